This design comes from an exercise in tuning for small area, a short achievable clock period and few clock cycles per item on the open sky130 flow, not from production work.
Only simulation tests tie the RTL to the original design; equivalence was not proved.
The runs stand in the order in which they began. Some may have run side by side, so a run need not build on the results above it, and the first need not be the original design.
Some runs may be left out. An edit can pass the tests and still lose a function that they never use.

==> design/flow/design.v <==
module hilo_muldiv_unit #(
  parameter int WIDTH      = 32,
  parameter int MUL_STAGES = 2
) (
  input  logic               clk,
  input  logic               rst,
  input  logic               start,
  input  logic [2:0]         op,
  input  logic [WIDTH-1:0]   a,
  input  logic [WIDTH-1:0]   b,
  input  logic               flush,
  output logic               busy,
  output logic               done,
  output logic               div_by_zero,
  output logic [WIDTH-1:0]   hi,
  output logic [WIDTH-1:0]   lo
);
  localparam logic [2:0] OP_MULT  = 3'd1;
  localparam logic [2:0] OP_MULTU = 3'd2;
  localparam logic [2:0] OP_DIV   = 3'd3;
  localparam logic [2:0] OP_DIVU  = 3'd4;
  localparam logic [2:0] OP_MTHI  = 3'd5;
  localparam logic [2:0] OP_MTLO  = 3'd6;
  localparam int CMAX = (WIDTH > MUL_STAGES) ? WIDTH : MUL_STAGES;
  localparam int CW   = $clog2(CMAX + 1);
  localparam int PW   = 2 * WIDTH;
  typedef enum logic [1:0] {
    IDLE = 2'd0,
    MUL  = 2'd1,
    DIV  = 2'd2
  } state_t;
  state_t           state_q, state_d;
  logic [CW-1:0]    cnt_q, cnt_d;
  logic [WIDTH-1:0] hi_q, hi_d;
  logic [WIDTH-1:0] lo_q, lo_d;
  logic             done_q, done_d;
  logic             dz_q, dz_d;
  logic [WIDTH-1:0] rem_q, rem_d;
  logic [WIDTH-1:0] quo_q, quo_d;
  logic [WIDTH-1:0] dvs_q, dvs_d;
  logic             qneg_q, qneg_d;
  logic             rneg_q, rneg_d;
  logic [PW-1:0]    pipe_q [MUL_STAGES];
  logic [PW-1:0]    pipe0_d;
  logic             accept;
  logic             op_valid;
  logic             sgn;
  logic [PW-1:0]    ax, bx, prod;
  logic [WIDTH-1:0] amag, bmag;
  logic [WIDTH:0]   sh, diff;
  logic             ge;
  logic [WIDTH-1:0] rem_n, quo_n;
  assign busy        = (state_q != IDLE);
  assign done        = done_q;
  assign div_by_zero = dz_q;
  assign hi          = hi_q;
  assign lo          = lo_q;
  always_comb begin
    op_valid = (op != 3'd0) && (op != 3'd7);
    accept   = start && !busy && !flush && op_valid;
    sgn      = (op == OP_MULT) || (op == OP_DIV);
    ax   = sgn ? {{WIDTH{a[WIDTH-1]}}, a} : {{WIDTH{1'b0}}, a};
    bx   = sgn ? {{WIDTH{b[WIDTH-1]}}, b} : {{WIDTH{1'b0}}, b};
    prod = ax * bx;
    amag = (sgn && a[WIDTH-1]) ? -a : a;
    bmag = (sgn && b[WIDTH-1]) ? -b : b;
  end
  always_comb begin
    sh    = {rem_q, quo_q[WIDTH-1]};
    diff  = sh - {1'b0, dvs_q};
    ge    = !diff[WIDTH];
    rem_n = ge ? diff[WIDTH-1:0] : sh[WIDTH-1:0];
    quo_n = {quo_q[WIDTH-2:0], ge};
  end
  always_comb begin
    state_d = state_q;
    cnt_d   = cnt_q;
    hi_d    = hi_q;
    lo_d    = lo_q;
    done_d  = 1'b0;
    dz_d    = 1'b0;
    rem_d   = rem_q;
    quo_d   = quo_q;
    dvs_d   = dvs_q;
    qneg_d  = qneg_q;
    rneg_d  = rneg_q;
    pipe0_d = pipe_q[0];
    unique case (state_q)
      IDLE: begin
        if (accept) begin
          case (op)
            OP_MULT, OP_MULTU: begin
              state_d = MUL;
              cnt_d   = CW'(MUL_STAGES);
              pipe0_d = prod;
            end
            OP_DIV, OP_DIVU: begin
              if (b == '0) begin
                done_d = 1'b1;
                dz_d   = 1'b1;
              end else begin
                state_d = DIV;
                cnt_d   = CW'(WIDTH);
                rem_d   = '0;
                quo_d   = amag;
                dvs_d   = bmag;
                qneg_d  = sgn && (a[WIDTH-1] ^ b[WIDTH-1]);
                rneg_d  = sgn && a[WIDTH-1];
              end
            end
            OP_MTHI: begin
              hi_d   = a;
              done_d = 1'b1;
            end
            OP_MTLO: begin
              lo_d   = a;
              done_d = 1'b1;
            end
            default: ;
          endcase
        end
      end
      MUL: begin
        if (flush) begin
          state_d = IDLE;
          cnt_d   = '0;
        end else if (cnt_q == CW'(1)) begin
          {hi_d, lo_d} = pipe_q[MUL_STAGES-1];
          done_d  = 1'b1;
          state_d = IDLE;
          cnt_d   = '0;
        end else begin
          cnt_d = cnt_q - CW'(1);
        end
      end
      DIV: begin
        if (flush) begin
          state_d = IDLE;
          cnt_d   = '0;
        end else begin
          rem_d = rem_n;
          quo_d = quo_n;
          cnt_d = cnt_q - CW'(1);
          if (cnt_q == CW'(1)) begin
            hi_d    = rneg_q ? -rem_n : rem_n;
            lo_d    = qneg_q ? -quo_n : quo_n;
            done_d  = 1'b1;
            state_d = IDLE;
          end
        end
      end
      default: state_d = IDLE;
    endcase
  end
  always_ff @(posedge clk or posedge rst) begin
    if (rst) begin
      state_q <= IDLE;
      cnt_q   <= '0;
      hi_q    <= '0;
      lo_q    <= '0;
      done_q  <= 1'b0;
      dz_q    <= 1'b0;
      rem_q   <= '0;
      quo_q   <= '0;
      dvs_q   <= '0;
      qneg_q  <= 1'b0;
      rneg_q  <= 1'b0;
    end else begin
      state_q <= state_d;
      cnt_q   <= cnt_d;
      hi_q    <= hi_d;
      lo_q    <= lo_d;
      done_q  <= done_d;
      dz_q    <= dz_d;
      rem_q   <= rem_d;
      quo_q   <= quo_d;
      dvs_q   <= dvs_d;
      qneg_q  <= qneg_d;
      rneg_q  <= rneg_d;
    end
  end
  always_ff @(posedge clk or posedge rst) begin
    if (rst) begin
      for (int i = 0; i < MUL_STAGES; i++) begin
        pipe_q[i] <= '0;
      end
    end else begin
      pipe_q[0] <= pipe0_d;
      for (int i = 1; i < MUL_STAGES; i++) begin
        pipe_q[i] <= pipe_q[i-1];
      end
    end
  end
endmodule
==> design/flow/run.sh <==
#!/bin/bash
# synth_recipe.tcl (not shown) runs the flow's synth.tcl, then flattens the netlist and writes it again
# the make line also repeats each setting of config.mk as NAME=value (left out here)
make -C /OpenROAD-flow-scripts/flow DESIGN_CONFIG=/design/flow/config.mk WORK_HOME=/design/flow/orfs CLKGATE_MAP_FILE= SYNTH_SCRIPT=/design/flow/synth_recipe.tcl finish
==> design/flow/config.mk <==
export PLATFORM = sky130hd
export DESIGN_NAME = hilo_muldiv_unit
export DESIGN_NICKNAME = hilo_muldiv_unit
export VERILOG_FILES = /design/flow/design.v
export SDC_FILE = /design/flow/constraint.sdc
export NUM_CORES = 4
export LEC_CHECK = 0
export CAP_MARGIN = 20
export CORE_MARGIN = 2
export CORE_UTILIZATION = 40
export SLEW_MARGIN = 20
==> design/flow/constraint.sdc <==
create_clock -name core_clock -period 12.5 [get_ports {clk}]
set_input_delay 2.5000 -clock core_clock [delete_from_list [all_inputs] [get_ports {clk}]]
set_output_delay 2.5000 -clock core_clock [all_outputs]
set_load 0.01 [all_outputs]
==> results.py, run 1 <==
metrics = {
    "sta": {
        "worstMarginPinSlew_ns": 1.15,
        "min_period_ns": 11.71,
        "slew_violations": 0,
        "fmax_ghz": 0.0854,
        "period_share": 0.937,
        "grt_setup_unrepaired": "false",
        "slew_headroom": 0.234,
        "setup_viol": 0,
        "setup_ws_ns": 0.789,
        "tns_ns": 0,
        "skew_ns": 0.0145,
        "hold_violations": 0,
    },
    "layout": {
        "layout-drive-gt1-share": 0.0528,
        "nets": 8826,
        "area_growth_syn_to_layout_pct": 8.16,
        "design_area_sq_um": 69300,
        "fin_util": 0.436,
    },
    "setup_path": {
        "crit_required_ns": 12.97,
        "slowest_delay_ns": 0.58,
        "endpoint_kind": "register",
        "cp_max_fo": 8,
        "r2r-start": "quo_q[31]",
        "timing.rr.end": "hi_q[12]",
        "path_class": "primary input to register",
        "startpoint_type": "primary input",
        "cp.arrival_ns": 12.18,
        "worst_path_max_delay_cell": "fa_1",
        "reg2regPathDepth": 18,
        "ff2ff_setup_slack_ns": 6.75,
        "cpMostUsedCell": "fa_1",
    },
    "status": {
        "outcome": "no timing/DRC/antenna violations",
    },
    "clock_network": {
        "cts.sinks": 300,
        "clk_path_buf_depth": 3,
        "clkSlewWorstSetupHoldPaths_ns": 0.06,
        "postCtsSetupBuffers": 0,
        "htreeDepth": 1,
        "worstSkewPairLatency_ns": 0.58,
        "root_buffer": "clkbuf_16",
        "cts_tree": "done",
        "holdBufCountCts": 0,
        "cts_resized": 0,
        "cts_inserted_buffers": 30,
    },
    "global_routing": {
        "grt_remaining_overflow": 0,
        "grt_usage": 0.255,
        "grt_pass1_vias": 51100,
        "antenna_found_initial": 9,
        "grt_pass1_wl_mm": 316,
        "grt_max_degree": 190,
    },
    "synthesis": {
        "synth.distinct_cells": 88,
        "synth_nets": 8836,
        "synth_seq_area_share": 0.117,
        "ys_ff_latch": 300,
        "yosys_warnings": 2,
        "syn_avg_cell_area_sq_um": 9.16,
        "ys_dominant_reg_cell": "dfrtp_1",
        "synth_edf_count": 0,
        "synthArstFlopShare": 1.00,
        "netlist_area_sq_um": 64000,
        "synthCells": 6992,
    },
    "die": {
        "die_w_um": 404,
        "dieArea_sq_um": 163000,
        "initial_utilization": 0.403,
        "die_h_um": 404,
        "core_area_sq_um": 159000,
        "row_count": 146,
        "boundaryPins": 138,
    },
    "routing": {
        "drt-pass1-iter-count": 7,
        "via_count": 47300,
        "drt_iter0_markers": 3498,
        "drt-total-wl_mm": 203,
        "vias_per_cell": 5.22,
        "avgRoutedWirePerCell_um": 22.4,
        "ant_nets": 0,
        "drc": 0,
    },
    "worst_hold_path": {
        "hold_path.class": "register to register",
        "hp-start": "pipe_q[0][38]",
        "hold_path_depth": 0,
        "min_to": "pipe_q[1][38]",
    },
    "placed_design": {
        "dpl-instance-area_sq_um": 68200,
        "place_congestion": 0.959,
        "dp_slack_ns": 0.250,
        "numPortBuffers": 137,
        "post-dp-hpwl_mm": 167,
    },
    "flow_run": {
        "maxCapViolations": 0,
    },
}
[metrics by stage]
stage	std cells	hold slack (ns)
2_1_floorplan	6992	0.346
3_5_place_dp	9021	0.358
3_3_place_gp	9021	0.354
4_1_cts	9074	0.373
6_report	9078	0.371
5_1_grt	9075	0.378
[logic make-up after synthesis]
group,synth area share
buffers and inverters,0.118
AND/OR/NAND/NOR,0.132
adder cells (fa/ha/maj),0.513
AO/OA/AOI/OAI,0.0815
flip-flops,0.117
XOR/XNOR,0.0347
multiplexers,0.00395
[worst max-delay path by stage]
| stage | cells after the start | end | startpoint | slack (ns) |
|---|---|---|---|---|
| after floorplan | 32 | pipe_q[0][60] | op[0] | 0.67 |
| final | 35 | pipe_q[0][60] | op[0] | 0.79 |
| after global routing | 35 | pipe_q[0][60] | op[0] | 0.17 |
| after detailed placement | 35 | pipe_q[0][60] | op[0] | 0.25 |
| after CTS | 35 | pipe_q[0][60] | op[0] | 0.84 |
| after global placement | 34 | pipe_q[0][62] | op[0] | 0.20 |
[layout make-up]
cell class                      count  area, sq um
Tap cell                         2072         2590
Fill cell                       15500        89500
Multi-Input combinational cell   4701        49000
Inverter                         1606         6040
Timing Repair Buffer              343         3030
Antenna cell                        3         7.51
Sequential cell                   300         7510
Clock buffer                       38          842
Clock inverter                     15          205
[registers in the layout (all words and copies together), names as in the netlist, 2 cells and up]
register / count
lo_q: 32
dvs_q: 32
hi_q: 32
pipe_q: 128
rem_q: 32
quo_q: 32
state_q: 2
cnt_q: 6
[placed cells by master (no fill, tap or decap), types with 15 or more instances in the layout]
cell / n
o21a_1: 19
xnor2_1: 171
or4_1: 18
clkdlybuf4s50_1: 91
a21o_1: 63
o21ai_0: 239
nor2b_1: 15
and2_1: 358
inv_1: 1604
a21oi_1: 196
fa_1: 1419
o21bai_1: 19
nand2_1: 1065
nand2b_1: 18
xor2_1: 83
or3_1: 31
buf_12: 26
nor2_1: 176
dfrtp_1: 300
a211oi_1: 20
nor3_1: 34
o31ai_1: 91
clkbuf_16: 31
buf_4: 179
buf_2: 46
ha_1: 351
nand3_1: 25
and3_1: 34
a221oi_1: 37
[per-layer routing]
metal,track usage,part of all wire,vias up
met5,0,0.00016,-
met4,0.0845,0.038,4
met3,0.0285,0.061,302
met2,0.432,0.48,1540
met1,0.340,0.42,24600
li1,-,-,20900
[worst max-delay path: cells and delay by family]
family / cells / cell delay (ns)
simple gates: 7 / 1.67
buf+inv: 10 / 1.36
compound gates: 6 / 0.99
mux: 1 / 0.21
fa+ha+maj: 11 / 5.40
[synthesized netlist by cell type, types with 54 or more instances]
library cell | count | area (sq um)
inv_1 | 1605 | 6020
fa_1 | 1419 | 28400
nand2_1 | 1067 | 4010
and2_1 | 359 | 2250
ha_1 | 354 | 4430
clkbuf_1 | 308 | 1160
dfrtp_1 | 300 | 7510
o21ai_0 | 240 | 1200
a21oi_1 | 196 | 981
nor2_1 | 176 | 661
xnor2_1 | 171 | 1500
o31ai_1 | 91 | 683
xor2_1 | 83 | 727
a21o_1 | 63 | 473
buf_1 | 54 | 203
Testbench counts, summed over its fixed seeds: cycles 46,830, items 4,800.
Power of run 1 is left out: the tool's default activity adds up to more than one toggle a clock period on the data nets, which glitch-free logic cannot reach.
==> run 2, diff against run 1 <==
==> design/flow/design.v (replaced) <==
module hilo_muldiv_unit #(
  parameter int WIDTH      = 32,
  parameter int MUL_STAGES = 2
) (
  input  logic               clk,
  input  logic               rst,
  input  logic               start,
  input  logic [2:0]         op,
  input  logic [WIDTH-1:0]   a,
  input  logic [WIDTH-1:0]   b,
  input  logic               flush,
  output logic               busy,
  output logic               done,
  output logic               div_by_zero,
  output logic [WIDTH-1:0]   hi,
  output logic [WIDTH-1:0]   lo
);
  localparam logic [2:0] OP_MULT  = 3'd1;
  localparam logic [2:0] OP_MULTU = 3'd2;
  localparam logic [2:0] OP_DIV   = 3'd3;
  localparam logic [2:0] OP_DIVU  = 3'd4;
  localparam logic [2:0] OP_MTHI  = 3'd5;
  localparam logic [2:0] OP_MTLO  = 3'd6;
  typedef enum logic [3:0] {
    S_IDLE = 4'd0,
    S_MUL  = 4'd1,    
    S_MCOR = 4'd2,    
    S_DSW  = 4'd3,    
    S_DNA  = 4'd4,    
    S_DNB  = 4'd5,    
    S_NORM = 4'd6,    
    S_DIT  = 4'd7,    
    S_NQ   = 4'd8,    
    S_NR   = 4'd9     
  } state_t;
  state_t       state_q, state_d;
  logic         busy_q, busy_d;
  logic         done_q, done_d;
  logic         dz_q, dz_d;
  logic [31:0]  hi_q, lo_q;
  logic         hi_en, lo_en;
  logic [31:0]  hi_d, lo_d;
  logic [5:0]   cnt_q, cnt_d;
  logic         sgn_q, qneg_q, rneg_q;
  logic         qneg_d, rneg_d, sgn_d;
  logic [31:0]  x_q, x_d;      
  logic [32:0]  ph_q, ph_d;    
  logic [31:0]  pl_q, pl_d;    
  logic         pb_q, pb_d;    
  assign busy        = busy_q;
  assign done        = done_q;
  assign div_by_zero = dz_q;
  assign hi          = hi_q;
  assign lo          = lo_q;
  logic        gate_a;
  logic        ext;
  logic        one0, two0, neg0, one1, two1, neg1;
  logic [7:0]  ctl_q, ctl_d;
  logic        ga_n, ext_n;
  logic [2:0]  d0_n, d1_n;
  logic [36:0] av, xs, m0, m1, p0, p1, t, c;
  logic [37:0] sum_w;
  logic [36:0] s;
  always_comb begin
    av = gate_a ? 37'd0 : {{4{ph_q[32]}}, ph_q};
    xs = {{5{ext}}, x_q};
    m0 = ({37{one0}} & xs) | ({37{two0}} & {xs[35:0], 1'b0});
    m1 = ({37{one1}} & xs) | ({37{two1}} & {xs[35:0], 1'b0});
    p0 = m0 ^ {37{neg0}};
    p1 = {m1[34:0] ^ {35{neg1}}, 2'b00};
    t  = av ^ p0 ^ (p1 | {35'd0, neg1, neg0});
    c  = {(av[35:0] & p0[35:0]) | (av[35:0] & (p1[35:0] | {34'd0, neg1, neg0}))
          | (p0[35:0] & (p1[35:0] | {34'd0, neg1, neg0})), neg1};
    sum_w = {t, 1'b1} + {c, neg1};
    s  = sum_w[37:1];
  end
  function automatic logic [5:0] clz32(input logic [31:0] v);
    logic [5:0] n;
    n = 6'd32;
    for (int i = 0; i < 32; i++) begin
      if (v[i]) n = 6'd31 - i[5:0];
    end
    clz32 = n;
  endfunction
  logic [5:0]  zx, zp;
  logic [5:0]  sh_amt;
  logic        x_zero;
  logic [31:0] x_norm;
  logic        ge;
  logic        op_valid, accept, is_mul, is_div, op_sgn;
  always_comb begin
    zx     = clz32(x_q);
    zp     = clz32(ph_q[31:0]);
    x_zero = (x_q == 32'd0);
    sh_amt = (zx > zp) ? (zx - zp) : 6'd0;
    x_norm = x_q << sh_amt[4:0];
    ge     = ~s[36];
  end
  always_comb begin
    op_valid = (op != 3'd0) && (op != 3'd7);
    accept   = start && !busy_q && !flush && op_valid;
    is_mul   = (op == OP_MULT) || (op == OP_MULTU);
    is_div   = (op == OP_DIV) || (op == OP_DIVU);
    op_sgn   = (op == OP_MULT) || (op == OP_DIV);
  end
  function automatic logic [2:0] booth(input logic b2, input logic b1, input logic b0);
    logic o, w, n;
    o = b1 ^ b0;
    w = (b2 & ~b1 & ~b0) | (~b2 & b1 & b0);
    n = b2;
    booth = {n, w, o};
  endfunction
  always_comb begin
    state_d = state_q;
    busy_d  = busy_q;
    done_d  = 1'b0;
    dz_d    = 1'b0;
    cnt_d   = cnt_q;
    qneg_d  = qneg_q;
    rneg_d  = rneg_q;
    hi_en   = 1'b0;
    lo_en   = 1'b0;
    hi_d    = ph_d[31:0];
    lo_d    = pl_d;
    x_d     = x_q;
    ph_d    = ph_q;
    pl_d    = pl_q;
    pb_d    = pb_q;
    {gate_a, ext, neg0, two0, one0, neg1, two1, one1} = ctl_q;
    unique case (state_q)
      S_IDLE: begin
        x_d  = b;
        ph_d = {1'b0, a};
        pl_d = a;
        pb_d = 1'b0;
        cnt_d = 6'd7;
        if (accept) begin
          if (op == OP_MTHI) begin
            hi_d   = a;
            hi_en  = 1'b1;
            done_d = 1'b1;
          end else if (op == OP_MTLO) begin
            lo_d   = a;
            lo_en  = 1'b1;
            done_d = 1'b1;
          end else if (is_mul) begin
            state_d = S_MUL;
            busy_d  = 1'b1;
          end else if (op == OP_DIV && a[31]) begin
            state_d = S_DSW;
            busy_d  = 1'b1;
          end else if (op == OP_DIV && b[31]) begin
            state_d = S_DNB;
            busy_d  = 1'b1;
          end else begin
            state_d = S_NORM;
            busy_d  = 1'b1;
          end
        end
      end
      S_MUL: begin
        ph_d  = s[36:4];
        pl_d  = {s[3:0], pl_q[31:4]};
        pb_d  = pl_q[3];
        cnt_d = cnt_q - 6'd1;
        if (cnt_q == 6'd0) begin
          if (sgn_q || !pl_q[3]) begin
            hi_en   = 1'b1;
            lo_en   = 1'b1;
            done_d  = 1'b1;
            state_d = S_IDLE;
            busy_d  = 1'b0;
          end else begin
            state_d = S_MCOR;
          end
        end
      end
      S_MCOR: begin
        ph_d    = s[32:0];
        hi_en   = 1'b1;
        lo_en   = 1'b1;
        done_d  = 1'b1;
        state_d = S_IDLE;
        busy_d  = 1'b0;
      end
      S_DSW: begin
        x_d     = pl_q;    
        pl_d    = x_q;     
        state_d = S_DNA;
      end
      S_DNA: begin
        ph_d    = s[32:0];
        x_d     = pl_q;
        state_d = pl_q[31] ? S_DNB : S_NORM;
      end
      S_DNB: begin
        x_d     = s[31:0];
        state_d = S_NORM;
      end
      S_NORM: begin
        if (x_zero) begin
          done_d  = 1'b1;
          dz_d    = 1'b1;
          state_d = S_IDLE;
          busy_d  = 1'b0;
        end else begin
          x_d     = x_norm;
          cnt_d   = sh_amt;
          pl_d    = 32'd0;
          state_d = S_DIT;
        end
      end
      S_DIT: begin
        ph_d  = ge ? s[32:0] : ph_q;
        pl_d  = {pl_q[30:0], ge};
        x_d   = {1'b0, x_q[31:1]};
        cnt_d = cnt_q - 6'd1;
        if (cnt_q == 6'd0) begin
          if (qneg_q || rneg_q) begin
            x_d     = pl_d;
            state_d = S_NQ;
          end else begin
            hi_en   = 1'b1;
            lo_en   = 1'b1;
            done_d  = 1'b1;
            state_d = S_IDLE;
            busy_d  = 1'b0;
          end
        end
      end
      S_NQ: begin
        pl_d    = s[31:0];
        x_d     = ph_q[31:0];
        state_d = S_NR;
      end
      S_NR: begin
        ph_d    = s[32:0];
        hi_en   = 1'b1;
        lo_en   = 1'b1;
        done_d  = 1'b1;
        state_d = S_IDLE;
        busy_d  = 1'b0;
      end
      default: begin
        state_d = S_IDLE;
        busy_d  = 1'b0;
      end
    endcase
    sgn_d = (state_q == S_IDLE) ? op_sgn : sgn_q;
    if (state_q == S_IDLE) begin
      qneg_d = (op == OP_DIV) && (a[31] ^ b[31]);
      rneg_d = (op == OP_DIV) && a[31];
    end
    if (busy_q && flush) begin
      state_d = S_IDLE;
      busy_d  = 1'b0;
      hi_en   = 1'b0;
      lo_en   = 1'b0;
      done_d  = 1'b0;
      dz_d    = 1'b0;
    end
    ga_n  = 1'b0;
    ext_n = 1'b0;
    d0_n  = 3'b000;
    d1_n  = 3'b000;
    unique case (state_d)
      S_MUL: begin
        ga_n  = (state_q == S_IDLE);
        ext_n = sgn_d & x_d[31];
        d0_n  = booth(pl_d[1], pl_d[0], pb_d);
        d1_n  = booth(pl_d[3], pl_d[2], pl_d[1]);
      end
      S_MCOR: d0_n = 3'b001;
      S_DNA: begin
        ga_n  = 1'b1;
        ext_n = sgn_d & x_d[31];
        d0_n  = 3'b101;
      end
      S_DNB: begin
        ga_n = 1'b1;
        d0_n = 3'b101;
      end
      S_DIT: d0_n = 3'b101;
      S_NQ: begin
        ga_n = 1'b1;
        d0_n = {qneg_d, 2'b01};
      end
      S_NR: begin
        ga_n = 1'b1;
        d0_n = {rneg_d, 2'b01};
      end
      default: ;
    endcase
    ctl_d = {ga_n, ext_n, d0_n, d1_n};
  end
  always_ff @(posedge clk or posedge rst) begin
    if (rst) begin
      state_q <= S_IDLE;
      ctl_q   <= 8'd0;
      busy_q  <= 1'b0;
      done_q  <= 1'b0;
      dz_q    <= 1'b0;
      hi_q    <= 32'd0;
      lo_q    <= 32'd0;
    end else begin
      state_q <= state_d;
      ctl_q   <= ctl_d;
      busy_q  <= busy_d;
      done_q  <= done_d;
      dz_q    <= dz_d;
      if (hi_en) hi_q <= hi_d;
      if (lo_en) lo_q <= lo_d;
    end
  end
  always_ff @(posedge clk) begin
    x_q    <= x_d;
    ph_q   <= ph_d;
    pl_q   <= pl_d;
    pb_q   <= pb_d;
    cnt_q  <= cnt_d;
    qneg_q <= qneg_d;
    rneg_q <= rneg_d;
    sgn_q  <= sgn_d;
  end
endmodule
==> run 2 against run 1 <==
Wire length shrank 60%. Setup slack improved by 4.9 ns. Area after synthesis fell by 74%. Critical endpoint is now ctl_q[6].
==> results.py, run 2 <==
metrics = {
    "global_routing": {
        "antenna_found_initial": 3,
        "grt_pass1_vias": 16600,
        "grt_pass1_wl_mm": 117,
        "grt_max_degree": 80,
        "grt_remaining_overflow": 0,
        "grt_usage": 0.365,
    },
    "layout": {
        "largest_register_ffs": 33,
        "most-common-layout-cells": "nand2_1 (196), clkdlybuf4s50_1 (137), a21oi_1 (131), nor2_1 (126), mux2i_1 (122)",
        "layout-drive-gt1-share": 0.103,
        "mostFrequentLayoutCell": "nand2_1",
        "largest-register": "ph_q",
        "area_growth_syn_to_layout_pct": 13.8,
        "nets": 2154,
        "nFillCells": 4124,
    },
    "sta": {
        "setup_viol": 0,
        "fmax_ghz": 0.148,
        "worstMarginPinSlew_ns": 1.37,
        "skew_ns": 0.0155,
        "slew_violations": 0,
        "tns_ns": 0,
        "min_period_ns": 6.78,
        "period_share": 0.542,
        "hold_violations": 0,
        "grt_setup_unrepaired": "false",
        "slew_headroom": 0.0847,
    },
    "synthesis": {
        "synth_seq_area_share": 0.266,
        "synth_common_cells": "nand2_1 (196), a21oi_1 (132), nor2_1 (128), mux2i_1 (122), clkbuf_1 (115)",
        "synth_most_common_cell": "nand2_1",
        "yosys_warnings": 1,
        "yosys-top-cells-area": "dfrtp_1 (12%), dfxtp_1 (8.2%), mux2i_1 (7.2%), edfxtp_1 (6.7%), xnor2_1 (4.9%)",
        "synth_comb_area_leader": "compound AO/OA/AOI/OAI gates",
        "ys_ff_latch": 186,
        "synthArstFlopShare": 0.425,
        "synthSimpleGateAreaFrac": 0.159,
        "yosysTopAreaCell": "dfrtp_1",
        "synth_nets": 2125,
        "synth_fa_ha_area_frac": 0.0765,
        "synth_compound_area_frac": 0.271,
        "synth_xor_area_frac": 0.0619,
        "yosysTopAreaCellShare": 0.117,
        "synth_edf_count": 38,
        "ys_dominant_reg_cell": "dfrtp_1",
        "synthCells": 1972,
        "netlist_area_sq_um": 16900,
        "syn_avg_cell_area_sq_um": 8.59,
        "synth.distinct_cells": 98,
        "muxShareOfSynthArea": 0.113,
    },
    "die": {
        "die_w_um": 210,
        "row_count": 75,
        "dieArea_sq_um": 44000,
        "boundaryPins": 138,
        "initial_utilization": 0.405,
        "die_h_um": 210,
        "core_area_sq_um": 41900,
    },
    "routing": {
        "wl_met2_mm": 33.8,
        "drt-total-wl_mm": 81.7,
        "drt-pass1-iter-count": 10,
        "ant_nets": 0,
        "vias_per_cell": 6.81,
        "drc": 0,
        "met3_length_mm": 10.0,
        "avgRoutedWirePerCell_um": 31.9,
        "top_layer_used": "met4",
        "via_count": 17400,
        "drt_iter0_markers": 2692,
        "wl_met1_mm": 32.1,
    },
    "clock_network": {
        "postCtsSetupBuffers": 0,
        "worstSkewPairLatency_ns": 0.47,
        "holdBufCountCts": 0,
        "cts.sinks": 186,
        "clk_path_buf_depth": 2,
        "cts_inserted_buffers": 17,
        "root_buffer": "clkbuf_16",
        "cts_tree": "done",
        "cts_resized": 0,
        "htreeDepth": 4,
        "clkSlewWorstSetupHoldPaths_ns": 0.08,
    },
    "setup_path": {
        "path_class": "register to register",
        "r2r-start": "ph_q[0]",
        "ff2ff_setup_slack_ns": 5.72,
        "crit_path_end": "ctl_q[6]",
        "cp_max_fo": 21,
        "timing.rr.end": "ctl_q[6]",
        "worstSetupStartpoint": "ph_q[0]",
        "startpoint_type": "register",
        "cp.arrival_ns": 7.18,
        "endpoint_kind": "register",
        "crit_required_ns": 12.90,
        "reg2regPathDepth": 19,
    },
    "placed_design": {
        "place_congestion": 1.02,
        "post-dp-hpwl_mm": 61.0,
        "numPortBuffers": 137,
    },
    "worst_hold_path": {
        "hp-start": "sgn_q",
        "hold_path.class": "register to register",
    },
    "flow_run": {
        "maxCapViolations": 0,
    },
    "status": {
        "outcome": "no timing/DRC/antenna violations",
    },
}
-- run 2: changes by cell type after synthesis, sizes merged, moves of 221 or more --
cell / delta
ha: -308
inv: -1563
dfrtp: -221
fa: -1383
and2: -352
nand2: -869
-- run 2: cell type report --
type,count,area [sq um],area share
antenna,3,7.51,0.000389
clock buffer,18,429,0.0223
clock inverter,14,175,0.00909
inverter,43,163,0.00844
multi-input combinational,1575,11600,0.604
sequential,186,4510,0.234
tap,539,674,0.0350
timing repair buffer,178,1680,0.0873
-- run 2: per-layer routing --
layer | up-vias | GRT usage
met5 | - | 0
met4 | 0 | 0.217
met3 | 250 | 0.109
met2 | 1209 | 0.521
met1 | 8456 | 0.485
li1 | 7485 | -
-- run 2: worst max-delay path, cell delays in order, from the launching register on --
cell and delay (ns):
dfxtp_1 0.58, nand2b_1 0.10, a21oi_1 0.15, o21bai_1 0.07
a21oi_1 0.15, o21bai_1 0.07, a21oi_1 0.16, o21ai_0 0.09
a311oi_1 0.26, o21ai_0 0.11, a211oi_1 0.60, ha_1 0.59
nand2_1 0.15, o22ai_1 0.63, a21oi_1 0.28, nand2_1 0.81
nand2_1 0.59, o221ai_1 0.73, o41a_1 0.34, and3_1 0.23
-- run 2: through the flow --
stage | hold WS (ns) | utilization | instances | area, sq um | setup WS [ns]
global route | 0.525 | 0.460 | 2553 | 19300 | 5.43
CTS | 0.479 | 0.460 | 2553 | 19200 | 6.07
finish | 0.481 | 0.461 | 2556 | 19300 | 5.72
global placement | 0.458 | 0.445 | 2521 | 18600 | 6.03
detailed placement | 0.464 | 0.445 | 2521 | 18600 | 6.09
floorplan | 0.435 | - | 1972 | 16900 | 7.67
-- run 2: worst min path at each step --
| stage | cells after the start | endpoint | slack [ns] |
|---|---|---|---|
| finish | 2 | sgn_q | 0.48 |
| global route | 2 | qneg_q | 0.53 |
| CTS | 2 | sgn_q | 0.48 |
| detailed placement | 2 | sgn_q | 0.46 |
| global placement | 2 | sgn_q | 0.46 |
| floorplan | 2 | sgn_q | 0.43 |
-- run 2: cells by family (layout without fill, tap and decap cells) --
kind of cell    after synthesis  count (layout)
buf+inv                     211             253
flops                       186             186
mux                         183             183
other cells                   0               3
fa+ha+maj                    82              82
simple gates                550             550
xor+xnor                    118             118
compound gates              642             642
Testbench counts for the RTL of run 2, summed over its fixed seeds: cycles 33,333, items 4,800.
Power of run 2 is left out for the same reason.
==> run 3, diff against run 2 <==
--- a/design/flow/design.v
+++ b/design/flow/design.v
@@ -54,25 +54,34 @@
   assign lo          = lo_q;
   logic        gate_a;
   logic        ext;
-  logic        one0, two0, neg0, one1, two1, neg1;
-  logic [7:0]  ctl_q, ctl_d;
+  logic [2:0]  dg [4];          
+  logic [13:0] ctl_q, ctl_d;
   logic        ga_n, ext_n;
-  logic [2:0]  d0_n, d1_n;
-  logic [36:0] av, xs, m0, m1, p0, p1, t, c;
-  logic [37:0] sum_w;
-  logic [36:0] s;
+  logic [2:0]  dn [4];
+  logic [40:0] av, xs, nb;
+  logic [40:0] pp [4];
+  logic [40:0] t1, c1, t2, c2, t3, c3, t4, c4;
+  logic [41:0] sum_w;
+  logic [40:0] s;
   always_comb begin
-    av = gate_a ? 37'd0 : {{4{ph_q[32]}}, ph_q};
-    xs = {{5{ext}}, x_q};
-    m0 = ({37{one0}} & xs) | ({37{two0}} & {xs[35:0], 1'b0});
-    m1 = ({37{one1}} & xs) | ({37{two1}} & {xs[35:0], 1'b0});
-    p0 = m0 ^ {37{neg0}};
-    p1 = {m1[34:0] ^ {35{neg1}}, 2'b00};
-    t  = av ^ p0 ^ (p1 | {35'd0, neg1, neg0});
-    c  = {(av[35:0] & p0[35:0]) | (av[35:0] & (p1[35:0] | {34'd0, neg1, neg0}))
-          | (p0[35:0] & (p1[35:0] | {34'd0, neg1, neg0})), neg1};
-    sum_w = {t, 1'b1} + {c, neg1};
-    s  = sum_w[37:1];
+    av = gate_a ? 41'd0 : {{8{ph_q[32]}}, ph_q};
+    xs = {{9{ext}}, x_q};
+    nb = 41'd0;
+    for (int i = 0; i < 4; i++) begin
+      pp[i] = ((({41{dg[i][0]}} & xs) | ({41{dg[i][1]}} & {xs[39:0], 1'b0}))
+               ^ {41{dg[i][2]}}) << (2 * i);
+      nb[2 * i] = dg[i][2];
+    end
+    t1 = av ^ pp[0] ^ pp[1];
+    c1 = ((av & pp[0]) | (av & pp[1]) | (pp[0] & pp[1])) << 1;
+    t2 = pp[2] ^ pp[3] ^ nb;
+    c2 = ((pp[2] & pp[3]) | (pp[2] & nb) | (pp[3] & nb)) << 1;
+    t3 = t1 ^ c1 ^ t2;
+    c3 = ((t1 & c1) | (t1 & t2) | (c1 & t2)) << 1;
+    t4 = t3 ^ c3 ^ c2;
+    c4 = ((t3 & c3) | (t3 & c2) | (c3 & c2)) << 1;
+    sum_w = {t4, 1'b1} + {c4, 1'b0};
+    s  = sum_w[41:1];
   end
   function automatic logic [5:0] clz32(input logic [31:0] v);
     logic [5:0] n;
@@ -94,7 +103,7 @@
     x_zero = (x_q == 32'd0);
     sh_amt = (zx > zp) ? (zx - zp) : 6'd0;
     x_norm = x_q << sh_amt[4:0];
-    ge     = ~s[36];
+    ge     = ~s[40];
   end
   always_comb begin
     op_valid = (op != 3'd0) && (op != 3'd7);
@@ -126,14 +135,14 @@
     ph_d    = ph_q;
     pl_d    = pl_q;
     pb_d    = pb_q;
-    {gate_a, ext, neg0, two0, one0, neg1, two1, one1} = ctl_q;
+    {gate_a, ext, dg[0], dg[1], dg[2], dg[3]} = ctl_q;
     unique case (state_q)
       S_IDLE: begin
         x_d  = b;
         ph_d = {1'b0, a};
         pl_d = a;
         pb_d = 1'b0;
-        cnt_d = 6'd7;
+        cnt_d = 6'd3;
         if (accept) begin
           if (op == OP_MTHI) begin
             hi_d   = a;
@@ -159,12 +168,12 @@
         end
       end
       S_MUL: begin
-        ph_d  = s[36:4];
-        pl_d  = {s[3:0], pl_q[31:4]};
-        pb_d  = pl_q[3];
+        ph_d  = s[40:8];
+        pl_d  = {s[7:0], pl_q[31:8]};
+        pb_d  = pl_q[7];
         cnt_d = cnt_q - 6'd1;
         if (cnt_q == 6'd0) begin
-          if (sgn_q || !pl_q[3]) begin
+          if (sgn_q || !pl_q[7]) begin
             hi_en   = 1'b1;
             lo_en   = 1'b1;
             done_d  = 1'b1;
@@ -261,42 +270,43 @@
     end
     ga_n  = 1'b0;
     ext_n = 1'b0;
-    d0_n  = 3'b000;
-    d1_n  = 3'b000;
+    for (int i = 0; i < 4; i++) dn[i] = 3'b000;
     unique case (state_d)
       S_MUL: begin
         ga_n  = (state_q == S_IDLE);
-        ext_n = sgn_d & x_d[31];
-        d0_n  = booth(pl_d[1], pl_d[0], pb_d);
-        d1_n  = booth(pl_d[3], pl_d[2], pl_d[1]);
+        ext_n = sgn_d & ((state_q == S_IDLE) ? b[31] : x_q[31]);
+        dn[0] = booth(pl_d[1], pl_d[0], pb_d);
+        dn[1] = booth(pl_d[3], pl_d[2], pl_d[1]);
+        dn[2] = booth(pl_d[5], pl_d[4], pl_d[3]);
+        dn[3] = booth(pl_d[7], pl_d[6], pl_d[5]);
       end
-      S_MCOR: d0_n = 3'b001;
+      S_MCOR: dn[0] = 3'b001;
       S_DNA: begin
         ga_n  = 1'b1;
-        ext_n = sgn_d & x_d[31];
-        d0_n  = 3'b101;
+        ext_n = 1'b1;
+        dn[0] = 3'b101;
       end
       S_DNB: begin
         ga_n = 1'b1;
-        d0_n = 3'b101;
+        dn[0] = 3'b101;
       end
-      S_DIT: d0_n = 3'b101;
+      S_DIT: dn[0] = 3'b101;
       S_NQ: begin
         ga_n = 1'b1;
-        d0_n = {qneg_d, 2'b01};
+        dn[0] = {qneg_d, 2'b01};
       end
       S_NR: begin
         ga_n = 1'b1;
-        d0_n = {rneg_d, 2'b01};
+        dn[0] = {rneg_d, 2'b01};
       end
       default: ;
     endcase
-    ctl_d = {ga_n, ext_n, d0_n, d1_n};
+    ctl_d = {ga_n, ext_n, dn[0], dn[1], dn[2], dn[3]};
   end
   always_ff @(posedge clk or posedge rst) begin
     if (rst) begin
       state_q <= S_IDLE;
-      ctl_q   <= 8'd0;
+      ctl_q   <= 14'd0;
       busy_q  <= 1'b0;
       done_q  <= 1'b0;
       dz_q    <= 1'b0;
==> design/flow/flow/run.sh (new file) <==
#!/bin/bash
# Standard ORFS layout, asking repair_timing for extra setup slack so that
# the achieved period is optimised rather than just the 12.5 ns target.
set -euo pipefail
bash standard.sh SETUP_SLACK_MARGIN=8.0 finish > standard_flow.log 2>&1
==> design/flow/standard.sh (new file) <==
#!/bin/bash
# synth_recipe.tcl (not shown) runs the flow's synth.tcl, then flattens the netlist and writes it again
# the make line also repeats each setting of config.mk as NAME=value (left out here)
make -C /OpenROAD-flow-scripts/flow DESIGN_CONFIG=/design/flow/config.mk WORK_HOME=/design/flow/orfs CLKGATE_MAP_FILE= SYNTH_SCRIPT=/design/flow/synth_recipe.tcl "${@:-finish}"
--- a/design/flow/config.mk
+++ b/design/flow/config.mk
@@ -9,3 +9,4 @@
 export CORE_MARGIN = 2
 export CORE_UTILIZATION = 40
 export SLEW_MARGIN = 20
+export TNS_END_PERCENT = 0
removed: design/flow/run.sh
==> run 3 against run 2 <==
Critical endpoint is now x_q[14]. Register-to-register slack improved by 1.1 ns. Hold slack worse by 0.014 ns. Flip-flop and latch count increased by 6. Highest routed layer is now met5. Cell area is 26% higher. First-iteration DRC count increased by 6.5%.
==> results.py, run 3 <==
metrics = {
    "synthesis": {
        "yosysTopAreaCell": "fa_1",
        "synthCells": 2297,
        "ys_ff_latch": 192,
        "synth_most_common_cell": "nand2_1",
        "netlist_area_sq_um": 20100,
        "yosys-top-cells-area": "fa_1 (11%), dfrtp_1 (11%), dfxtp_1 (6.8%), a22oi_1 (6.2%), edfxtp_1 (5.8%)",
        "synth_edf_count": 39,
        "synth_common_cells": "nand2_1 (187), clkbuf_1 (177), a22oi_1 (167), nor2_1 (151), xnor2_1 (132)",
        "syn_avg_cell_area_sq_um": 8.76,
        "synth.distinct_cells": 82,
        "yosysTopAreaCellShare": 0.106,
        "yosys_warnings": 4,
        "synth_nets": 2563,
        "ys_dominant_reg_cell": "dfrtp_1",
        "synth_seq_area_share": 0.232,
        "synthArstFlopShare": 0.443,
    },
    "die": {
        "die_h_um": 228,
        "row_count": 82,
        "core_area_sq_um": 49900,
        "dieArea_sq_um": 52100,
        "boundaryPins": 138,
        "initial_utilization": 0.404,
        "die_w_um": 228,
    },
    "routing": {
        "drt_iter0_markers": 2867,
        "avgRoutedWirePerCell_um": 30.8,
        "via_count": 20500,
        "drt-total-wl_mm": 94.6,
        "drc": 0,
        "vias_per_cell": 6.69,
        "drt-pass1-iter-count": 7,
        "ant_nets": 0,
    },
    "setup_path": {
        "cp.arrival_ns": 5.85,
        "startpoint_type": "register",
        "r2r-start": "x_q[5]",
        "timing.critical_path.max_delay_family": "adder cells",
        "crit_required_ns": 12.71,
        "ff2ff_setup_slack_ns": 6.86,
        "worst_path_max_delay_cell": "o221ai_1",
        "endpoint_kind": "register",
        "path_class": "register to register",
        "slowest_delay_ns": 0.56,
        "crit_chain": "buf_4, a22oi_2, xnor2_1, fa_1, inv_1, fa_1, inv_1, fa_1, inv_1, ha_4, a21oi_2, nor3b_4, a211oi_4, buf_4, nor3_2, xor2_2, o221ai_1, o22a_1",
        "worstSetupStartpoint": "x_q[5]",
        "timing.rr.end": "x_q[14]",
        "reg2regPathDepth": 18,
        "cp_max_fo": 17,
        "cp_num_buf_inv": 5,
    },
    "layout": {
        "largest_register_ffs": 33,
        "mostFrequentLayoutCell": "nand2_1",
        "most-common-layout-cells": "nand2_1 (183), a22oi_1 (156), nor2_1 (147), clkdlybuf4s50_1 (137), xnor2_1 (122)",
        "nets": 2649,
        "nFillCells": 4794,
        "largest-register": "ph_q",
        "area_growth_syn_to_layout_pct": 20.8,
        "layout-drive-gt1-share": 0.159,
    },
    "clock_network": {
        "worstSkewPairLatency_ns": 0.46,
        "cts.sinks": 192,
        "clk_path_buf_depth": 2,
        "clkSlewWorstSetupHoldPaths_ns": 0.07,
        "root_buffer": "clkbuf_16",
        "holdBufCountCts": 0,
        "cts_tree": "done",
        "cts_inserted_buffers": 17,
        "htreeDepth": 4,
    },
    "global_routing": {
        "grt_pass1_vias": 19600,
        "antenna_found_initial": 2,
        "grt_usage": 0.352,
        "grt_max_degree": 52,
        "grt_remaining_overflow": 0,
        "grt_pass1_wl_mm": 136,
    },
    "sta": {
        "fin_hold_ws_ns": 0.467,
        "worstMarginPinSlew_ns": 1.18,
        "slew_headroom": 0.211,
        "min_period_ns": 5.64,
        "setup_ws_ns": 6.86,
        "slew_violations": 0,
        "fmax_ghz": 0.177,
        "grt_setup_unrepaired": "true",
        "skew_ns": 0.0131,
        "period_share": 0.452,
        "setup_viol": 0,
        "hold_violations": 0,
        "tns_ns": 0,
    },
    "worst_hold_path": {
        "hp-start": "sgn_q",
        "hold_path_depth": 2,
        "min_to": "sgn_q",
        "hold_path.class": "register to register",
    },
    "status": {
        "outcome": "no timing/DRC/antenna violations",
    },
    "placed_design": {
        "dp_slack_ns": 5.90,
        "numPortBuffers": 137,
        "post-dp-hpwl_mm": 67.2,
        "place_congestion": 1.01,
    },
    "flow_run": {
        "maxCapViolations": 0,
    },
}
[run 3: cell families (layout without fill, tap and decap cells)]
family                     after synthesis  in the layout  share of synthesized area
adders and majority gates              195            195                      0.161
DFF                                    192            192                      0.232
xor gates and xnor gates               184            184                     0.0801
AOI/OAI and AO/OA                      704            706                      0.252
muxes                                  148            148                     0.0861
other                                    0              2                          0
buffers and inverters                  315            412                     0.0596
and+or+nand+nor                        559            559                      0.130
[run 3: through the flow]
step	area, sq um	util	cells
CTS	23800	0.478	3046
floorplan	20500	-	2297
global placement	22300	0.447	2962
detailed placement	22400	0.449	2965
finish	24300	0.487	3070
global route	24300	0.487	3068
[run 3: cell type report]
type | count | area (sq um) | share of cell area
Clock buffer | 19 | 433 | 0.0178
Clock inverter | 13 | 196 | 0.00808
Multi-Input combinational cell | 1792 | 15100 | 0.621
Timing Repair Buffer | 268 | 2620 | 0.108
Tap cell | 672 | 841 | 0.0346
Sequential cell | 192 | 4680 | 0.193
Inverter | 112 | 430 | 0.0177
Antenna cell | 2 | 5.00 | 0.000206
[run 3: metal layers]
layer / routed length (um) / global-route usage
met5: 13 / 0
met4: 7050 / 0.207
met3: 11400 / 0.0842
met1: 37100 / 0.472
met2: 39000 / 0.514
[run 3: worst reg2reg max path, stage by stage (launching register included)]
cell	delay, ns
edfxtp_1	0.33
buf_4	0.37
a22oi_2	0.17
xnor2_1	0.17
fa_1	0.55
inv_1	0.05
fa_1	0.48
inv_1	0.05
fa_1	0.47
inv_1	0.06
ha_4	0.24
a21oi_2	0.15
nor3b_4	0.26
a211oi_4	0.12
buf_4	0.17
nor3_2	0.36
xor2_2	0.46
o221ai_1	0.57
o22a_1	0.36
[run 3: worst max-delay path by stage]
stage | slack (ns) | endpoint | depth (start not counted)
3_5_place_dp | 5.90 | hi_q[18] | 15
6_report | 6.86 | x_q[14] | 18
4_1_cts | 6.96 | hi_q[22] | 18
3_3_place_gp | 5.81 | hi_q[29] | 16
5_1_grt | 6.76 | hi_q[26] | 19
2_1_floorplan | 7.38 | hi_q[16] | 18
[run 3: timing repair]
action	4_1_cts	5_1_grt
pin swaps	19	23
gates resized for setup	81	48
gates cloned	3	1
endpoints found under the setup margin	176	175
endpoints found under the hold margin	0	0
setup buffers	46	21
Testbench counts for the RTL of run 3, summed over its fixed seeds: cycles 23,721, items 4,800.
Power of run 3 is left out for the same reason.
==> run 4, diff against run 3 <==
--- a/design/flow/config.mk
+++ b/design/flow/config.mk
@@ -5,6 +5,7 @@
 export SDC_FILE = /design/flow/constraint.sdc
 export NUM_CORES = 4
 export LEC_CHECK = 0
+export ABC_AREA = 1
 export CAP_MARGIN = 20
 export CORE_MARGIN = 2
 export CORE_UTILIZATION = 40
==> run 4 against run 3 <==
Final cell count rose by 19%. Die area rose by 0.70%. Sequential share of layout area decreased by 0.88 points. Clock-buffer cell count fell by 1. Critical endpoint is now hi_q[11]. Still clean on timing, DRC and antenna.
==> results.py, run 4 <==
metrics = {
    "status": {
        "outcome": "no timing/DRC/antenna violations",
    },
    "synthesis": {
        "ys_ff_latch": 192,
        "synth.distinct_cells": 83,
        "yosys-top-cells-area": "nand2_1 (12%), fa_1 (11%), dfrtp_1 (10%), xor2_1 (6.9%), dfxtp_1 (6.7%)",
        "ys_dominant_reg_cell": "dfrtp_1",
        "synth_edf_count": 39,
        "yosysTopAreaCellShare": 0.121,
        "yosysTopAreaCell": "nand2_1",
        "synthArstFlopShare": 0.443,
        "synth_nets": 3044,
        "synthCells": 2778,
        "synth_seq_area_share": 0.230,
        "syn_avg_cell_area_sq_um": 7.30,
        "yosys_warnings": 4,
        "synth_common_cells": "nand2_1 (656), inv_1 (339), o21ai_0 (201), nor2_1 (181), xor2_1 (159)",
        "netlist_area_sq_um": 20300,
        "synth_most_common_cell": "nand2_1",
    },
    "routing": {
        "avgRoutedWirePerCell_um": 30.0,
        "drc": 0,
        "drt-pass1-iter-count": 8,
        "ant_nets": 0,
        "vias_per_cell": 6.22,
        "via_count": 22800,
        "drt_iter0_markers": 3167,
        "drt-total-wl_mm": 110,
    },
    "setup_path": {
        "endpoint_kind": "register",
        "path_class": "register to register",
        "cp_max_fo": 18,
        "cp.arrival_ns": 6.03,
        "crit_required_ns": 12.93,
        "startpoint_type": "register",
    },
    "clock_network": {
        "clkSlewWorstSetupHoldPaths_ns": 0.09,
        "cts_inserted_buffers": 17,
        "cts_tree": "done",
        "worstSkewPairLatency_ns": 0.50,
        "holdBufCountCts": 0,
        "clk_path_buf_depth": 2,
        "htreeDepth": 4,
        "cts.sinks": 192,
        "root_buffer": "clkbuf_16",
    },
    "die": {
        "core_area_sq_um": 50100,
        "boundaryPins": 138,
        "die_h_um": 229,
        "dieArea_sq_um": 52500,
        "die_w_um": 229,
        "row_count": 82,
        "initial_utilization": 0.405,
    },
    "layout": {
        "largest_register_ffs": 33,
        "layout-drive-gt1-share": 0.171,
        "largest-register": "ph_q",
        "nFillCells": 5046,
        "most-common-layout-cells": "nand2_1 (652), inv_1 (295), nor2_1 (176), o21ai_0 (172), buf_4 (165)",
        "area_growth_syn_to_layout_pct": 25.2,
        "nets": 3244,
        "mostFrequentLayoutCell": "nand2_1",
    },
    "global_routing": {
        "grt_pass1_wl_mm": 154,
        "grt_max_degree": 64,
        "grt_pass1_vias": 21700,
        "antenna_found_initial": 2,
        "grt_remaining_overflow": 0,
        "grt_usage": 0.405,
    },
    "placed_design": {
        "post-dp-hpwl_mm": 77.2,
        "dp_slack_ns": 5.54,
        "numPortBuffers": 137,
        "place_congestion": 1.06,
    },
    "sta": {
        "slew_headroom": 0.172,
        "setup_viol": 0,
        "fmax_ghz": 0.179,
        "slew_violations": 0,
        "setup_ws_ns": 6.90,
        "min_period_ns": 5.60,
        "hold_violations": 0,
        "tns_ns": 0,
        "worstMarginPinSlew_ns": 1.23,
        "grt_setup_unrepaired": "true",
        "period_share": 0.448,
        "skew_ns": 0.0251,
    },
    "worst_hold_path": {
        "hold_path.class": "register to register",
    },
    "flow_run": {
        "maxCapViolations": 0,
    },
}
## run 4: changes by cell type after synthesis, moves of 28 or more
cell / delta
a22oi_1: -164
clkbuf_1: -54
inv_1: +228
mux2_2: -61
mux2i_1: -67
nand2_1: +469
nand2b_1: -43
nor2_1: +30
o21ai_0: +110
o21ai_1: +28
o22ai_1: +141
xnor2_1: -125
xor2_1: +107
## run 4: cell families (layout without fill, tap and decap cells)
logic type / count (synthesis) / after routing / share of synthesized area
and+or+nand+nor: 961 / 966 / 0.196
other: 0 / 3 / 0
DFF: 192 / 192 / 0.230
AOI/OAI and AO/OA: 734 / 734 / 0.236
buffers and inverters: 520 / 728 / 0.100
xor gates and xnor gates: 170 / 170 / 0.0755
muxes: 6 / 6 / 0.00296
adders and majority gates: 195 / 195 / 0.160
## run 4: per-layer routing
metal	GRT usage	share of wire	vias up
li1	-	-	9710
met1	0.550	0.40	11200
met2	0.575	0.41	1605
met3	0.100	0.11	332
met4	0.251	0.071	4
met5	0.00827	0.00058	-
## run 4: area by class of cell
type / instances / area, sq um / area share
timing repair inverter: 2 / 15.0 / 0.000592
inverter: 359 / 1520 / 0.0600
antenna: 3 / 7.51 / 0.000296
clock inverter: 14 / 195 / 0.00769
sequential: 192 / 4660 / 0.184
timing repair buffer: 335 / 3230 / 0.127
multi-input combinational: 2071 / 14500 / 0.570
tap: 672 / 841 / 0.0331
clock buffer: 18 / 439 / 0.0173
## run 4: path summary, 6_finish.rpt
kind | startpoint | end | slack (ns) | depth (start not counted)
max | x_q[18] | hi_q[11] | 6.90 | 22
min | lo_q[26] | lo_q[26] | 0.49 | 2
max reg2reg | x_q[18] | hi_q[11] | 6.90 | 22
min reg2reg | lo_q[26] | lo_q[26] | 0.49 | 2
max in group asynchronous | rst | lo_q[20] | 8.93 | 3
min in group asynchronous | rst | hi_q[20] | 2.39 | 2
## run 4: per-stage QoR
step / util / hold slack, ns / cell area [sq um] / std cells
floorplan: - / 0.447 / 20300 / 2778
global placement: 0.443 / 0.465 / 22200 / 3470
detailed placement: 0.443 / 0.464 / 22200 / 3470
CTS: 0.493 / 0.490 / 24700 / 3633
global route: 0.507 / 0.514 / 25400 / 3663
finish: 0.507 / 0.485 / 25400 / 3666
## run 4: repair_timing
action / 4_1_cts / 5_1_grt
setup buffers: 124 / 24
setup endpoints to repair: 176 / 177
endpoints found under the hold margin: 0 / 0
resized for setup: 164 / 86
pin swaps: 28 / 22
cloned: 7 / 6
## run 4: worst max-delay path: stages (launching register included)
cell        delay, ns
edfxtp_1         0.49
clkinvlp_4       0.31
o22ai_2          0.23
xor2_1           0.21
fa_1             0.46
inv_1            0.08
fa_1             0.44
fa_1             0.46
ha_1             0.36
a21oi_2          0.24
o21ai_0          0.16
a21oi_2          0.24
o21ai_0          0.14
nand2_1          0.11
nand3_2          0.16
xor2_4           0.23
nor2_4           0.20
inv_4            0.07
nand2_4          0.07
clkinv_4         0.21
o21ai_1          0.49
nand2_1          0.09
nand2_1          0.08
Power of run 4 is left out for the same reason.
==> run 5, diff against run 4 <==
--- a/design/flow/config.mk
+++ b/design/flow/config.mk
@@ -5,9 +5,8 @@
 export SDC_FILE = /design/flow/constraint.sdc
 export NUM_CORES = 4
 export LEC_CHECK = 0
-export ABC_AREA = 1
 export CAP_MARGIN = 20
 export CORE_MARGIN = 2
-export CORE_UTILIZATION = 40
+export CORE_UTILIZATION = 55
 export SLEW_MARGIN = 20
 export TNS_END_PERCENT = 0
==> run 5 against run 4 <==
Die area shrank 27%. Core utilization is 15 points higher. Area after synthesis fell by 0.71%. Sequential share of layout area is 1.3 points higher. Final cell count down 22%. Clock skew decreased by 0.0073 ns. Hold slack better by 0.0080 ns. Maximum frequency up 1.7%. Clock-buffer cell count unchanged. Setup slack improved by 0.093 ns. Global-route usage increased by 4.0 points.
==> results.py, run 5 <==
metrics = {
    "sta": {
        "period_share": 0.441,
        "tns_ns": 0,
        "setup_viol": 0,
        "fmax_ghz": 0.182,
        "skew_ns": 0.0178,
        "slew_headroom": 0.207,
        "min_period_ns": 5.51,
        "grt_setup_unrepaired": "true",
        "slew_violations": 0,
        "hold_violations": 0,
        "worstMarginPinSlew_ns": 1.19,
    },
    "synthesis": {
        "synth.distinct_cells": 82,
        "yosysTopAreaCell": "fa_1",
        "synth_seq_area_share": 0.232,
        "yosys_warnings": 4,
        "ys_ff_latch": 192,
        "synthArstFlopShare": 0.443,
        "yosysTopAreaCellShare": 0.106,
        "synth_common_cells": "nand2_1 (187), clkbuf_1 (177), a22oi_1 (167), nor2_1 (151), xnor2_1 (132)",
        "synth_most_common_cell": "nand2_1",
        "synth_nets": 2563,
        "ys_dominant_reg_cell": "dfrtp_1",
        "synthCells": 2297,
        "synth_edf_count": 39,
        "netlist_area_sq_um": 20100,
        "yosys-top-cells-area": "fa_1 (11%), dfrtp_1 (11%), dfxtp_1 (6.8%), a22oi_1 (6.2%), edfxtp_1 (5.8%)",
        "syn_avg_cell_area_sq_um": 8.76,
    },
    "layout": {
        "most-common-layout-cells": "nand2_1 (184), a22oi_1 (154), nor2_1 (147), clkdlybuf4s50_1 (137), xnor2_1 (123)",
        "mostFrequentLayoutCell": "nand2_1",
        "largest_register_ffs": 33,
        "largest-register": "ph_q",
        "layout-drive-gt1-share": 0.150,
        "area_growth_syn_to_layout_pct": 17.9,
        "nets": 2629,
    },
    "setup_path": {
        "crit_required_ns": 12.72,
        "worstSetupStartpoint": "x_q[5]",
        "cp.arrival_ns": 5.73,
        "path_class": "register to register",
        "r2r-start": "x_q[5]",
        "endpoint_kind": "register",
        "startpoint_type": "register",
        "cp_max_fo": 5,
    },
    "routing": {
        "vias_per_cell": 7.22,
        "drt_iter0_markers": 3406,
        "drc": 0,
        "drt-pass1-iter-count": 11,
        "drt-total-wl_mm": 86.1,
        "ant_nets": 0,
        "via_count": 20500,
        "avgRoutedWirePerCell_um": 30.3,
    },
    "clock_network": {
        "cts_inserted_buffers": 17,
        "htreeDepth": 4,
        "clk_path_buf_depth": 2,
        "cts_tree": "done",
        "holdBufCountCts": 0,
        "root_buffer": "clkbuf_16",
        "cts.sinks": 192,
        "worstSkewPairLatency_ns": 0.47,
        "clkSlewWorstSetupHoldPaths_ns": 0.09,
    },
    "worst_hold_path": {
        "hp-start": "sgn_q",
        "hold_path.class": "register to register",
    },
    "die": {
        "boundaryPins": 138,
        "core_area_sq_um": 36300,
        "dieArea_sq_um": 38100,
        "initial_utilization": 0.554,
        "die_h_um": 195,
        "row_count": 70,
        "die_w_um": 195,
    },
    "global_routing": {
        "grt_pass1_vias": 19600,
        "met2_usage": 0.647,
        "grt_remaining_overflow": 0,
        "grt_usage": 0.445,
        "antenna_found_initial": 0,
        "grt-busiest-layer": "met2",
        "use_met3": 0.125,
        "grt_pass1_wl_mm": 126,
        "met1_usage": 0.600,
        "grt_max_degree": 61,
    },
    "placed_design": {
        "numPortBuffers": 137,
        "post-dp-hpwl_mm": 62.0,
        "place_congestion": 1.03,
    },
    "status": {
        "outcome": "no timing/DRC/antenna violations",
    },
    "flow_run": {
        "maxCapViolations": 0,
    },
}
==> run 5: logic make-up after synthesis <==
group	after synthesis	synth area share
fa+ha+maj	195	0.161
xor+xnor	184	0.0801
mux	148	0.0861
flops	192	0.232
simple gates	559	0.130
buf+inv	315	0.0596
compound gates	704	0.252
==> run 5: stage by stage <==
stage	utilization	hold slack [ns]	setup slack [ns]	area, sq um	cells
2_1_floorplan	-	0.436	7.38	20500	2297
3_3_place_gp	0.605	0.474	6.30	22000	2753
3_5_place_dp	0.606	0.476	6.21	22000	2754
4_1_cts	0.643	0.489	7.06	23400	2831
5_1_grt	0.653	0.498	6.90	23700	2844
6_report	0.653	0.493	6.99	23700	2845
==> run 5: cell type report <==
cell class                      instances  area, sq um
Antenna cell                            1         2.50
Clock buffer                           18          450
Multi-Input combinational cell       1793        15000
Timing Repair inverter                  1         8.76
Tap cell                              468          586
Clock inverter                         14          160
Timing Repair Buffer                  246         2370
Fill cell                            3072        12600
Inverter                              112          449
Sequential cell                       192         4680
==> run 5: what timing repair did <==
item	in CTS	in global routing
hold endpoints to repair	0	0
setup endpoints to repair	175	175
cloned	4	0
gates resized for setup	78	54
setup buffers	41	11
pin swaps	13	28
==> run 5: per-layer routing <==
layer	routed length (um)	vias to the layer above
li1	-	8576
met1	32500	9880
met2	36000	1708
met3	12200	384
met4	5460	0
met5	0	-
==> run 5: worst paths after layout <==
path / slack [ns] / to / cells past startpoint
setup / recovery: 6.99 / x_q[13] / 19
max in group asynchronous: 8.92 / ctl_q[1] / 3
min in group asynchronous: 2.35 / lo_q[7] / 2
setup reg to reg: 6.99 / x_q[13] / 19
hold reg to reg: 0.49 / sgn_q / 2
hold / removal: 0.49 / sgn_q / 2
==> run 5: critical path, stage by stage (launching register included) <==
cell	delay, ns
edfxtp_1	0.42
buf_12	0.17
buf_4	0.14
a22oi_2	0.18
xnor2_1	0.10
fa_1	0.50
inv_1	0.05
fa_1	0.48
inv_1	0.05
fa_1	0.37
ha_1	0.36
a21oi_1	0.24
o21a_1	0.15
o21ai_0	0.14
a21o_1	0.23
a221o_1	0.33
xnor2_2	0.45
o221ai_1	0.46
a21oi_1	0.35
nor2_1	0.08
Power of run 5 is left out for the same reason.
==> run 6, diff against run 5 <==
--- a/design/flow/design.v
+++ b/design/flow/design.v
@@ -94,6 +94,7 @@
   logic [5:0]  zx, zp;
   logic [5:0]  sh_amt;
   logic        x_zero;
+  logic        a_lt_b;
   logic [31:0] x_norm;
   logic        ge;
   logic        op_valid, accept, is_mul, is_div, op_sgn;
@@ -102,6 +103,7 @@
     zp     = clz32(ph_q[31:0]);
     x_zero = (x_q == 32'd0);
     sh_amt = (zx > zp) ? (zx - zp) : 6'd0;
+    a_lt_b = (zx < zp);    
     x_norm = x_q << sh_amt[4:0];
     ge     = ~s[40];
   end
@@ -212,6 +214,18 @@
           dz_d    = 1'b1;
           state_d = S_IDLE;
           busy_d  = 1'b0;
+        end else if (a_lt_b) begin
+          pl_d = 32'd0;
+          if (rneg_q) begin
+            x_d     = ph_q[31:0];
+            state_d = S_NR;
+          end else begin
+            hi_en   = 1'b1;
+            lo_en   = 1'b1;
+            done_d  = 1'b1;
+            state_d = S_IDLE;
+            busy_d  = 1'b0;
+          end
         end else begin
           x_d     = x_norm;
           cnt_d   = sh_amt;
--- a/design/flow/config.mk
+++ b/design/flow/config.mk
@@ -7,6 +7,6 @@
 export LEC_CHECK = 0
 export CAP_MARGIN = 20
 export CORE_MARGIN = 2
-export CORE_UTILIZATION = 55
+export CORE_UTILIZATION = 40
 export SLEW_MARGIN = 20
 export TNS_END_PERCENT = 0
==> run 6 against run 5 <==
Setup slack got worse by 0.031 ns. Critical path type unchanged. Synthesized cell count rose by 5.4%. Area after synthesis rose by 3.8%. Highest routed layer is now met5. Still clean on timing, DRC and antenna.
==> results.py, run 6 <==
metrics = {
    "routing": {
        "drt_iter0_markers": 2980,
        "drc": 0,
        "via_count": 21500,
        "ant_nets": 0,
        "vias_per_cell": 6.70,
        "avgRoutedWirePerCell_um": 31.7,
        "drt-total-wl_mm": 102,
        "drt-pass1-iter-count": 8,
    },
    "clock_network": {
        "worstSkewPairLatency_ns": 0.48,
        "root_buffer": "clkbuf_16",
        "clk_path_buf_depth": 2,
        "clkSlewWorstSetupHoldPaths_ns": 0.08,
        "cts_tree": "done",
        "cts_inserted_buffers": 17,
        "htreeDepth": 4,
        "cts.sinks": 192,
    },
    "status": {
        "outcome": "no timing/DRC/antenna violations",
    },
    "synthesis": {
        "synthCells": 2421,
        "synth_most_common_cell": "a22oi_1",
        "synth_common_cells": "a22oi_1 (188), nand2_1 (187), clkbuf_1 (160), nor2_1 (154), xnor2_1 (133)",
        "ys_dominant_reg_cell": "dfrtp_1",
        "netlist_area_sq_um": 20900,
        "yosysTopAreaCellShare": 0.103,
        "synth.distinct_cells": 107,
        "synth_seq_area_share": 0.223,
        "yosys-top-cells-area": "fa_1 (10%), dfrtp_1 (10%), a22oi_1 (6.8%), dfxtp_1 (6.5%), edfxtp_1 (5.6%)",
        "synthArstFlopShare": 0.443,
        "syn_avg_cell_area_sq_um": 8.63,
        "ys_ff_latch": 192,
        "synth_nets": 2687,
        "synth_edf_count": 39,
        "yosysTopAreaCell": "fa_1",
        "yosys_warnings": 4,
    },
    "layout": {
        "mostFrequentLayoutCell": "nand2_1",
        "layout-drive-gt1-share": 0.174,
        "most-common-layout-cells": "nand2_1 (183), a22oi_1 (172), nor2_1 (145), clkdlybuf4s50_1 (137), xnor2_1 (125)",
        "nets": 2776,
        "fin_util": 0.492,
        "design_area_sq_um": 25400,
        "area_growth_syn_to_layout_pct": 21.5,
        "largest_register_ffs": 33,
        "nFillCells": 4984,
        "largest-register": "ph_q",
    },
    "sta": {
        "period_share": 0.443,
        "grt_setup_unrepaired": "true",
        "slew_headroom": 0.256,
        "setup_viol": 0,
        "min_period_ns": 5.54,
        "worstMarginPinSlew_ns": 1.11,
        "slew_violations": 0,
        "hold_violations": 0,
        "skew_ns": 0.0201,
        "fmax_ghz": 0.181,
        "tns_ns": 0,
    },
    "worst_hold_path": {
        "hold_path_depth": 2,
        "hold_path.class": "register to register",
        "hp-start": "lo_q[1]",
        "min_to": "lo_q[1]",
    },
    "setup_path": {
        "path_class": "register to register",
        "timing.rr.end": "hi_q[5]",
        "worst_path_max_delay_cell": "fa_1",
        "slowest_delay_ns": 0.48,
        "reg2regPathDepth": 19,
        "cp_num_buf_inv": 4,
        "cp.depth": 19,
        "r2r-start": "ctl_q[10]",
        "cp_max_fo": 16,
        "crit_required_ns": 12.86,
        "timing.critical_path.max_delay_family": "adder cells",
        "endpoint_kind": "register",
        "startpoint_type": "register",
        "cpMostUsedCell": "fa_1",
        "ff2ff_setup_slack_ns": 6.96,
        "cp.arrival_ns": 5.90,
        "crit_chain": "buf_12, o21ai_2, xor2_2, fa_1, inv_2, fa_1, fa_1, ha_1, a21oi_1, o21a_1, nor2_1, a31oi_1, nor2_1, a211oi_4, buf_6, buf_4, nand2_4, a221o_1, mux2_2",
    },
    "placed_design": {
        "dpl-instance-area_sq_um": 22900,
        "post-dp-hpwl_mm": 73.0,
        "numPortBuffers": 137,
        "place_congestion": 1.02,
    },
    "global_routing": {
        "grt_pass1_wl_mm": 146,
        "grt_max_degree": 59,
        "grt_usage": 0.371,
        "grt_remaining_overflow": 0,
        "grt_pass1_vias": 20900,
        "antenna_found_initial": 4,
    },
    "die": {
        "row_count": 83,
        "die_h_um": 232,
        "initial_utilization": 0.405,
        "core_area_sq_um": 51500,
        "boundaryPins": 138,
        "die_w_um": 232,
        "dieArea_sq_um": 54000,
    },
    "flow_run": {
        "maxCapViolations": 0,
    },
}
run 6: cell count changes in the layout (fill, tap and decap cells not counted), moves of 15 or more:
cell | previous run | this run
buf_4 | 87 | 121
ha_4 | 7 | 24
a21oi_1 | 106 | 123
mux2i_1 | 70 | 91
a22oi_1 | 154 | 172
ha_1 | 73 | 57
o21ai_0 | 87 | 102
run 6: stage by stage:
stage          cells  worst slack, ns  hold WS [ns]
6_report        3205             6.96         0.495
5_1_grt         3203             6.85         0.527
4_1_cts         3179             7.10         0.496
3_5_place_dp    3092             5.24         0.475
3_3_place_gp    3090             5.44         0.472
2_1_floorplan   2421             7.44         0.441
run 6: cell type report:
class | instances | area, sq um | area share
antenna | 2 | 5.00 | 0.000197
sequential | 192 | 4680 | 0.184
clock inverter | 14 | 216 | 0.00853
tap | 680 | 851 | 0.0335
inverter | 113 | 433 | 0.0171
timing repair buffer | 293 | 2830 | 0.111
clock buffer | 18 | 450 | 0.0178
multi-input combinational | 1893 | 15900 | 0.627
run 6: how the worst max path moves through the flow:
| stage | startpoint | to | slack [ns] |
|---|---|---|---|
| 2_1_floorplan | x_q[9] | hi_q[29] | 7.44 |
| 3_3_place_gp | ctl_q[8] | hi_q[0] | 5.44 |
| 3_5_place_dp | ctl_q[8] | hi_q[0] | 5.24 |
| 4_1_cts | ctl_q[9] | hi_q[14] | 7.10 |
| 5_1_grt | ctl_q[10] | hi_q[19] | 6.85 |
| 6_report | ctl_q[10] | hi_q[5] | 6.96 |
run 6: what timing repair did:
| action | 4_1_cts | 5_1_grt |
|---|---|---|
| setup buffers | 51 | 23 |
| hold buffers | 0 | 0 |
| setup endpoints to repair | 222 | 218 |
| cloned | 4 | 1 |
| pin swaps | 42 | 31 |
| gates resized for setup | 166 | 56 |
run 6: tightest hold or removal path: stages (launching register included):
cell	delay, ns
dfrtp_1	0.35
nand2_1	0.05
o21ai_0	0.06
run 6: cells by family (layout without fill, tap and decap cells):
logic type / Yosys count / after routing / synth area share
mux: 150 / 150 / 0.0780
buf+inv: 338 / 438 / 0.0660
flops: 192 / 192 / 0.223
xor+xnor: 182 / 182 / 0.0763
other cells: 0 / 2 / 0
fa+ha+maj: 195 / 195 / 0.155
compound gates: 772 / 772 / 0.264
simple gates: 592 / 594 / 0.137
run 6: routing by layer:
layer  global-route usage  wire length, um  vias to the layer above
met5                    0               23                        -
met4                0.235             7350                        4
met3                0.105            11600                      371
met2                0.531            42100                     1489
met1                0.490            40700                    10600
li1                     -                -                     9023
Testbench counts for the RTL of run 6, summed over its fixed seeds: cycles 23,003, items 4,800.
Power of run 6 is left out for the same reason.
==> run 7, diff against run 6 <==
--- a/design/flow/design.v
+++ b/design/flow/design.v
@@ -25,9 +25,7 @@
     S_IDLE = 4'd0,
     S_MUL  = 4'd1,    
     S_MCOR = 4'd2,    
-    S_DSW  = 4'd3,    
     S_DNA  = 4'd4,    
-    S_DNB  = 4'd5,    
     S_NORM = 4'd6,    
     S_DIT  = 4'd7,    
     S_NQ   = 4'd8,    
@@ -55,8 +53,9 @@
   logic        gate_a;
   logic        ext;
   logic [2:0]  dg [4];          
-  logic [13:0] ctl_q, ctl_d;
-  logic        ga_n, ext_n;
+  logic [14:0] ctl_q, ctl_d;
+  logic        ga_n, ext_n, nb0_n, nb0;
+  logic        xm1_q, xm1_d;    
   logic [2:0]  dn [4];
   logic [40:0] av, xs, nb;
   logic [40:0] pp [4];
@@ -72,6 +71,7 @@
                ^ {41{dg[i][2]}}) << (2 * i);
       nb[2 * i] = dg[i][2];
     end
+    nb[0] = nb0;
     t1 = av ^ pp[0] ^ pp[1];
     c1 = ((av & pp[0]) | (av & pp[1]) | (pp[0] & pp[1])) << 1;
     t2 = pp[2] ^ pp[3] ^ nb;
@@ -100,11 +100,12 @@
   logic        op_valid, accept, is_mul, is_div, op_sgn;
   always_comb begin
     zx     = clz32(x_q);
+    if (zx[5]) zx = 6'd31;    
     zp     = clz32(ph_q[31:0]);
-    x_zero = (x_q == 32'd0);
+    x_zero = (x_q == 32'd0) && !xm1_q;
     sh_amt = (zx > zp) ? (zx - zp) : 6'd0;
     a_lt_b = (zx < zp);    
-    x_norm = x_q << sh_amt[4:0];
+    x_norm = ({x_q, {32{xm1_q}}} << sh_amt[4:0]) >> 32;
     ge     = ~s[40];
   end
   always_comb begin
@@ -137,11 +138,13 @@
     ph_d    = ph_q;
     pl_d    = pl_q;
     pb_d    = pb_q;
-    {gate_a, ext, dg[0], dg[1], dg[2], dg[3]} = ctl_q;
+    xm1_d   = xm1_q;
+    {nb0, gate_a, ext, dg[0], dg[1], dg[2], dg[3]} = ctl_q;
     unique case (state_q)
       S_IDLE: begin
-        x_d  = b;
-        ph_d = {1'b0, a};
+        x_d   = b ^ {32{(op == OP_DIV) & b[31]}};
+        xm1_d = (op == OP_DIV) & b[31];
+        ph_d  = {1'b0, a ^ {32{(op == OP_DIV) & a[31]}}};
         pl_d = a;
         pb_d = 1'b0;
         cnt_d = 6'd3;
@@ -158,10 +161,7 @@
             state_d = S_MUL;
             busy_d  = 1'b1;
           end else if (op == OP_DIV && a[31]) begin
-            state_d = S_DSW;
-            busy_d  = 1'b1;
-          end else if (op == OP_DIV && b[31]) begin
-            state_d = S_DNB;
+            state_d = S_DNA;
             busy_d  = 1'b1;
           end else begin
             state_d = S_NORM;
@@ -194,18 +194,8 @@
         state_d = S_IDLE;
         busy_d  = 1'b0;
       end
-      S_DSW: begin
-        x_d     = pl_q;    
-        pl_d    = x_q;     
-        state_d = S_DNA;
-      end
       S_DNA: begin
         ph_d    = s[32:0];
-        x_d     = pl_q;
-        state_d = pl_q[31] ? S_DNB : S_NORM;
-      end
-      S_DNB: begin
-        x_d     = s[31:0];
         state_d = S_NORM;
       end
       S_NORM: begin
@@ -284,6 +274,7 @@
     end
     ga_n  = 1'b0;
     ext_n = 1'b0;
+    nb0_n = 1'b0;
     for (int i = 0; i < 4; i++) dn[i] = 3'b000;
     unique case (state_d)
       S_MUL: begin
@@ -293,34 +284,32 @@
         dn[1] = booth(pl_d[3], pl_d[2], pl_d[1]);
         dn[2] = booth(pl_d[5], pl_d[4], pl_d[3]);
         dn[3] = booth(pl_d[7], pl_d[6], pl_d[5]);
+        nb0_n = dn[0][2];
       end
       S_MCOR: dn[0] = 3'b001;
-      S_DNA: begin
-        ga_n  = 1'b1;
-        ext_n = 1'b1;
-        dn[0] = 3'b101;
-      end
-      S_DNB: begin
-        ga_n = 1'b1;
+      S_DNA:  nb0_n = 1'b1;
+      S_DIT: begin
         dn[0] = 3'b101;
+        nb0_n = ~xm1_d;
       end
-      S_DIT: dn[0] = 3'b101;
       S_NQ: begin
-        ga_n = 1'b1;
+        ga_n  = 1'b1;
         dn[0] = {qneg_d, 2'b01};
+        nb0_n = qneg_d;
       end
       S_NR: begin
-        ga_n = 1'b1;
+        ga_n  = 1'b1;
         dn[0] = {rneg_d, 2'b01};
+        nb0_n = rneg_d;
       end
       default: ;
     endcase
-    ctl_d = {ga_n, ext_n, dn[0], dn[1], dn[2], dn[3]};
+    ctl_d = {nb0_n, ga_n, ext_n, dn[0], dn[1], dn[2], dn[3]};
   end
   always_ff @(posedge clk or posedge rst) begin
     if (rst) begin
       state_q <= S_IDLE;
-      ctl_q   <= 14'd0;
+      ctl_q   <= 15'd0;
       busy_q  <= 1'b0;
       done_q  <= 1'b0;
       dz_q    <= 1'b0;
@@ -341,6 +330,7 @@
     ph_q   <= ph_d;
     pl_q   <= pl_d;
     pb_q   <= pb_d;
+    xm1_q  <= xm1_d;
     cnt_q  <= cnt_d;
     qneg_q <= qneg_d;
     rneg_q <= rneg_d;
==> design/flow/flow/run.sh (replaced) <==
#!/bin/bash
# Standard ORFS layout, asking repair_timing for extra setup slack so that
# the achieved period is optimised rather than just the 12.5 ns target, and
# buffering the ports with the smallest plain buffer.
set -euo pipefail
bash standard.sh SETUP_SLACK_MARGIN=8.0 \
  "BUFFER_PORTS_ARGS=-buffer_cell sky130_fd_sc_hd__buf_1" \
  finish > standard_flow.log 2>&1
--- a/design/flow/config.mk
+++ b/design/flow/config.mk
@@ -7,6 +7,6 @@
 export LEC_CHECK = 0
 export CAP_MARGIN = 20
 export CORE_MARGIN = 2
-export CORE_UTILIZATION = 40
+export CORE_UTILIZATION = 55
 export SLEW_MARGIN = 20
 export TNS_END_PERCENT = 0
==> run 7 against run 6 <==
Clock skew increased by 0.00061 ns. Clock-buffer cell count unchanged. Critical path type unchanged. Maximum frequency shrank 1.5%. Non-clock buffer count up 43. Core utilization rose by 17 points. Largest cell class unchanged. Die area decreased by 28%. Still clean on timing, DRC and antenna. First-iteration DRC count rose by 14%. Synthesized cell count fell by 2.6%.
==> results.py, run 7 <==
metrics = {
    "status": {
        "outcome": "no timing/DRC/antenna violations",
    },
    "routing": {
        "drt-pass1-iter-count": 11,
        "vias_per_cell": 7.15,
        "via_count": 21500,
        "ant_nets": 0,
        "drc": 0,
        "avgRoutedWirePerCell_um": 30.3,
        "drt-total-wl_mm": 91.1,
        "drt_iter0_markers": 3404,
    },
    "synthesis": {
        "yosysTopAreaCell": "dfrtp_1",
        "syn_avg_cell_area_sq_um": 8.77,
        "synth_seq_area_share": 0.227,
        "yosys_warnings": 4,
        "synth_edf_count": 39,
        "ys_ff_latch": 194,
        "synthArstFlopShare": 0.443,
        "ys_dominant_reg_cell": "dfrtp_1",
        "synth_most_common_cell": "nand2_1",
        "netlist_area_sq_um": 20700,
        "synth.distinct_cells": 91,
        "synth_common_cells": "nand2_1 (240), xnor2_1 (160), clkbuf_1 (155), a22oi_1 (139), inv_1 (117)",
        "synth_nets": 2624,
        "yosysTopAreaCellShare": 0.104,
        "yosys-top-cells-area": "dfrtp_1 (10%), fa_1 (10%), xnor2_1 (6.8%), dfxtp_1 (6.7%), edfxtp_1 (5.7%)",
        "synthCells": 2359,
    },
    "clock_network": {
        "htreeDepth": 4,
        "cts_inserted_buffers": 17,
        "worstSkewPairLatency_ns": 0.48,
        "cts_tree": "done",
        "clkSlewWorstSetupHoldPaths_ns": 0.09,
        "root_buffer": "clkbuf_16",
        "clk_path_buf_depth": 2,
        "cts.sinks": 194,
    },
    "layout": {
        "mostFrequentLayoutCell": "nand2_1",
        "largest_register_ffs": 33,
        "nets": 2787,
        "area_growth_syn_to_layout_pct": 19.0,
        "fin_util": 0.660,
        "nFillCells": 3081,
        "largest-register": "ph_q",
        "most-common-layout-cells": "nand2_1 (240), buf_4 (167), xnor2_1 (151), buf_1 (137), a22oi_1 (124)",
        "layout-drive-gt1-share": 0.202,
        "final_cells": 3012,
    },
    "setup_path": {
        "crit_required_ns": 12.71,
        "r2r-start": "x_q[5]",
        "reg2regPathDepth": 22,
        "crit_chain": "buf_12, nor2_1, o31ai_4, a211oi_2, o31ai_2, a211oi_1, o31ai_1, a211oi_2, o31a_1, o21a_1, fa_2, and2b_1, o21a_1, o21ai_4, a211oi_4, buf_4, buf_16, mux4_2, mux2i_1, mux2i_2, o221ai_2, nand2_1",
        "startpoint_type": "register",
        "cp_max_fo": 6,
        "timing.critical_path.max_delay_family": "compound AO/OA/AOI/OAI gates",
        "worst_path_max_delay_cell": "edfxtp_1",
        "path_class": "register to register",
        "endpoint_kind": "register",
        "cp.arrival_ns": 5.84,
        "slowest_delay_ns": 0.61,
        "timing.rr.end": "x_q[27]",
        "cp_num_buf_inv": 3,
        "ff2ff_setup_slack_ns": 6.88,
    },
    "global_routing": {
        "grt_pass1_wl_mm": 132,
        "grt_pass1_vias": 20100,
        "grt_max_degree": 70,
        "grt_usage": 0.462,
        "antenna_found_initial": 4,
        "grt_remaining_overflow": 0,
    },
    "sta": {
        "setup_viol": 0,
        "min_period_ns": 5.62,
        "fmax_ghz": 0.178,
        "period_share": 0.450,
        "grt_setup_unrepaired": "true",
        "worstMarginPinSlew_ns": 1.11,
        "slew_violations": 0,
        "slew_headroom": 0.254,
        "tns_ns": 0,
        "hold_violations": 0,
        "skew_ns": 0.0207,
        "setup_ws_ns": 6.88,
    },
    "die": {
        "die_h_um": 198,
        "initial_utilization": 0.554,
        "die_w_um": 198,
        "row_count": 71,
        "dieArea_sq_um": 39200,
        "boundaryPins": 138,
        "core_area_sq_um": 37300,
    },
    "worst_hold_path": {
        "min_to": "sgn_q",
        "hold_path.class": "register to register",
        "hold_path_depth": 2,
        "hp-start": "sgn_q",
    },
    "placed_design": {
        "dp.cells": 2824,
        "numPortBuffers": 137,
        "post-dp-hpwl_mm": 64.4,
        "dp_slack_ns": 6.03,
        "place_congestion": 1.01,
    },
    "flow_run": {
        "maxCapViolations": 0,
    },
}
run 7: cell type report:
cell class              count  area, sq um  share of cell area
diodes                      3         7.51            0.000305
clock buffers              18          439              0.0178
clock inverters            14          181             0.00737
inverters                 118          474              0.0193
multi-input cells        1854        15800               0.642
flip-flops and latches    194         4720               0.192
well taps                 474          593              0.0241
repair buffers            336         2380              0.0968
repair inverters            1         8.76            0.000356
run 7: how the worst max path moves through the flow:
stage / start / endpoint / depth (start not counted)
detailed placement: x_q[31] / lo_q[20] / 16
global placement: ctl_q[8] / hi_q[21] / 16
floorplan: ctl_q[6] / hi_q[23] / 19
finish: x_q[5] / x_q[27] / 22
CTS: ctl_q[9] / lo_q[30] / 21
global route: x_q[1] / x_q[12] / 23
run 7: cell families after synthesis:
family                   Yosys count  share of synthesized area
AO/OA/AOI/OAI                    703                      0.243
XOR/XNOR                         211                     0.0893
adder cells (fa/ha/maj)          194                      0.156
buffers and inverters            313                     0.0593
flip-flops                       194                      0.227
multiplexers                     160                     0.0928
AND/OR/NAND/NOR                  584                      0.132
run 7: worst reg2reg max path, cell delays in order (launching register included):
cell	delay [ns]
edfxtp_1	0.61
buf_12	0.17
nor2_1	0.07
o31ai_4	0.07
a211oi_2	0.13
o31ai_2	0.25
a211oi_1	0.11
o31ai_1	0.30
a211oi_2	0.12
o31a_1	0.38
o21a_1	0.21
fa_2	0.34
and2b_1	0.22
o21a_1	0.24
o21ai_4	0.14
a211oi_4	0.40
buf_4	0.20
buf_16	0.13
mux4_2	0.57
mux2i_1	0.20
mux2i_2	0.15
o221ai_2	0.27
nand2_1	0.10
run 7: stage by stage:
stage	area, sq um	hold slack [ns]
3_5_place_dp	21500	0.460
3_3_place_gp	21500	0.447
6_report	24600	0.476
2_1_floorplan	21000	0.436
4_1_cts	24100	0.474
5_1_grt	24600	0.511
run 7: per-layer routing:
layer | routed length, um | part of all wire | track usage
met3 | 12900 | 0.14 | 0.146
met1 | 34100 | 0.37 | 0.614
met5 | 45 | 0.00049 | 0.00255
met2 | 37700 | 0.41 | 0.660
met4 | 6410 | 0.070 | 0.265
run 7: repair_timing:
action	in CTS	in global routing
gates resized for setup	159	75
cloned	6	0
hold buffers	0	0
setup endpoints to repair	224	222
endpoints found under the hold margin	0	0
pin swaps	34	31
setup buffers	126	21
Testbench counts for the RTL of run 7, summed over its fixed seeds: cycles 22,445, items 4,800.
Power of run 7 is left out for the same reason.
==> run 8, diff against run 7 <==
==> design/flow/flow/run.sh (replaced) <==
#!/bin/bash
# Standard ORFS layout, asking repair_timing for extra setup slack so that
# the achieved period is optimised rather than just the 12.5 ns target.
set -euo pipefail
bash standard.sh SETUP_SLACK_MARGIN=8.0 finish > standard_flow.log 2>&1
==> run 8 against run 7 <==
Still clean on timing, DRC and antenna. First-iteration DRC count is 1.1% higher. Register-to-register slack better by 0.02 ns. Hold slack got worse by 0.0043 ns. Critical path depth down 7.
==> results.py, run 8 <==
metrics = {
    "status": {
        "outcome": "no timing/DRC/antenna violations",
    },
    "worst_hold_path": {
        "hp-start": "sgn_q",
        "hold_path_depth": 2,
        "min_to": "sgn_q",
        "hold_path.class": "register to register",
    },
    "sta": {
        "slew_violations": 0,
        "fin_hold_ws_ns": 0.472,
        "min_period_ns": 5.60,
        "grt_setup_unrepaired": "true",
        "hold_violations": 0,
        "skew_ns": 0.0143,
        "period_share": 0.448,
        "tns_ns": 0,
        "fmax_ghz": 0.179,
        "setup_ws_ns": 6.90,
        "setup_viol": 0,
        "slew_headroom": 0.276,
        "worstMarginPinSlew_ns": 1.08,
    },
    "die": {
        "die_w_um": 198,
        "dieArea_sq_um": 39200,
        "core_area_sq_um": 37300,
        "boundaryPins": 138,
        "die_h_um": 198,
        "initial_utilization": 0.554,
        "row_count": 71,
    },
    "global_routing": {
        "antenna_found_initial": 7,
        "grt_usage": 0.468,
        "grt_remaining_overflow": 0,
        "grt_pass1_wl_mm": 134,
        "grt_pass1_vias": 20400,
        "grt_max_degree": 71,
    },
    "synthesis": {
        "synth.distinct_cells": 91,
        "synthCells": 2359,
        "netlist_area_sq_um": 20700,
        "synth_comb_area_leader": "compound AO/OA/AOI/OAI gates",
        "yosys-top-cells-area": "dfrtp_1 (10%), fa_1 (10%), xnor2_1 (6.8%), dfxtp_1 (6.7%), edfxtp_1 (5.7%)",
        "synth_edf_count": 39,
        "yosysTopAreaCell": "dfrtp_1",
        "synth_nets": 2624,
        "synthSimpleGateAreaFrac": 0.132,
        "synthArstFlopShare": 0.443,
        "ys_ff_latch": 194,
        "synth_most_common_cell": "nand2_1",
        "muxShareOfSynthArea": 0.0928,
        "synth_fa_ha_area_frac": 0.156,
        "yosysTopAreaCellShare": 0.104,
        "synth_seq_area_share": 0.227,
        "synth_compound_area_frac": 0.243,
        "synth_xor_area_frac": 0.0893,
        "ys_dominant_reg_cell": "dfrtp_1",
        "synth_common_cells": "nand2_1 (240), xnor2_1 (160), clkbuf_1 (155), a22oi_1 (139), inv_1 (117)",
        "syn_avg_cell_area_sq_um": 8.77,
        "yosys_warnings": 4,
    },
    "layout": {
        "layout-drive-gt1-share": 0.176,
        "largest-register": "ph_q",
        "area_growth_syn_to_layout_pct": 19.8,
        "most-common-layout-cells": "nand2_1 (240), xnor2_1 (153), buf_4 (148), clkdlybuf4s50_1 (137), a22oi_1 (125)",
        "design_area_sq_um": 24800,
        "nets": 2756,
        "largest_register_ffs": 33,
        "mostFrequentLayoutCell": "nand2_1",
    },
    "setup_path": {
        "r2r-start": "ph_q[30]",
        "path_class": "register to register",
        "endpoint_kind": "register",
        "reg2regPathDepth": 15,
        "startpoint_type": "register",
        "ff2ff_setup_slack_ns": 6.90,
        "cp.arrival_ns": 5.96,
        "cp_max_fo": 9,
        "crit_required_ns": 12.86,
        "timing.rr.end": "hi_q[17]",
        "worstSetupStartpoint": "ph_q[30]",
    },
    "clock_network": {
        "worstSkewPairLatency_ns": 0.47,
        "clkSlewWorstSetupHoldPaths_ns": 0.09,
        "htreeDepth": 4,
        "clk_path_buf_depth": 2,
        "cts_inserted_buffers": 17,
        "cts.sinks": 194,
        "root_buffer": "clkbuf_16",
        "cts_tree": "done",
    },
    "routing": {
        "ant_nets": 0,
        "vias_per_cell": 7.28,
        "drt_iter0_markers": 3442,
        "drc": 0,
        "drt-total-wl_mm": 92.2,
        "avgRoutedWirePerCell_um": 30.9,
        "via_count": 21700,
        "drt-pass1-iter-count": 10,
    },
    "placed_design": {
        "dpl-instance-area_sq_um": 22400,
        "place_congestion": 1.02,
        "post-dp-hpwl_mm": 64.5,
        "dp_slack_ns": 6.07,
        "numPortBuffers": 137,
    },
    "flow_run": {
        "maxCapViolations": 0,
    },
}
## run 8: how the worst max path moves through the flow
stage / endpoint / slack, ns
6_report: hi_q[17] / 6.90
5_1_grt: hi_q[25] / 6.86
4_1_cts: lo_q[30] / 7.08
3_5_place_dp: x_q[0] / 6.07
3_3_place_gp: hi_q[21] / 5.77
2_1_floorplan: hi_q[23] / 7.44
## run 8: worst max-delay path, cell delays in order (launching register included)
cell	delay, ns
dfxtp_1	0.89
nand2b_1	0.20
fa_1	0.56
inv_2	0.04
fa_1	0.47
fa_1	0.53
ha_4	0.32
nand2_4	0.07
or3_4	0.37
a2111o_1	0.48
and2_4	0.18
a21o_4	0.23
mux2_4	0.38
a221o_1	0.33
a21o_1	0.19
mux2_4	0.26
## run 8: cells by family after synthesis
logic type               Yosys count
AO/OA/AOI/OAI                    703
AND/OR/NAND/NOR                  584
buffers and inverters            313
XOR/XNOR                         211
adder cells (fa/ha/maj)          194
flip-flops                       194
multiplexers                     160
## run 8: layout make-up
cell class / count / area [sq um]
multi-input cells: 1854 / 15500
fillers: 3072 / 12500
flip-flops and latches: 194 / 4720
repair buffers: 305 / 2820
well taps: 474 / 593
inverters: 118 / 474
clock buffers: 17 / 425
clock inverters: 15 / 215
diodes: 4 / 10.0
repair inverters: 1 / 8.76
## run 8: timing repair
| item | in CTS | in global routing |
|---|---|---|
| endpoints found under the setup margin | 224 | 221 |
| pin swaps | 17 | 19 |
| resized for setup | 98 | 58 |
| setup buffers | 107 | 15 |
| hold buffers | 0 | 0 |
| cloned | 3 | 0 |
## run 8: metrics by stage
step,utilization,std cells
floorplan,-,2359
CTS,0.654,2963
global route,0.664,2978
detailed placement,0.600,2821
finish,0.664,2982
global placement,0.600,2821
## run 8: per-layer routing
layer	track usage	up-vias	share of wire
met2	0.660	1942	0.40
met4	0.283	8	0.078
met3	0.154	476	0.15
met5	0	-	0.00064
li1	-	8953	-
met1	0.621	10300	0.37
Power of run 8 is left out for the same reason.
==> run 9, diff against run 8 <==
--- a/design/flow/config.mk
+++ b/design/flow/config.mk
@@ -7,6 +7,6 @@
 export LEC_CHECK = 0
 export CAP_MARGIN = 20
 export CORE_MARGIN = 2
-export CORE_UTILIZATION = 55
+export CORE_UTILIZATION = 65
 export SLEW_MARGIN = 20
 export TNS_END_PERCENT = 0
==> run 9 against run 8 <==
Still clean on timing, DRC and antenna. Final cell count is 1.7% lower. Non-clock buffer count is 11 higher. Flip-flop and latch count stayed put. Setup slack worse by 0.17 ns. Maximum frequency is 2.9% lower. Wire length is 1.9% higher. First-iteration DRC count is 49% higher. Hold slack better by 0.022 ns. Sequential share of layout area hardly changed. Via count is 4.5% higher. Critical path depth is 2 higher. Register-to-register slack worse by 0.17 ns.
==> results.py, run 9 <==
metrics = {
    "status": {
        "outcome": "no timing/DRC/antenna violations",
    },
    "routing": {
        "via_count": 22700,
        "ant_nets": 0,
        "drt-total-wl_mm": 93.9,
        "vias_per_cell": 7.74,
        "drt-pass1-iter-count": 14,
        "drt_iter0_markers": 5130,
        "avgRoutedWirePerCell_um": 32.0,
        "drc": 0,
    },
    "layout": {
        "nets": 2767,
        "layout-drive-gt1-share": 0.172,
        "most-common-layout-cells": "nand2_1 (240), buf_4 (159), xnor2_1 (153), clkdlybuf4s50_1 (137), a22oi_1 (127)",
        "largest_register_ffs": 33,
        "mostFrequentLayoutCell": "nand2_1",
        "area_growth_syn_to_layout_pct": 19.5,
        "largest-register": "ph_q",
    },
    "synthesis": {
        "synthCells": 2359,
        "synth_edf_count": 39,
        "synth_nets": 2624,
        "yosys_warnings": 4,
        "synth_seq_area_share": 0.227,
        "ys_dominant_reg_cell": "dfrtp_1",
        "synth_common_cells": "nand2_1 (240), xnor2_1 (160), clkbuf_1 (155), a22oi_1 (139), inv_1 (117)",
        "synth.distinct_cells": 91,
        "syn_avg_cell_area_sq_um": 8.77,
        "synthArstFlopShare": 0.443,
        "synth_most_common_cell": "nand2_1",
        "netlist_area_sq_um": 20700,
        "yosysTopAreaCell": "dfrtp_1",
        "yosys-top-cells-area": "dfrtp_1 (10%), fa_1 (10%), xnor2_1 (6.8%), dfxtp_1 (6.7%), edfxtp_1 (5.7%)",
        "yosysTopAreaCellShare": 0.104,
        "ys_ff_latch": 194,
    },
    "sta": {
        "tns_ns": 0,
        "fmax_ghz": 0.174,
        "fin_hold_ws_ns": 0.494,
        "setup_viol": 0,
        "skew_ns": 0.0217,
        "period_share": 0.461,
        "slew_headroom": 0.223,
        "min_period_ns": 5.76,
        "worstMarginPinSlew_ns": 1.16,
        "hold_violations": 0,
        "slew_violations": 0,
        "grt_setup_unrepaired": "true",
    },
    "clock_network": {
        "root_buffer": "clkbuf_16",
        "cts_inserted_buffers": 17,
        "clk_path_buf_depth": 2,
        "htreeDepth": 4,
        "worstSkewPairLatency_ns": 0.47,
        "cts_tree": "done",
        "clkSlewWorstSetupHoldPaths_ns": 0.08,
        "cts.sinks": 194,
    },
    "setup_path": {
        "ff2ff_setup_slack_ns": 6.74,
        "cp_max_fo": 15,
        "cp.arrival_ns": 6.11,
        "startpoint_type": "register",
        "crit_required_ns": 12.85,
        "worst_path_max_delay_cell": "dfxtp_1",
        "cpMostUsedCell": "fa_1",
        "slowest_delay_ns": 0.93,
        "endpoint_kind": "register",
        "path_class": "register to register",
        "crit_chain": "nand2b_1, fa_1, inv_1, fa_1, fa_1, ha_4, o21ai_0, o211a_1, a2111o_1, and2_4, a21o_4, buf_4, mux2i_1, buf_4, o21ai_0, nand3_1, mux2_2",
    },
    "placed_design": {
        "place_congestion": 1.05,
        "numPortBuffers": 137,
        "post-dp-hpwl_mm": 63.2,
    },
    "global_routing": {
        "grt_remaining_overflow": 0,
        "antenna_found_initial": 6,
        "grt_usage": 0.551,
        "grt_max_degree": 58,
        "grt_pass1_wl_mm": 136,
        "grt_pass1_vias": 21700,
    },
    "die": {
        "die_w_um": 182,
        "boundaryPins": 138,
        "core_area_sq_um": 31500,
        "dieArea_sq_um": 33300,
        "initial_utilization": 0.657,
        "row_count": 65,
        "die_h_um": 182,
    },
    "flow_run": {
        "maxCapViolations": 0,
    },
    "worst_hold_path": {
        "hold_path.class": "register to register",
    },
}
## run 9: cell count changes in the layout (fill, tap and decap cells not counted), moves of 4 or more
cell | before | now
diode_2 | 4 | 14
o21ai_2 | 6 | 12
buf_4 | 148 | 159
clkinv_8 | 1 | 5
buf_6 | 5 | 1
o21ai_1 | 20 | 12
a21oi_1 | 95 | 99
inv_12 | 8 | 0
ha_2 | 10 | 6
a21oi_2 | 11 | 6
## run 9: timing repair
action	CTS	global route
hold buffers	0	0
endpoints found under the setup margin	223	220
setup buffers	123	12
pin swaps	10	6
resized for setup	90	43
gates cloned	4	1
## run 9: per-layer routing
metal / GRT usage / up-vias / wire length [um]
li1: - / 8983 / -
met1: 0.681 / 10500 / 31000
met2: 0.771 / 2438 / 37000
met3: 0.229 / 739 / 16400
met4: 0.402 / 2 / 9550
met5: 0.0193 / - / 31
## run 9: worst paths after layout
| path | cells after the start | start | endpoint |
|---|---|---|---|
| max | 17 | ph_q[26] | hi_q[25] |
| min | 2 | sgn_q | sgn_q |
| max reg2reg | 17 | ph_q[26] | hi_q[25] |
| min reg2reg | 2 | sgn_q | sgn_q |
| max in group asynchronous | 3 | rst | lo_q[18] |
| min in group asynchronous | 2 | rst | hi_q[15] |
## run 9: cell type report
cell class / instances / area, sq um
diodes: 14 / 35.0
clock buffers: 19 / 454
clock inverters: 13 / 156
fillers: 2078 / 6760
inverters: 118 / 474
multi-input cells: 1854 / 15400
flip-flops and latches: 194 / 4720
well taps: 402 / 503
repair buffers: 316 / 2960
repair inverters: 1 / 8.76
## run 9: critical path, delay by kind of cell, from the launching register on
family | cells | cell delay [ns]
fa+ha+maj | 4 | 1.89
compound gates | 5 | 1.34
flops | 1 | 0.93
simple gates | 3 | 0.62
mux | 2 | 0.44
buf+inv | 3 | 0.41
## run 9: cell families (layout without fill, tap and decap cells)
logic type | after synthesis | in the layout | synth area share
multiplexers | 160 | 162 | 0.0928
other | 0 | 14 | 0
adder cells (fa/ha/maj) | 194 | 194 | 0.156
buffers and inverters | 313 | 467 | 0.0593
flip-flops | 194 | 194 | 0.227
XOR/XNOR | 211 | 211 | 0.0893
AND/OR/NAND/NOR | 584 | 584 | 0.132
AO/OA/AOI/OAI | 703 | 703 | 0.243
## run 9: through the flow
stage               instances  utilization  instance area, sq um  setup WS (ns)
floorplan                2359            -                 21000           7.44
global placement         2745        0.707                 22300           6.09
detailed placement       2745        0.707                 22300           5.87
CTS                      2904        0.774                 24300           7.05
global route             2917        0.784                 24700           6.75
finish                   2931        0.785                 24700           6.74
Power of run 9 is left out for the same reason.
==> run 10, diff against run 9 <==
==> design/flow/flow/run.sh (replaced) <==
#!/bin/bash
# Standard ORFS layout, asking repair_timing for extra setup slack so that
# the achieved period is optimised rather than just the 12.5 ns target.
set -euo pipefail
bash standard.sh SETUP_SLACK_MARGIN=7.0 finish > standard_flow.log 2>&1
--- a/design/flow/config.mk
+++ b/design/flow/config.mk
@@ -7,6 +7,6 @@
 export LEC_CHECK = 0
 export CAP_MARGIN = 20
 export CORE_MARGIN = 2
-export CORE_UTILIZATION = 65
+export CORE_UTILIZATION = 55
 export SLEW_MARGIN = 20
 export TNS_END_PERCENT = 0
==> run 10 against run 9 <==
Still clean. Synthesized cell count stayed put. Die area grew 18%. Sequential share of layout area grew 0.50 points. Register-to-register slack worse by 0.14 ns. Clock skew down 0.0045 ns. Via count shrank 5.3%. Non-clock buffer count decreased by 34. Maximum frequency down 2.3%.
==> results.py, run 10 <==
metrics = {
    "synthesis": {
        "ys_dominant_reg_cell": "dfrtp_1",
        "yosys-top-cells-area": "dfrtp_1 (10%), fa_1 (10%), xnor2_1 (6.8%), dfxtp_1 (6.7%), edfxtp_1 (5.7%)",
        "yosys_warnings": 4,
        "netlist_area_sq_um": 20700,
        "synth_nets": 2624,
        "synth_seq_area_share": 0.227,
        "synth_most_common_cell": "nand2_1",
        "ys_ff_latch": 194,
        "synth.distinct_cells": 91,
        "yosysTopAreaCell": "dfrtp_1",
        "syn_avg_cell_area_sq_um": 8.77,
        "synthCells": 2359,
        "synth_edf_count": 39,
        "yosysTopAreaCellShare": 0.104,
        "synthArstFlopShare": 0.443,
        "synth_common_cells": "nand2_1 (240), xnor2_1 (160), clkbuf_1 (155), a22oi_1 (139), inv_1 (117)",
    },
    "flow_run": {
        "maxCapViolations": 0,
    },
    "routing": {
        "vias_per_cell": 7.25,
        "drt-total-wl_mm": 92.6,
        "avgRoutedWirePerCell_um": 31.3,
        "drt_iter0_markers": 3622,
        "drt-pass1-iter-count": 12,
        "via_count": 21500,
        "ant_nets": 0,
        "drc": 0,
    },
    "sta": {
        "grt_setup_unrepaired": "true",
        "fmax_ghz": 0.169,
        "hold_violations": 0,
        "min_period_ns": 5.90,
        "period_share": 0.472,
        "tns_ns": 0,
        "slew_headroom": 0.258,
        "skew_ns": 0.0172,
        "setup_viol": 0,
        "worstMarginPinSlew_ns": 1.11,
        "slew_violations": 0,
    },
    "layout": {
        "multi_input_area_sq_um": 15000,
        "area_growth_syn_to_layout_pct": 16.5,
        "most-common-layout-cells": "nand2_1 (240), xnor2_1 (160), a22oi_1 (138), clkdlybuf4s50_1 (137), buf_4 (131)",
        "mostFrequentLayoutCell": "nand2_1",
        "layout-drive-gt1-share": 0.136,
        "nFillCells": 3170,
        "largest-register": "ph_q",
        "nets": 2732,
        "largest_register_ffs": 33,
        "regArea_sq_um": 4730,
    },
    "clock_network": {
        "holdBufCountCts": 0,
        "root_buffer": "clkbuf_16",
        "cts_tree": "done",
        "cts.sinks": 194,
        "htreeDepth": 4,
        "clkSlewWorstSetupHoldPaths_ns": 0.09,
        "cts_inserted_buffers": 17,
        "clk_path_buf_depth": 2,
        "worstSkewPairLatency_ns": 0.48,
    },
    "global_routing": {
        "antenna_found_initial": 3,
        "grt_max_degree": 73,
        "grt_pass1_vias": 20400,
        "grt_remaining_overflow": 0,
        "grt_usage": 0.474,
        "grt_pass1_wl_mm": 136,
    },
    "die": {
        "row_count": 71,
        "die_h_um": 198,
        "dieArea_sq_um": 39200,
        "boundaryPins": 138,
        "core_area_sq_um": 37300,
        "initial_utilization": 0.554,
        "die_w_um": 198,
    },
    "worst_hold_path": {
        "hold_path.class": "register to register",
    },
    "placed_design": {
        "post-dp-hpwl_mm": 64.8,
        "place_congestion": 1.03,
        "numPortBuffers": 137,
    },
    "setup_path": {
        "crit_chain": "buf_8, a22oi_1, xnor2_1, fa_1, inv_1, fa_1, fa_1, ha_1, and3_1, nand2_1, a211o_1, a21bo_2, a21o_4, mux2_4, a221oi_1, o21ai_1, mux2_2",
        "cpMostUsedCell": "fa_1",
        "cp_num_buf_inv": 2,
        "startpoint_type": "register",
        "timing.critical_path.max_delay_family": "adder cells",
        "slowest_delay_ns": 0.62,
        "crit_required_ns": 12.86,
        "cp.arrival_ns": 6.27,
        "path_class": "register to register",
        "cp_max_fo": 18,
        "worst_path_max_delay_cell": "dfrtp_4",
        "endpoint_kind": "register",
    },
    "status": {
        "outcome": "no timing/DRC/antenna violations",
    },
}
-- run 10: cell count changes in the layout (fill, tap and decap cells not counted), moves of 6 or more --
cell,delta
a21oi_1,+6
a22oi_1,+11
a22oi_2,-11
buf_4,-28
diode_2,-7
ha_1,+9
ha_4,-7
o21ai_2,-8
xnor2_1,+7
xnor2_2,-7
-- run 10: path summary, 6_finish.rpt --
| kind | from | to | slack (ns) | cells after the start |
|---|---|---|---|---|
| min reg2reg | sgn_q | sgn_q | 0.48 | 2 |
| min | sgn_q | sgn_q | 0.48 | 2 |
| max | ctl_q[6] | hi_q[26] | 6.60 | 17 |
| max in group asynchronous | rst | ctl_q[7] | 8.80 | 3 |
| min in group asynchronous | rst | hi_q[31] | 2.29 | 2 |
| max reg2reg | ctl_q[6] | hi_q[26] | 6.60 | 17 |
-- run 10: cell families after synthesis --
group,after synthesis,share of synthesized area
flops,194,0.227
buf+inv,313,0.0593
simple gates,584,0.132
compound gates,703,0.243
mux,160,0.0928
fa+ha+maj,194,0.156
xor+xnor,211,0.0893
-- run 10: timing repair --
| action | CTS | global route |
|---|---|---|
| setup buffers | 97 | 2 |
| pin swaps | 3 | 1 |
| gates cloned | 3 | 0 |
| endpoints found under the setup margin | 158 | 142 |
| gates resized for setup | 59 | 5 |
-- run 10: through the flow --
| stage | util | instances | hold WS [ns] | worst slack [ns] | area (sq um) |
|---|---|---|---|---|---|
| finish | 0.646 | 2961 | 0.477 | 6.60 | 24100 |
| global route | 0.645 | 2954 | 0.490 | 6.50 | 24100 |
| CTS | 0.644 | 2952 | 0.473 | 6.86 | 24000 |
| detailed placement | 0.597 | 2820 | 0.459 | 5.83 | 22300 |
| global placement | 0.597 | 2820 | 0.452 | 5.75 | 22300 |
| floorplan | - | 2359 | 0.436 | 7.06 | 20700 |
-- run 10: area by class of cell --
cell class | instances | area share
Multi-Input combinational cell | 1853 | 0.622
Tap cell | 474 | 0.0246
Inverter | 118 | 0.0197
Clock buffer | 17 | 0.0177
Sequential cell | 194 | 0.196
Timing Repair Buffer | 282 | 0.109
Antenna cell | 7 | 0.000727
Clock inverter | 15 | 0.00950
Timing Repair inverter | 1 | 0.000363
-- run 10: worst reg2reg max path, stage by stage, from the launching register on --
cell,delay [ns]
dfrtp_4,0.62
buf_8,0.22
a22oi_1,0.27
xnor2_1,0.13
fa_1,0.54
inv_1,0.05
fa_1,0.52
fa_1,0.44
ha_1,0.45
and3_1,0.30
nand2_1,0.08
a211o_1,0.35
a21bo_2,0.26
a21o_4,0.27
mux2_4,0.39
a221oi_1,0.42
o21ai_1,0.18
mux2_2,0.32
-- run 10: routing by layer --
metal	routed length, um	GRT usage	vias to the layer above
met4	6870	0.273	2
met1	34400	0.649	10300
met3	14300	0.145	436
li1	-	-	8891
met2	37000	0.659	1893
met5	77	0.0153	-
Power of run 10 is left out for the same reason.
==> run 11, diff against run 10 <==
==> design/flow/run.sh (new file) <==
#!/bin/bash
# synth_recipe.tcl (not shown) runs the flow's synth.tcl, then flattens the netlist and writes it again
# the make line also repeats each setting of config.mk as NAME=value (left out here)
make -C /OpenROAD-flow-scripts/flow DESIGN_CONFIG=/design/flow/config.mk WORK_HOME=/design/flow/orfs CLKGATE_MAP_FILE= SYNTH_SCRIPT=/design/flow/synth_recipe.tcl finish
--- a/design/flow/config.mk
+++ b/design/flow/config.mk
@@ -8,5 +8,6 @@
 export CAP_MARGIN = 20
 export CORE_MARGIN = 2
 export CORE_UTILIZATION = 55
+export SETUP_SLACK_MARGIN = 5
 export SLEW_MARGIN = 20
 export TNS_END_PERCENT = 0
removed: design/flow/flow/run.sh
removed: design/flow/standard.sh
==> run 11 against run 10 <==
Still clean on timing, DRC and antenna. Cell area decreased by 4.9%. Clock skew increased by 0.0056 ns. Core utilization decreased by 3.2 points. Final cell count decreased by 3.6%. Critical path depth decreased by 2. Hold slack got worse by 0.00096 ns. Wire length decreased by 5.7%.
==> results.py, run 11 <==
metrics = {
    "routing": {
        "top_layer_used": "met5",
        "via_count": 20800,
        "drt-total-wl_mm": 87.3,
        "drc": 0,
        "vias_per_cell": 7.28,
        "drt-pass1-iter-count": 8,
        "wl_met2_mm": 35.5,
        "ant_nets": 0,
        "wl_met1_mm": 33.8,
        "avgRoutedWirePerCell_um": 30.6,
        "met3_length_mm": 12.8,
        "drt_iter0_markers": 3364,
    },
    "global_routing": {
        "grt_usage": 0.448,
        "grt_pass1_wl_mm": 128,
        "grt_pass1_vias": 19200,
        "grt_remaining_overflow": 0,
        "grt_max_degree": 68,
        "antenna_found_initial": 5,
    },
    "die": {
        "initial_utilization": 0.554,
        "boundaryPins": 138,
        "dieArea_sq_um": 39200,
        "die_h_um": 198,
        "row_count": 71,
        "core_area_sq_um": 37300,
        "die_w_um": 198,
    },
    "synthesis": {
        "synthSimpleGateAreaFrac": 0.132,
        "synthArstFlopShare": 0.443,
        "muxShareOfSynthArea": 0.0928,
        "synth.distinct_cells": 91,
        "yosys_warnings": 4,
        "synth_comb_area_leader": "compound AO/OA/AOI/OAI gates",
        "yosysTopAreaCell": "dfrtp_1",
        "yosysTopAreaCellShare": 0.104,
        "synth_most_common_cell": "nand2_1",
        "synth_common_cells": "nand2_1 (240), xnor2_1 (160), clkbuf_1 (155), a22oi_1 (139), inv_1 (117)",
        "synth_fa_ha_area_frac": 0.156,
        "synth_edf_count": 39,
        "ys_dominant_reg_cell": "dfrtp_1",
        "synthCells": 2359,
        "ys_ff_latch": 194,
        "yosys-top-cells-area": "dfrtp_1 (10%), fa_1 (10%), xnor2_1 (6.8%), dfxtp_1 (6.7%), edfxtp_1 (5.7%)",
        "synth_seq_area_share": 0.227,
        "synth_nets": 2624,
        "netlist_area_sq_um": 20700,
        "synth_xor_area_frac": 0.0893,
        "syn_avg_cell_area_sq_um": 8.77,
        "synth_compound_area_frac": 0.243,
    },
    "setup_path": {
        "crit_required_ns": 12.85,
        "cp.arrival_ns": 7.13,
        "startpoint_type": "register",
        "path_class": "register to register",
        "worst_path_max_delay_cell": "edfxtp_1",
        "cp_num_buf_inv": 1,
        "cpMostUsedCell": "fa_1",
        "slowest_delay_ns": 1.03,
        "crit_chain": "a22oi_1, xnor2_1, fa_1, inv_1, fa_1, fa_1, ha_1, a21oi_1, o21ai_0, nor4_1, a21o_4, mux2i_2, o221ai_1, a211o_1, mux2_2",
        "timing.critical_path.max_delay_family": "adder cells",
        "cp_max_fo": 16,
        "endpoint_kind": "register",
    },
    "clock_network": {
        "clk_path_buf_depth": 2,
        "worstSkewPairLatency_ns": 0.47,
        "postCtsSetupBuffers": 0,
        "cts_tree": "done",
        "holdBufCountCts": 0,
        "cts_inserted_buffers": 17,
        "htreeDepth": 4,
        "clkSlewWorstSetupHoldPaths_ns": 0.09,
        "cts.sinks": 194,
        "root_buffer": "clkbuf_16",
        "cts_resized": 0,
    },
    "placed_design": {
        "numPortBuffers": 137,
        "place_congestion": 1.02,
        "post-dp-hpwl_mm": 64.5,
    },
    "sta": {
        "period_share": 0.542,
        "tns_ns": 0,
        "worstMarginPinSlew_ns": 1.17,
        "hold_violations": 0,
        "slew_headroom": 0.214,
        "skew_ns": 0.0227,
        "min_period_ns": 6.78,
        "slew_violations": 0,
        "grt_setup_unrepaired": "false",
        "setup_viol": 0,
        "fmax_ghz": 0.147,
        "fin_hold_ws_ns": 0.476,
    },
    "layout": {
        "largest_register_ffs": 33,
        "largest-register": "ph_q",
        "area_growth_syn_to_layout_pct": 10.7,
        "most-common-layout-cells": "nand2_1 (240), xnor2_1 (160), a22oi_1 (138), clkdlybuf4s50_1 (137), inv_1 (116)",
        "nFillCells": 3264,
        "layout-drive-gt1-share": 0.0887,
        "regArea_sq_um": 4710,
        "multi_input_area_sq_um": 14800,
        "nets": 2630,
        "mostFrequentLayoutCell": "nand2_1",
    },
    "status": {
        "outcome": "no timing/DRC/antenna violations",
    },
    "flow_run": {
        "maxCapViolations": 0,
    },
    "worst_hold_path": {
        "hold_path.class": "register to register",
    },
}
[run 11: cell counts after synthesis]
Identical to the previous run, type by type.
[run 11: path summary, 6_finish.rpt]
check / from / end / slack, ns / depth (start not counted)
max: x_q[19] / hi_q[21] / 5.72 / 15
min: sgn_q / sgn_q / 0.48 / 2
max reg2reg: x_q[19] / hi_q[21] / 5.72 / 15
min reg2reg: sgn_q / sgn_q / 0.48 / 2
max in group asynchronous: rst / ctl_q[11] / 8.89 / 3
min in group asynchronous: rst / hi_q[11] / 2.32 / 2
[run 11: cells by family (layout without fill, tap and decap cells)]
logic type | after synthesis | in the layout
buf+inv | 313 | 332
fa+ha+maj | 194 | 194
mux | 160 | 160
simple gates | 584 | 584
flops | 194 | 194
compound gates | 703 | 703
other cells | 0 | 1
xor+xnor | 211 | 211
[run 11: final cells by class]
cell class / count / share of cell area
diodes: 1 / 0.000109
well taps: 474 / 0.0259
multi-input cells: 1852 / 0.647
flip-flops and latches: 194 / 0.206
repair buffers: 182 / 0.0746
clock inverters: 15 / 0.00857
clock buffers: 17 / 0.0186
inverters: 118 / 0.0194
[run 11: tightest hold or removal path: cells and delay by family (launching register included)]
family | cells | cell delay (ns)
flip-flops | 1 | 0.33
AND/OR/NAND/NOR | 2 | 0.11
[run 11: metrics by stage]
| step | cell area, sq um | std cells | setup WS (ns) | utilization |
|---|---|---|---|---|
| floorplan | 20700 | 2359 | 6.86 | - |
| global placement | 22300 | 2820 | 5.58 | 0.597 |
| detailed placement | 22300 | 2820 | 5.90 | 0.597 |
| CTS | 22900 | 2852 | 5.89 | 0.614 |
| global route | 22900 | 2852 | 5.47 | 0.614 |
| finish | 22900 | 2853 | 5.72 | 0.614 |
[run 11: routing by layer]
| layer | vias to the layer above | track usage |
|---|---|---|
| met4 | 4 | 0.216 |
| li1 | 8667 | - |
| met3 | 322 | 0.139 |
| met2 | 1682 | 0.627 |
| met5 | - | 0 |
| met1 | 10100 | 0.625 |
Power of run 11 is left out for the same reason.
==> run 12, diff against run 11 <==
==> design/flow/flow/run.sh (new file) <==
#!/bin/bash
# Standard ORFS layout, asking repair_timing for extra setup slack so that
# the achieved period is optimised rather than just the 12.5 ns target.
set -euo pipefail
bash standard.sh SETUP_SLACK_MARGIN=9.5 finish > standard_flow.log 2>&1
==> design/flow/standard.sh (new file) <==
#!/bin/bash
# synth_recipe.tcl (not shown) runs the flow's synth.tcl, then flattens the netlist and writes it again
# the make line also repeats each setting of config.mk as NAME=value (left out here)
make -C /OpenROAD-flow-scripts/flow DESIGN_CONFIG=/design/flow/config.mk WORK_HOME=/design/flow/orfs CLKGATE_MAP_FILE= SYNTH_SCRIPT=/design/flow/synth_recipe.tcl "${@:-finish}"
--- a/design/flow/config.mk
+++ b/design/flow/config.mk
@@ -8,6 +8,5 @@
 export CAP_MARGIN = 20
 export CORE_MARGIN = 2
 export CORE_UTILIZATION = 55
-export SETUP_SLACK_MARGIN = 5
 export SLEW_MARGIN = 20
 export TNS_END_PERCENT = 0
removed: design/flow/run.sh
==> run 12 against run 11 <==
Hold slack got worse by 0.0040 ns. Non-clock buffer count rose by 123. Critical path depth did not move. Global-route usage rose by 2.0 points. Largest cell class unchanged. Setup slack improved by 1.2 ns. Flip-flop and latch count did not move. Critical path type unchanged.
==> results.py, run 12 <==
metrics = {
    "status": {
        "outcome": "no timing/DRC/antenna violations",
    },
    "routing": {
        "drt-pass1-iter-count": 10,
        "avgRoutedWirePerCell_um": 30.9,
        "drc": 0,
        "vias_per_cell": 7.28,
        "drt_iter0_markers": 3442,
        "ant_nets": 0,
        "drt-total-wl_mm": 92.2,
        "via_count": 21700,
    },
    "clock_network": {
        "cts_inserted_buffers": 17,
        "clk_path_buf_depth": 2,
        "cts.sinks": 194,
        "root_buffer": "clkbuf_16",
        "clkSlewWorstSetupHoldPaths_ns": 0.09,
        "htreeDepth": 4,
        "worstSkewPairLatency_ns": 0.47,
        "cts_tree": "done",
    },
    "sta": {
        "worstMarginPinSlew_ns": 1.08,
        "slew_violations": 0,
        "min_period_ns": 5.60,
        "fmax_ghz": 0.179,
        "tns_ns": 0,
        "setup_viol": 0,
        "period_share": 0.448,
        "slew_headroom": 0.276,
        "hold_violations": 0,
        "skew_ns": 0.0143,
        "grt_setup_unrepaired": "true",
    },
    "layout": {
        "multi_input_area_sq_um": 15500,
        "layout-drive-gt1-share": 0.176,
        "largest_register_ffs": 33,
        "nFillCells": 3072,
        "most-common-layout-cells": "nand2_1 (240), xnor2_1 (153), buf_4 (148), clkdlybuf4s50_1 (137), a22oi_1 (125)",
        "largest-register": "ph_q",
        "regArea_sq_um": 4720,
        "nets": 2756,
        "area_growth_syn_to_layout_pct": 19.8,
        "mostFrequentLayoutCell": "nand2_1",
    },
    "synthesis": {
        "synth_comb_area_leader": "compound AO/OA/AOI/OAI gates",
        "synthArstFlopShare": 0.443,
        "synth.distinct_cells": 91,
        "synth_xor_area_frac": 0.0893,
        "yosysTopAreaCellShare": 0.104,
        "ys_ff_latch": 194,
        "yosys_warnings": 4,
        "synth_compound_area_frac": 0.243,
        "synth_edf_count": 39,
        "ys_dominant_reg_cell": "dfrtp_1",
        "synthSimpleGateAreaFrac": 0.132,
        "netlist_area_sq_um": 20700,
        "syn_avg_cell_area_sq_um": 8.77,
        "synth_most_common_cell": "nand2_1",
        "synth_fa_ha_area_frac": 0.156,
        "muxShareOfSynthArea": 0.0928,
        "synth_seq_area_share": 0.227,
        "yosysTopAreaCell": "dfrtp_1",
        "yosys-top-cells-area": "dfrtp_1 (10%), fa_1 (10%), xnor2_1 (6.8%), dfxtp_1 (6.7%), edfxtp_1 (5.7%)",
        "synth_nets": 2624,
        "synth_common_cells": "nand2_1 (240), xnor2_1 (160), clkbuf_1 (155), a22oi_1 (139), inv_1 (117)",
        "synthCells": 2359,
    },
    "die": {
        "core_area_sq_um": 37300,
        "initial_utilization": 0.554,
        "die_w_um": 198,
        "die_h_um": 198,
        "row_count": 71,
        "dieArea_sq_um": 39200,
        "boundaryPins": 138,
    },
    "setup_path": {
        "cp_max_fo": 9,
        "crit_required_ns": 12.86,
        "endpoint_kind": "register",
        "path_class": "register to register",
        "cp.arrival_ns": 5.96,
        "startpoint_type": "register",
    },
    "placed_design": {
        "place_congestion": 1.02,
        "numPortBuffers": 137,
        "post-dp-hpwl_mm": 64.5,
    },
    "flow_run": {
        "maxCapViolations": 0,
    },
    "global_routing": {
        "antenna_found_initial": 7,
        "grt_remaining_overflow": 0,
        "grt_max_degree": 71,
        "grt_usage": 0.468,
        "grt_pass1_wl_mm": 134,
        "grt_pass1_vias": 20400,
    },
    "worst_hold_path": {
        "hold_path.class": "register to register",
    },
}
run 12: cell counts after synthesis:
No cell type changed its count.
run 12: worst max-delay path, stage by stage (launching register included):
cell and delay, ns:
dfxtp_1 0.89, nand2b_1 0.20, fa_1 0.56, inv_2 0.04, fa_1 0.47, fa_1 0.53
ha_4 0.32, nand2_4 0.07, or3_4 0.37, a2111o_1 0.48, and2_4 0.18, a21o_4 0.23
mux2_4 0.38, a221o_1 0.33, a21o_1 0.19, mux2_4 0.26
run 12: layer usage:
layer / GRT usage / vias to the layer above / wire (um)
li1: - / 8953 / -
met1: 0.621 / 10300 / 33800
met5: 0 / - / 59
met4: 0.283 / 8 / 7140
met3: 0.154 / 476 / 14000
met2: 0.660 / 1942 / 37200
run 12: path summary, 6_finish.rpt:
kind                             to  cells past startpoint  startpoint  slack, ns
max reg2reg                hi_q[17]                     15    ph_q[30]       6.90
max                        hi_q[17]                     15    ph_q[30]       6.90
min reg2reg                   sgn_q                      2       sgn_q       0.47
max in group asynchronous  ctl_q[5]                      3         rst       8.87
min                           sgn_q                      2       sgn_q       0.47
min in group asynchronous   hi_q[8]                      2         rst       2.28
run 12: final cells by class:
| class | count | area share |
|---|---|---|
| Sequential cell | 194 | 0.191 |
| Inverter | 118 | 0.0191 |
| Antenna cell | 4 | 0.000404 |
| Clock buffer | 17 | 0.0172 |
| Timing Repair Buffer | 305 | 0.114 |
| Clock inverter | 15 | 0.00868 |
| Timing Repair inverter | 1 | 0.000353 |
| Tap cell | 474 | 0.0239 |
| Multi-Input combinational cell | 1854 | 0.626 |
run 12: logic make-up after synthesis:
logic type                 count (synthesis)
adders and majority gates                194
and+or+nand+nor                          584
buffers and inverters                    313
DFF                                      194
muxes                                    160
xor gates and xnor gates                 211
AOI/OAI and AO/OA                        703
run 12: timing repair:
item,in CTS,in global routing
pin swaps,17,19
gates resized for setup,98,58
setup buffers,107,15
hold buffers,0,0
hold endpoints to repair,0,0
cloned,3,0
endpoints found under the setup margin,368,368
run 12: metrics by stage:
step / area (sq um) / setup WS (ns) / hold slack [ns] / std cells / utilization
final: 24800 / 6.90 / 0.472 / 2982 / 0.664
after detailed placement: 22400 / 6.07 / 0.456 / 2821 / 0.600
after global routing: 24800 / 6.86 / 0.506 / 2978 / 0.664
after CTS: 24400 / 7.08 / 0.471 / 2963 / 0.654
after global placement: 22400 / 5.77 / 0.447 / 2821 / 0.600
after floorplan: 21000 / 7.44 / 0.436 / 2359 / -
Power of run 12 is left out for the same reason.
==> run 13, diff against run 12 <==
==> design/flow/design.v: back to that of run 3 <==
==> run 13 against run 12 <==
Still clean on timing, DRC and antenna. Flip-flop and latch count down 2. Critical path depth up 4. Critical path type unchanged. Wire length shrank 6.6%. Final cell count fell by 4.6%. Via count shrank 5.3%. Cell area down 4.3%. Die area fell by 2.7%. Sequential share of layout area up 0.66 points. Clock-buffer cell count grew 1. Setup slack improved by 0.090 ns.
==> results.py, run 13 <==
metrics = {
    "sta": {
        "slew_violations": 0,
        "slew_headroom": 0.207,
        "min_period_ns": 5.51,
        "setup_viol": 0,
        "grt_setup_unrepaired": "true",
        "fmax_ghz": 0.182,
        "tns_ns": 0,
        "skew_ns": 0.0178,
        "worstMarginPinSlew_ns": 1.19,
        "setup_ws_ns": 6.99,
        "hold_violations": 0,
        "period_share": 0.441,
    },
    "flow_run": {
        "maxCapViolations": 0,
    },
    "synthesis": {
        "synth.distinct_cells": 82,
        "ys_ff_latch": 192,
        "synth_seq_area_share": 0.232,
        "netlist_area_sq_um": 20100,
        "syn_avg_cell_area_sq_um": 8.76,
        "synth_nets": 2563,
        "ys_dominant_reg_cell": "dfrtp_1",
        "synth_edf_count": 39,
        "synth_most_common_cell": "nand2_1",
        "synth_common_cells": "nand2_1 (187), clkbuf_1 (177), a22oi_1 (167), nor2_1 (151), xnor2_1 (132)",
        "synthCells": 2297,
        "yosys-top-cells-area": "fa_1 (11%), dfrtp_1 (11%), dfxtp_1 (6.8%), a22oi_1 (6.2%), edfxtp_1 (5.8%)",
        "yosysTopAreaCell": "fa_1",
        "synthArstFlopShare": 0.443,
        "yosys_warnings": 4,
        "yosysTopAreaCellShare": 0.106,
    },
    "die": {
        "initial_utilization": 0.554,
        "die_w_um": 195,
        "row_count": 70,
        "die_h_um": 195,
        "boundaryPins": 138,
        "core_area_sq_um": 36300,
        "dieArea_sq_um": 38100,
    },
    "layout": {
        "nFillCells": 3072,
        "largest-register": "ph_q",
        "layout-drive-gt1-share": 0.150,
        "largest_register_ffs": 33,
        "nets": 2629,
        "multi_input_area_sq_um": 15000,
        "mostFrequentLayoutCell": "nand2_1",
        "regArea_sq_um": 4680,
        "area_growth_syn_to_layout_pct": 17.9,
        "most-common-layout-cells": "nand2_1 (184), a22oi_1 (154), nor2_1 (147), clkdlybuf4s50_1 (137), xnor2_1 (123)",
    },
    "clock_network": {
        "cts_inserted_buffers": 17,
        "worstSkewPairLatency_ns": 0.47,
        "htreeDepth": 4,
        "clk_path_buf_depth": 2,
        "cts_tree": "done",
        "clkSlewWorstSetupHoldPaths_ns": 0.09,
        "cts.sinks": 192,
        "root_buffer": "clkbuf_16",
    },
    "status": {
        "outcome": "no timing/DRC/antenna violations",
    },
    "setup_path": {
        "cpMostUsedCell": "fa_1",
        "timing.critical_path.max_delay_family": "compound AO/OA/AOI/OAI gates",
        "worst_path_max_delay_cell": "fa_1",
        "startpoint_type": "register",
        "cp_max_fo": 5,
        "path_class": "register to register",
        "slowest_delay_ns": 0.50,
        "crit_chain": "buf_12, buf_4, a22oi_2, xnor2_1, fa_1, inv_1, fa_1, inv_1, fa_1, ha_1, a21oi_1, o21a_1, o21ai_0, a21o_1, a221o_1, xnor2_2, o221ai_1, a21oi_1, nor2_1",
        "crit_required_ns": 12.72,
        "cp_num_buf_inv": 4,
        "endpoint_kind": "register",
        "cp.arrival_ns": 5.73,
    },
    "routing": {
        "avgRoutedWirePerCell_um": 30.3,
        "via_count": 20500,
        "vias_per_cell": 7.22,
        "drt-pass1-iter-count": 11,
        "drt_iter0_markers": 3406,
        "drt-total-wl_mm": 86.1,
        "ant_nets": 0,
        "drc": 0,
    },
    "placed_design": {
        "numPortBuffers": 137,
        "dp_slack_ns": 6.21,
        "post-dp-hpwl_mm": 62.0,
        "place_congestion": 1.03,
    },
    "global_routing": {
        "antenna_found_initial": 0,
        "grt_pass1_wl_mm": 126,
        "grt_usage": 0.445,
        "grt_max_degree": 61,
        "grt_pass1_vias": 19600,
        "grt_remaining_overflow": 0,
    },
    "worst_hold_path": {
        "hold_path.class": "register to register",
    },
}
run 13: cell type report:
| class | count | area share |
|---|---|---|
| multi-input combinational | 1793 | 0.633 |
| clock inverter | 14 | 0.00675 |
| timing repair inverter | 1 | 0.000369 |
| inverter | 112 | 0.0189 |
| sequential | 192 | 0.197 |
| clock buffer | 18 | 0.0190 |
| tap | 468 | 0.0247 |
| antenna | 1 | 0.000105 |
| timing repair buffer | 246 | 0.100 |
run 13: path summary, 6_finish.rpt:
kind	cells after the start	endpoint	slack, ns	startpoint
setup / recovery	19	x_q[13]	6.99	x_q[5]
hold / removal	2	sgn_q	0.49	sgn_q
setup reg to reg	19	x_q[13]	6.99	x_q[5]
hold reg to reg	2	sgn_q	0.49	sgn_q
max in group asynchronous	3	ctl_q[1]	8.92	rst
min in group asynchronous	2	lo_q[7]	2.35	rst
run 13: what timing repair did:
| item | in CTS | in global routing |
|---|---|---|
| gates resized for setup | 78 | 54 |
| setup buffers | 41 | 11 |
| hold buffers | 0 | 0 |
| setup endpoints to repair | 349 | 350 |
| cloned | 4 | 0 |
| pin swaps | 13 | 28 |
run 13: stage by stage:
stage	utilization	cell area [sq um]	hold slack, ns	cells
after floorplan	-	20500	0.436	2297
after global placement	0.605	22000	0.474	2753
after detailed placement	0.606	22000	0.476	2754
after CTS	0.643	23400	0.489	2831
after global routing	0.653	23700	0.498	2844
final	0.653	23700	0.493	2845
run 13: cells by family after synthesis:
| logic type | Yosys count | synth area share |
|---|---|---|
| AO/OA/AOI/OAI | 704 | 0.252 |
| AND/OR/NAND/NOR | 559 | 0.130 |
| buffers and inverters | 315 | 0.0596 |
| adder cells (fa/ha/maj) | 195 | 0.161 |
| flip-flops | 192 | 0.232 |
| XOR/XNOR | 184 | 0.0801 |
| multiplexers | 148 | 0.0861 |
run 13: routing by layer:
metal,global-route usage,wire [um],vias to the layer above,share of wire
met5,0,0,-,0
met4,0.240,5460,0,0.063
met3,0.125,12200,384,0.14
met2,0.647,36000,1708,0.42
met1,0.600,32500,9880,0.38
li1,-,-,8576,-
run 13: tightest hold or removal path, cell delays in order, from the launching register on:
cell and delay, ns:
dfxtp_1 0.32, nand2_1 0.05, nand2_1 0.07
Testbench counts for the RTL of run 13, summed over its fixed seeds: cycles 23,721, items 4,800.
Power of run 13 is left out for the same reason.

static timing again, ports no longer ideal:
The results above use ideal ports. As a check the final layouts listed here were re-extracted and re-timed, cells and wires unchanged.
Step 1 assumes that a clkbuf_16 drives the clock port and a buf_2 every other input.
Step 2 times the ports against the registers' clock, not the clock port: input delays grow and output delays shrink by t, the midpoint of the rising clock arrivals with the driver on.
Slacks: ideal / step 1 / step 2; pairs: ideal / step 1.
run | t (ns) | setup WS [ns] | hold WS [ns] | worst setup path at the end | slew at the worst register clock pin (ns)
run 1 | 0.649 | 0.789 / 0.831 / 0.182 | 0.371 / 0.371 / 0.371 | input to register | 0.07 / 0.07
run 2 | 0.520 | 5.720 / 5.720 / 5.720 | 0.481 / 0.481 / 0.481 | register to register | 0.09 / 0.09
run 3 | 0.510 | 6.855 / 6.855 / 6.601 | 0.467 / 0.467 / 0.467 | input to register | 0.08 / 0.08
run 4 | 0.544 | 6.899 / 6.899 / 6.899 | 0.485 / 0.485 / 0.485 | register to register | 0.10 / 0.10
run 5 | 0.514 | 6.992 / 6.992 / 6.855 | 0.493 / 0.493 / 0.493 | input to register | 0.09 / 0.09
run 6 | 0.524 | 6.961 / 6.961 / 6.961 | 0.495 / 0.495 / 0.495 | register to register | 0.09 / 0.09
run 7 | 0.530 | 6.878 / 6.878 / 6.878 | 0.476 / 0.476 / 0.476 | register to register | 0.09 / 0.09
run 8 | 0.518 | 6.903 / 6.903 / 6.903 | 0.472 / 0.472 / 0.472 | register to register | 0.09 / 0.09
run 9 | 0.511 | 6.737 / 6.737 / 6.737 | 0.494 / 0.494 / 0.494 | register to register | 0.09 / 0.09
run 10 | 0.526 | 6.599 / 6.599 / 6.599 | 0.477 / 0.477 / 0.477 | register to register | 0.10 / 0.10
run 11 | 0.513 | 5.720 / 5.720 / 5.720 | 0.476 / 0.476 / 0.476 | register to register | 0.09 / 0.09
run 12 | 0.518 | 6.903 / 6.903 / 6.903 | 0.472 / 0.472 / 0.472 | register to register | 0.09 / 0.09
run 13 | 0.514 | 6.992 / 6.992 / 6.855 | 0.493 / 0.493 / 0.493 | input to register | 0.09 / 0.09
After both steps setup and hold are still met in every run listed. The setup slack of run 1, which loses most, moves by +0.042 ns with the drivers and by -0.607 ns with both steps.
